Background: an optimization exercise with open tools, aiming at small area, a short achievable clock period and few clock cycles per item. Do not read the settings as production practice.
In this exercise RTL edits were held to simulation tests only and were not proved equivalent to the original.
The runs stand in the order in which they began. Some may have run side by side, so a run need not build on the results above it, and the first need not be the original design.
Not every run is shown, and edits may drop behaviour that the tests do not exercise.
Power figures rest on the tool's default switching activity, not on a simulated workload.

--- flow/constraint.sdc ---
create_clock -name core_clock -period 7.0 [get_ports {clk}]
set_input_delay 1.4000 -clock core_clock [delete_from_list [all_inputs] [get_ports {clk}]]
set_output_delay 1.4000 -clock core_clock [all_outputs]
set_load 0.01 [all_outputs]
--- flow/run.sh ---
#!/bin/bash
# synth_recipe.tcl (not shown) runs the flow's synth.tcl, then flattens the netlist and writes it again
# the make line also repeats each setting of config.mk as NAME=value (left out here)
make -C /OpenROAD-flow-scripts/flow DESIGN_CONFIG=/design/flow/config.mk WORK_HOME=/design/flow/orfs CLKGATE_MAP_FILE= SYNTH_SCRIPT=/design/flow/synth_recipe.tcl finish
--- flow/config.mk ---
export PLATFORM = sky130hd
export DESIGN_NAME = cuckoo_insert_ctrl
export DESIGN_NICKNAME = cuckoo_insert_ctrl
export VERILOG_FILES = /design/flow/design.v
export SDC_FILE = /design/flow/constraint.sdc
export NUM_CORES = 4
export LEC_CHECK = 0
export CAP_MARGIN = 20
export CORE_MARGIN = 2
export CORE_UTILIZATION = 40
export SLEW_MARGIN = 20
--- flow/design.v ---
package cuckoo_pkg;
  localparam int DATA_W_DEF    = 32;
  localparam int IDX_W_DEF     = 5;
  localparam int MAX_KICKS_DEF = 16;
  localparam logic [1:0] ST_OK   = 2'b00;
  localparam logic [1:0] ST_DUP  = 2'b01;
  localparam logic [1:0] ST_FAIL = 2'b10;
  typedef enum logic [1:0] {S_IDLE, S_PROBE, S_DONE} state_t;
endpackage
module cuckoo_table
#(
  parameter int DATA_W = cuckoo_pkg::DATA_W_DEF,
  parameter int IDX_W  = cuckoo_pkg::IDX_W_DEF
) (
  input  logic              clk,
  input  logic              rst,
  input  logic              clr,
  input  logic              we,
  input  logic [IDX_W-1:0]  wr_idx,
  input  logic [DATA_W-1:0] wr_key,
  input  logic [IDX_W-1:0]  wr_idx1,
  input  logic [IDX_W-1:0]  wr_idx2,
  input  logic [IDX_W-1:0]  pr_idx,
  output logic              pr_valid,
  output logic [DATA_W-1:0] pr_key,
  output logic [IDX_W-1:0]  pr_idx1,
  output logic [IDX_W-1:0]  pr_idx2,
  input  logic [IDX_W-1:0]  rd_idx,
  output logic              rd_valid,
  output logic [DATA_W-1:0] rd_key
);
  localparam int DEPTH = 2 ** IDX_W;
  localparam int EW    = DATA_W + 2 * IDX_W;
  logic [DEPTH-1:0] valid;
  logic [EW-1:0]    mem [DEPTH];
  always_ff @(posedge clk) begin
    if (rst || clr) valid <= '0;
    else if (we)    valid[wr_idx] <= 1'b1;
  end
  always_ff @(posedge clk) begin
    if (we) mem[wr_idx] <= {wr_key, wr_idx1, wr_idx2};
  end
  assign pr_valid                   = valid[pr_idx];
  assign {pr_key, pr_idx1, pr_idx2} = mem[pr_idx];
  assign rd_valid                   = valid[rd_idx];
  assign rd_key                     = mem[rd_idx][EW-1 -: DATA_W];
endmodule
module cuckoo_insert_ctrl
#(
  parameter int DATA_W    = cuckoo_pkg::DATA_W_DEF,
  parameter int IDX_W     = cuckoo_pkg::IDX_W_DEF,
  parameter int MAX_KICKS = cuckoo_pkg::MAX_KICKS_DEF
) (
  input  logic              clk,
  input  logic              rst,
  input  logic              req_valid,
  output logic              req_ready,
  input  logic [DATA_W-1:0] req_key,
  input  logic [IDX_W-1:0]  req_idx1,
  input  logic [IDX_W-1:0]  req_idx2,
  input  logic              clear,
  output logic              done_valid,
  output logic [1:0]        done_status,
  output logic [IDX_W:0]    done_kicks,
  output logic [DATA_W-1:0] orphan_key,
  output logic [IDX_W+1:0]  occupancy,
  input  logic              rd_tbl,
  input  logic [IDX_W-1:0]  rd_idx,
  output logic              rd_valid,
  output logic [DATA_W-1:0] rd_key
);
  localparam logic [IDX_W:0]   KMAX     = MAX_KICKS[IDX_W:0];
  localparam logic [IDX_W+1:0] OCC_FULL = {1'b1, {(IDX_W+1){1'b0}}};
  cuckoo_pkg::state_t              state;
  logic                side;
  logic [DATA_W-1:0]   c_key;
  logic [IDX_W-1:0]    c_idx1, c_idx2;
  logic [IDX_W:0]      kicks;
  logic                t1_v, t2_v, rd1_v, rd2_v;
  logic [DATA_W-1:0]   t1_k, t2_k, rd1_k, rd2_k;
  logic [IDX_W-1:0]    t1_i1, t1_i2, t2_i1, t2_i2;
  logic                tgt_v, dup, wr_en, tbl_clr;
  logic [DATA_W-1:0]   tgt_k;
  logic [IDX_W-1:0]    tgt_i1, tgt_i2;
  assign tgt_v   = side ? t2_v  : t1_v;
  assign tgt_k   = side ? t2_k  : t1_k;
  assign tgt_i1  = side ? t2_i1 : t1_i1;
  assign tgt_i2  = side ? t2_i2 : t1_i2;
  assign dup     = (kicks == '0) && ((t1_v && t1_k == c_key) || (t2_v && t2_k == c_key));
  assign wr_en   = (state == cuckoo_pkg::S_PROBE) && !dup && (!tgt_v || kicks != KMAX);
  assign tbl_clr = (state == cuckoo_pkg::S_IDLE) && clear;
  assign req_ready = !rst && (state == cuckoo_pkg::S_IDLE) && !clear;
  assign rd_valid  = rd_tbl ? rd2_v : rd1_v;
  assign rd_key    = rd_tbl ? rd2_k : rd1_k;
  cuckoo_table #(.DATA_W(DATA_W), .IDX_W(IDX_W)) u_t1 (
    .clk(clk), .rst(rst), .clr(tbl_clr), .we(wr_en && !side),
    .wr_idx(c_idx1), .wr_key(c_key), .wr_idx1(c_idx1), .wr_idx2(c_idx2),
    .pr_idx(c_idx1), .pr_valid(t1_v), .pr_key(t1_k), .pr_idx1(t1_i1), .pr_idx2(t1_i2),
    .rd_idx(rd_idx), .rd_valid(rd1_v), .rd_key(rd1_k)
  );
  cuckoo_table #(.DATA_W(DATA_W), .IDX_W(IDX_W)) u_t2 (
    .clk(clk), .rst(rst), .clr(tbl_clr), .we(wr_en && side),
    .wr_idx(c_idx2), .wr_key(c_key), .wr_idx1(c_idx1), .wr_idx2(c_idx2),
    .pr_idx(c_idx2), .pr_valid(t2_v), .pr_key(t2_k), .pr_idx1(t2_i1), .pr_idx2(t2_i2),
    .rd_idx(rd_idx), .rd_valid(rd2_v), .rd_key(rd2_k)
  );
  always_ff @(posedge clk) begin
    if (rst) begin
      state       <= cuckoo_pkg::S_IDLE;
      side        <= 1'b0;
      kicks       <= '0;
      c_key       <= '0;
      c_idx1      <= '0;
      c_idx2      <= '0;
      done_valid  <= 1'b0;
      done_status <= cuckoo_pkg::ST_OK;
      done_kicks  <= '0;
      orphan_key  <= '0;
      occupancy   <= '0;
    end else begin
      case (state)
        cuckoo_pkg::S_IDLE: begin
          if (clear) begin
            occupancy <= '0;
          end else if (req_valid) begin
            c_key  <= req_key;
            c_idx1 <= req_idx1;
            c_idx2 <= req_idx2;
            side   <= 1'b0;
            kicks  <= '0;
            state  <= cuckoo_pkg::S_PROBE;
          end
        end
        cuckoo_pkg::S_PROBE: begin
          if (dup) begin
            state       <= cuckoo_pkg::S_DONE;
            done_valid  <= 1'b1;
            done_status <= cuckoo_pkg::ST_DUP;
            done_kicks  <= kicks;
          end else if (!tgt_v) begin
            if (occupancy != OCC_FULL) occupancy <= occupancy + 1'b1;
            state       <= cuckoo_pkg::S_DONE;
            done_valid  <= 1'b1;
            done_status <= cuckoo_pkg::ST_OK;
            done_kicks  <= kicks;
          end else if (kicks == KMAX) begin
            state       <= cuckoo_pkg::S_DONE;
            done_valid  <= 1'b1;
            done_status <= cuckoo_pkg::ST_FAIL;
            done_kicks  <= kicks;
            orphan_key  <= c_key;
          end else begin
            c_key  <= tgt_k;
            c_idx1 <= tgt_i1;
            c_idx2 <= tgt_i2;
            side   <= !side;
            kicks  <= kicks + 1'b1;
          end
        end
        cuckoo_pkg::S_DONE: begin
          state       <= cuckoo_pkg::S_IDLE;
          done_valid  <= 1'b0;
          done_status <= cuckoo_pkg::ST_OK;
          done_kicks  <= '0;
          orphan_key  <= '0;
        end
        default: state <= cuckoo_pkg::S_IDLE;
      endcase
    end
  end
endmodule
==> flow_summary.yaml, run 1 <==
setup_path:
  crit_fanout: 48
  critPathKind: "register to register"
  critPathLaunchType: "register"
  cp-end-kind: "register"
  crit_arrival_ns: 7.36
  required_ns: 7.65
floorplanning:
  num_io_pins: 134
  die_h_um: 568.6
  rows: 207
  coreArea_mm2: 0.3175
  dieArea_mm2: 0.3233
  die_w_um: 568.6
  start_util_pct: 40.16
placed_design:
  io_buffers: 133
  place_congestion: 0.9020
  dp_cells: 10750
  hpwl_mm: 266.5
  pre_cts_slack_ns: 0.4535
sta:
  slew_headroom_pct: 20.24
  maxSlewViolCount: 0
  clock_skew_ns: 0.03701
  setup_viol: 0
  worstMarginPinSlew_ns: 1.184
  rsz0062_at_grt: "false"
  tns_ns: 0
  clock.fmax_mhz: 149.1
  period_needed_ns: 6.707
  finalHoldViolations: 0
  finalWorstSetupSlack_ns: 0.2929
  period_share_pct: 95.82
detailed_routing:
  vias: 73425
  wl_mm: 421.6
  wl_per_cell_um: 37.34
  drt-initial-drc-count: 10396
  drtPass1Iterations: 5
  drc: 0
  vias_per_cell: 6.503
  antenna_left: 0
grt:
  grt_max_degree: 101
  grt_pass1_vias: 73005
  grt.overflow.total: 0
  antenna_found_initial: 22
  grt_pass1_wl_mm: 582.4
  grt_usage_pct: 25.75
logic_synthesis:
  syn_nets: 6505
  synth-seq-cells: 2861
  synth_edf_count: 2688
  postSynthAreaPerCell_um2: 19.81
  synth-async-reset-ratio_pct: 0
  synthDistinctLibCells: 65
  synth_top_area_share_pct: 63.30
  yosysSeqAreaShare_pct: 66.02
  yosys-top-cells-area: "edfxtp_1, mux4_2, mux2i_1, dfxtp_1, a22oi_1"
  yosys_warnings: 2
  syn-cell-area_mm2: 0.1275
  syn_inst: 6438
  yosysTopAreaCell: "edfxtp_1"
  dominantRegCellSynth: "edfxtp_1"
final_layout:
  layout_common_cells: "edfxtp_1, mux4_2, mux2i_1, clkbuf_16, buf_4"
  num-nets-final: 6937
  fillers: 26184
  layout_commonest_cell: "edfxtp_1"
  area_growth_pct: 16.30
  fin_cells: 11291
  drive_above_1_share_pct: 33.66
worst_hold_path:
  hold_class: "register to register"
clock_tree:
  cts_tree: "done"
  clk_pin_slew_worst_paths_ns: 0.06
  clock_latency_ns: 0.88
  cts.sinks: 2861
  postCtsSetupRepairBufs: 0
  root_buffer: "clkbuf_16"
  numCtsBuffers: 296
  clockBufferDepth: 4
  cts_max_level: 5
  hold_buffers: 0
  post_cts_resized: 0
job:
  cap_violations: 0
power:
  combPwrFrac_pct: 26.0
  p_clk_share_pct: 31.1
  ir_worst_vdd_uv: 258.9
  internal-power_mw: 34.76
  powerDensity_mw_per_mm2: 341.3
  switching_share_pct: 31.32
  seq_power_share_pct: 42.9
  leakage_nw: 45.91
  power_switching_mw: 15.85
status:
  status: "finished clean"
critical path: stages (launching register included):
cell,delay (ns)
dfxtp_4,0.93
buf_12,0.39
mux4_2,0.59
mux4_2,0.49
mux2i_1,0.31
xnor2_1,0.36
nor3_1,0.82
nand4_1,0.37
o41ai_4,0.56
buf_4,0.31
o31ai_4,0.12
buf_12,0.19
a211oi_1,0.87
kinds of logic (layout without fill, tap and decap cells):
group                      Yosys count  after routing  synth area share, %
DFF                               2861           2861                66.02
muxes                             1734           1734                26.31
and+or+nand+nor                    719            719                2.599
AOI/OAI and AO/OA                  534            534                2.734
buffers and inverters              504           1164                1.701
xor gates and xnor gates            71             71               0.4877
adders and majority gates           15             15               0.1472
other                                0             13                    0
cell usage after synthesis, types with 4 or more instances:
library cell and count:
mux2_2 45, a21oi_1 113, o22ai_1 48, inv_2 4, o41ai_1 4, o211ai_1 6, nor4_1 22, mux4_2 1290
a221oi_1 21, clkbuf_1 235, nor3_1 15, mux2i_1 399, nor2b_1 26, buf_6 8, and2_1 16, xor2_1 26
xnor2_1 45, ha_1 15, a32oi_1 5, or3_1 6, nand2_1 245, inv_1 36, nand3_1 59, buf_2 108
o21ai_0 109, a22oi_1 132, buf_4 22, nor2_1 224, buf_1 90, or3b_2 4, edfxtp_1 2688, a31oi_1 14
nor3b_1 36, and3_1 7, nand2b_1 14, nand4_1 26, a211oi_1 48, dfxtp_1 173, or2_2 7
final timing paths:
check,from,end,slack (ns),depth (start not counted)
setup reg to reg,register,register,0.29,12
hold / removal,done_kicks[2]$_SDFFE_PP0P_,done_kicks[2]$_SDFFE_PP0P_,0.46,2
setup / recovery,register,register,0.29,12
hold reg to reg,done_kicks[2]$_SDFFE_PP0P_,done_kicks[2]$_SDFFE_PP0P_,0.46,2
routing by layer:
metal | up-vias | global-route usage [%] | wire length [µm]
met5 | - | 0 | 23
met2 | 4462 | 41.70 | 204000
li1 | 28314 | - | -
met3 | 895 | 5.084 | 39250
met4 | 4 | 12.37 | 22600
met1 | 39750 | 33.40 | 155700
power groups by stage:
stage,clock [mW],sequential (mW),combinational [mW]
finish,15.7,21.7,13.2
global route,16.6,21.8,13.7
detailed placement,0,22.1,12.9
CTS,15.9,21.7,12.9
global placement,0,22.0,12.8
floorplan,0,22.2,7.19
final cells by class:
cell class / count / area (µm²) / area share (%)
Tap cell: 4180 / 5230 / 3.527
Inverter: 41 / 153.9 / 0.1038
Multi-Input combinational cell: 3073 / 41710 / 28.12
Timing Repair Buffer: 597 / 7405 / 4.993
Sequential cell: 2861 / 84280 / 56.83
Antenna cell: 13 / 32.53 / 0.02194
Clock buffer: 369 / 7940 / 5.354
Clock inverter: 157 / 1553 / 1.047
registers in the layout, summed over array words and instances, names as in the netlist, named ones only:
| name | count |
|---|---|
| u_t1.mem | 1344 |
| u_t2.mem | 1344 |
| c_key | 32 |
| orphan_key | 32 |
| u_t1.valid | 32 |
| u_t2.valid | 32 |
| occupancy | 7 |
| done_kicks | 6 |
| kicks | 6 |
| c_idx1 | 5 |
| c_idx2 | 5 |
| done_status | 2 |
| state | 2 |
| done_valid | 1 |
| side | 1 |
metrics by stage:
| step | util [%] | instance area [µm²] | hold slack [ns] | total power [mW] |
|---|---|---|---|---|
| 2_1_floorplan | - | 127500 | 0.4362 | 29.40 |
| 3_3_place_gp | 43.70 | 138700 | 0.4465 | 34.80 |
| 3_5_place_dp | 43.70 | 138800 | 0.4485 | 34.98 |
| 4_1_cts | 46.69 | 148200 | 0.4559 | 50.58 |
| 5_1_grt | 46.70 | 148300 | 0.4883 | 52.09 |
| 6_report | 46.71 | 148300 | 0.4584 | 50.61 |
Testbench counts, summed over its fixed seeds: cycles 9,971, items 2,535.
==> inputs of run 2 (changes only) <==
==> flow/design.v (replaced) <==
package cuckoo_pkg;
  localparam int DATA_W_DEF    = 32;
  localparam int IDX_W_DEF     = 5;
  localparam int MAX_KICKS_DEF = 16;
  localparam logic [1:0] ST_OK   = 2'b00;
  localparam logic [1:0] ST_DUP  = 2'b01;
  localparam logic [1:0] ST_FAIL = 2'b10;
  typedef enum logic [1:0] {S_IDLE, S_PROBE, S_DONE} state_t;
endpackage
module cuckoo_table
#(
  parameter int DATA_W = cuckoo_pkg::DATA_W_DEF,
  parameter int IDX_W  = cuckoo_pkg::IDX_W_DEF
) (
  input  logic              clk,
  input  logic              rst,
  input  logic              clr,
  input  logic              we,
  input  logic [IDX_W-1:0]  wr_idx,
  input  logic [DATA_W-1:0] wr_key,
  input  logic [IDX_W-1:0]  wr_alt,
  input  logic [IDX_W-1:0]  rd_idx,
  output logic              rd_valid,
  output logic [DATA_W-1:0] rd_key,
  output logic [IDX_W-1:0]  rd_alt
);
  localparam int DEPTH = 2 ** IDX_W;
  localparam int EW    = DATA_W + IDX_W;
  logic [DEPTH-1:0] valid;
  logic [EW-1:0]    mem [DEPTH];
  always_ff @(posedge clk) begin
    if (rst || clr) valid <= '0;
    else if (we)    valid[wr_idx] <= 1'b1;
  end
  always_ff @(posedge clk) begin
    if (we) mem[wr_idx] <= {wr_key, wr_alt};
  end
  logic [DEPTH-1:0] rsel;
  logic [EW-1:0]    rdata;
  logic             rvalid;
  always_comb begin
    rdata  = '0;
    rvalid = 1'b0;
    for (int j = 0; j < DEPTH; j++) begin
      rsel[j] = (rd_idx == IDX_W'(j));
      rdata   = rdata | ({EW{rsel[j]}} & mem[j]);
      rvalid  = rvalid | (rsel[j] & valid[j]);
    end
  end
  assign rd_valid         = rvalid;
  assign {rd_key, rd_alt} = rdata;
endmodule
module cuckoo_insert_ctrl
#(
  parameter int DATA_W    = cuckoo_pkg::DATA_W_DEF,
  parameter int IDX_W     = cuckoo_pkg::IDX_W_DEF,
  parameter int MAX_KICKS = cuckoo_pkg::MAX_KICKS_DEF
) (
  input  logic              clk,
  input  logic              rst,
  input  logic              req_valid,
  output logic              req_ready,
  input  logic [DATA_W-1:0] req_key,
  input  logic [IDX_W-1:0]  req_idx1,
  input  logic [IDX_W-1:0]  req_idx2,
  input  logic              clear,
  output logic              done_valid,
  output logic [1:0]        done_status,
  output logic [IDX_W:0]    done_kicks,
  output logic [DATA_W-1:0] orphan_key,
  output logic [IDX_W+1:0]  occupancy,
  input  logic              rd_tbl,
  input  logic [IDX_W-1:0]  rd_idx,
  output logic              rd_valid,
  output logic [DATA_W-1:0] rd_key
);
  localparam logic [IDX_W:0] KMAX = MAX_KICKS[IDX_W:0];
  logic                busy;      
  logic                side;      
  logic [DATA_W-1:0]   c_key;
  logic [IDX_W-1:0]    c_idx1, c_idx2;
  logic [IDX_W:0]      kicks;
  logic                t1_v, t2_v;
  logic [DATA_W-1:0]   t1_k, t2_k;
  logic [IDX_W-1:0]    t1_alt, t2_alt;
  logic [IDX_W-1:0]    a1, a2;
  logic                first, dup, tgt_v, fail, fin, accept, tbl_clr;
  logic                we1, we2;
  assign a1 = busy ? c_idx1 : rd_idx;
  assign a2 = busy ? c_idx2 : rd_idx;
  cuckoo_table #(.DATA_W(DATA_W), .IDX_W(IDX_W)) u_t1 (
    .clk(clk), .rst(rst), .clr(tbl_clr), .we(we1),
    .wr_idx(c_idx1), .wr_key(c_key), .wr_alt(c_idx2),
    .rd_idx(a1), .rd_valid(t1_v), .rd_key(t1_k), .rd_alt(t1_alt)
  );
  cuckoo_table #(.DATA_W(DATA_W), .IDX_W(IDX_W)) u_t2 (
    .clk(clk), .rst(rst), .clr(tbl_clr), .we(we2),
    .wr_idx(c_idx2), .wr_key(c_key), .wr_alt(c_idx1),
    .rd_idx(a2), .rd_valid(t2_v), .rd_key(t2_k), .rd_alt(t2_alt)
  );
  assign rd_valid = rd_tbl ? t2_v : t1_v;
  assign rd_key   = rd_tbl ? t2_k : t1_k;
  assign first = (kicks == '0);
  assign dup   = first && ((t1_v && t1_k == c_key) || (t2_v && t2_k == c_key));
  assign tgt_v = side ? t2_v : t1_v;
  assign fail  = tgt_v && (kicks == KMAX);
  assign fin   = dup || !tgt_v || fail;
  assign we1 = busy && !side && !dup && !fail;
  assign we2 = busy && side;
  assign tbl_clr   = clear && !busy;
  assign req_ready = !rst && !clear && (!busy || (fin && !fail));
  assign accept    = req_valid && req_ready;
  assign orphan_key = c_key;
  always_ff @(posedge clk) begin
    if (rst) begin
      busy       <= 1'b0;
      done_valid <= 1'b0;
      occupancy  <= '0;
    end else begin
      done_valid <= busy && fin;
      if (tbl_clr) occupancy <= '0;
      else if (busy && !tgt_v && !dup) occupancy <= occupancy + 1'b1;
      if (accept) busy <= 1'b1;
      else if (fin) busy <= 1'b0;
    end
  end
  always_ff @(posedge clk) begin
    if (busy && fin) begin
      done_status <= dup ? cuckoo_pkg::ST_DUP : (fail ? cuckoo_pkg::ST_FAIL : cuckoo_pkg::ST_OK);
      done_kicks  <= dup ? '0 : kicks;
    end
  end
  always_ff @(posedge clk) begin
    if (accept) begin
      c_key  <= req_key;
      c_idx1 <= req_idx1;
      c_idx2 <= req_idx2;
      side   <= 1'b0;
      kicks  <= '0;
    end else if (busy && !fin) begin
      if (side) begin
        c_key  <= t2_k;
        c_idx1 <= t2_alt;
      end else begin
        c_key  <= t1_k;
        c_idx2 <= t1_alt;
      end
      side  <= !side;
      kicks <= kicks + 1'b1;
    end
  end
endmodule
==> flow_summary.yaml, run 2 <==
clock_tree:
  cts_tree: "done"
  clockBufferDepth: 3
  cts_max_level: 4
  numCtsBuffers: 241
  clk_pin_slew_worst_paths_ns: 0.06
  clock_latency_ns: 0.95
  cts.sinks: 2498
  root_buffer: "clkbuf_16"
logic_synthesis:
  postSynthAreaPerCell_um2: 15.91
  synth-seq-cells: 2498
  synth.most_common_cell: "edfxtp_1"
  synth_commonest_cells: "edfxtp_1, a22oi_1, o21ai_0, clkbuf_1, nand2_1"
  synth_edf_count: 2418
  synth-async-reset-ratio_pct: 0
  syn_nets: 6205
  yosysSeqAreaShare_pct: 75.93
  yosysTopAreaCell: "edfxtp_1"
  synthDistinctLibCells: 104
  syn-cell-area_mm2: 0.09773
  synth_top_area_share_pct: 74.30
  yosys-top-cells-area: "edfxtp_1, a22oi_1, o21ai_0, dfxtp_1, a22o_1"
  syn_inst: 6142
  yosys_warnings: 2
  dominantRegCellSynth: "edfxtp_1"
final_layout:
  drive_above_1_share_pct: 26.43
  seqCellArea_mm2: 0.07422
  layout_commonest_cell: "edfxtp_1"
  area_growth_pct: 26.65
  num-nets-final: 7519
  multi_input_area_mm2: 0.02311
  finish.utilization_pct: 50.94
  fillers: 20111
  layout_common_cells: "edfxtp_1, buf_4, a22oi_1, o21ai_0, nand2_1"
  fin_cells: 10872
  largest_registers: "u_t1.mem x1184, u_t2.mem x1184"
  post-route-cell-area_mm2: 0.1238
sta:
  rsz0062_at_grt: "true"
  slew_headroom_pct: 16.77
  period_needed_ns: 7.315
  period_share_pct: 104.5
  clock_skew_ns: 0.05869
  finalWorstSetupSlack_ns: -0.3152
  setup_viol: 1
  maxSlewViolCount: 0
  hold_slack_ns: 0.4670
  worstMarginPinSlew_ns: 1.245
  finalHoldViolations: 0
  clock.fmax_mhz: 136.7
placed_design:
  place_congestion: 1.011
  placed_area_mm2: 0.1141
  hpwl_mm: 292.6
  dp_cells: 10318
  io_buffers: 133
floorplanning:
  coreArea_mm2: 0.2430
  num_io_pins: 134
  die_w_um: 498.3
  start_util_pct: 40.22
  rows: 181
  dieArea_mm2: 0.2483
  die_h_um: 498.3
grt:
  grt_usage_pct: 34.80
  grt_pass1_wl_mm: 590.7
  antenna_found_initial: 31
  grt_pass1_vias: 68149
  grt_max_degree: 69
  grt.overflow.total: 0
detailed_routing:
  drc: 0
  wl_mm: 448.1
  vias_per_cell: 6.815
  drt-initial-drc-count: 16470
  antenna_left: 0
  drtPass1Iterations: 9
  wl_per_cell_um: 41.21
  vias: 74091
power:
  powerDensity_mw_per_mm2: 262.0
  ir_worst_vdd_uv: 292.9
  power_mw: 32.43
  leakage_nw: 41.04
setup_path:
  required_ns: 5.60
  critPathKind: "input pin to output port"
  crit_arrival_ns: 5.92
  cp-end-kind: "output port"
  crit_fanout: 12
  critPathLaunchType: "input pin"
status:
  checkFailReasons: "setup timing"
  status: "finished with violations"
worst_hold_path:
  hold_class: "register to register"
job:
  cap_violations: 0
-- run 2: worst paths after layout --
kind / slack (ns) / end / start / cells past startpoint
min reg2reg: 0.47 / u_t1.valid[24]$_SDFFE_PP0P_ / u_t1.valid[24]$_SDFFE_PP0P_ / 1
min: 0.47 / u_t1.valid[24]$_SDFFE_PP0P_ / u_t1.valid[24]$_SDFFE_PP0P_ / 1
max reg2reg: 0.39 / u_t1.mem[25][0]$_DFFE_PP_ / busy$_SDFFE_PP0P_ / 21
max: -0.32 / req_ready / rd_idx[4] / 20
-- run 2: worst max-delay path: stages --
cell       delay [ns]
buf_2            0.23
buf_12           0.18
buf_6            0.19
nor4_2           0.08
nor2_4           0.26
buf_4            0.20
buf_4            0.22
buf_4            0.25
a21oi_1          0.16
a2111oi_1        0.52
and4_4           0.38
a21oi_1          0.07
and4b_1          0.31
nand4_1          0.20
nor4_4           0.46
buf_4            0.20
a221o_1          0.23
nor2_4           0.07
nor3_2           0.11
buf_2            0.16
-- run 2: kinds of logic (layout without fill, tap and decap cells) --
| family | count (synthesis) | after routing | synth area share [%] |
|---|---|---|---|
| buf+inv | 475 | 1990 | 2.028 |
| xor+xnor | 47 | 47 | 0.4212 |
| flops | 2498 | 2498 | 75.93 |
| simple gates | 1020 | 1020 | 5.646 |
| other cells | 0 | 13 | 0 |
| fa+ha+maj | 11 | 11 | 0.1408 |
| compound gates | 2004 | 2004 | 14.88 |
| mux | 87 | 87 | 0.9551 |
-- run 2: stage by stage --
| step | setup WS [ns] | TNS (ns) |
|---|---|---|
| floorplan | 0.4626 | 0 |
| global placement | -1.780 | -1739.67 |
| detailed placement | -1.779 | -1747.28 |
| CTS | -0.4415 | -0.4415 |
| global route | -0.2700 | -0.2700 |
| finish | -0.3152 | -0.3152 |
-- run 2: repair_timing --
action | CTS | global route
setup endpoints to repair | 1231 | 6
gates cloned | 2 | 6
setup buffers | 47 | 49
hold endpoints to repair | 0 | 0
resized for setup | 143 | 106
pin swaps | 45 | 58
hold buffers | 0 | 0
-- run 2: area by class of cell --
type / count / area share (%)
well taps: 3202 / 3.237
flip-flops and latches: 2498 / 59.96
multi-input cells: 3169 / 18.67
clock inverters: 138 / 0.9755
clock buffers: 306 / 5.136
diodes: 13 / 0.02628
repair buffers: 1505 / 11.87
inverters: 41 / 0.1243
-- run 2: metal layers --
| metal | track usage, % | routed length (µm) | share of wire [%] | up-vias |
|---|---|---|---|---|
| met5 | 0 | 80 | 0.018 | - |
| met4 | 18.93 | 30840 | 6.9 | 10 |
| met3 | 11.46 | 72330 | 16 | 1332 |
| met2 | 49.70 | 185700 | 41 | 7201 |
| met1 | 46.87 | 159200 | 36 | 37321 |
| li1 | - | - | - | 28227 |
-- run 2: power by group --
part | internal, mW | leakage [nW] | switching (mW)
clock network | 6.88 | 3.68 | 5.88
registers | 16.4 | 22.4 | 0.0251
logic | 1.17 | 14.9 | 2.09
total | 24.4 | 41.0 | 8.00
Testbench counts for the RTL of run 2, summed over its fixed seeds: cycles 5,068, items 2,535.
==> inputs of run 3 (changes only) <==
==> flow/design.v (replaced) <==
package cuckoo_pkg;
  localparam int DATA_W_DEF    = 32;
  localparam int IDX_W_DEF     = 5;
  localparam int MAX_KICKS_DEF = 16;
  localparam logic [1:0] ST_OK   = 2'b00;
  localparam logic [1:0] ST_DUP  = 2'b01;
  localparam logic [1:0] ST_FAIL = 2'b10;
  typedef enum logic [1:0] {S_IDLE, S_PROBE, S_DONE} state_t;
endpackage
module cuckoo_table
#(
  parameter int DATA_W = cuckoo_pkg::DATA_W_DEF,
  parameter int IDX_W  = cuckoo_pkg::IDX_W_DEF,
  parameter bit PORT_B = 1'b0
) (
  input  logic              clk,
  input  logic              rst,
  input  logic              clr,
  input  logic              we,
  input  logic [IDX_W-1:0]  idx,
  input  logic [DATA_W-1:0] wr_key,
  input  logic [IDX_W-1:0]  wr_alt,
  output logic              rd_valid,
  output logic [DATA_W-1:0] rd_key,
  output logic [IDX_W-1:0]  rd_alt,
  input  logic [IDX_W-1:0]  b_idx,
  output logic              b_valid,
  output logic [DATA_W-1:0] b_key
);
  localparam int DEPTH = 2 ** IDX_W;
  localparam int EW    = DATA_W + IDX_W;
  logic [DEPTH-1:0] valid;
  logic [EW-1:0]    mem [DEPTH];
  logic [DEPTH-1:0] sel, bsel;
  always_comb begin
    for (int j = 0; j < DEPTH; j++) begin
      sel[j]  = (idx == IDX_W'(j));
      bsel[j] = (b_idx == IDX_W'(j));
    end
  end
  always_ff @(posedge clk) begin
    for (int j = 0; j < DEPTH; j++) begin
      if (rst || clr)        valid[j] <= 1'b0;
      else if (we && sel[j]) valid[j] <= 1'b1;
    end
  end
  always_ff @(posedge clk) begin
    for (int j = 0; j < DEPTH; j++) begin
      if (we && sel[j]) mem[j] <= {wr_key, wr_alt};
    end
  end
  logic [EW-1:0]     rdata;
  logic              rvalid;
  logic [DATA_W-1:0] bdata;
  logic              bvalid;
  always_comb begin
    rdata  = '0;
    rvalid = 1'b0;
    bdata  = '0;
    bvalid = 1'b0;
    for (int j = 0; j < DEPTH; j++) begin
      rdata  = rdata | ({EW{sel[j]}} & mem[j]);
      rvalid = rvalid | (sel[j] & valid[j]);
      if (PORT_B) begin
        bdata  = bdata | ({DATA_W{bsel[j]}} & mem[j][EW-1 -: DATA_W]);
        bvalid = bvalid | (bsel[j] & valid[j]);
      end
    end
  end
  assign rd_valid         = rvalid;
  assign {rd_key, rd_alt} = rdata;
  assign b_valid          = bvalid;
  assign b_key            = bdata;
endmodule
module cuckoo_insert_ctrl
#(
  parameter int DATA_W    = cuckoo_pkg::DATA_W_DEF,
  parameter int IDX_W     = cuckoo_pkg::IDX_W_DEF,
  parameter int MAX_KICKS = cuckoo_pkg::MAX_KICKS_DEF
) (
  input  logic              clk,
  input  logic              rst,
  input  logic              req_valid,
  output logic              req_ready,
  input  logic [DATA_W-1:0] req_key,
  input  logic [IDX_W-1:0]  req_idx1,
  input  logic [IDX_W-1:0]  req_idx2,
  input  logic              clear,
  output logic              done_valid,
  output logic [1:0]        done_status,
  output logic [IDX_W:0]    done_kicks,
  output logic [DATA_W-1:0] orphan_key,
  output logic [IDX_W+1:0]  occupancy,
  input  logic              rd_tbl,
  input  logic [IDX_W-1:0]  rd_idx,
  output logic              rd_valid,
  output logic [DATA_W-1:0] rd_key
);
  localparam logic [IDX_W:0] KMAX = MAX_KICKS[IDX_W:0];
  logic                busy;      
  logic [DATA_W-1:0]   c_key;
  logic [IDX_W-1:0]    c_idx1, c_idx2;
  logic [IDX_W:0]      kicks;
  logic                h_v;       
  logic [DATA_W-1:0]   h_key;
  logic [IDX_W-1:0]    h_idx1, h_idx2;
  logic                t1_v, t2_v, b_v;
  logic [DATA_W-1:0]   t1_k, t2_k, b_k;
  logic [IDX_W-1:0]    t1_alt, t2_alt;
  logic [IDX_W-1:0]    a1, b2;
  logic                first, dup, fail, ok1, ok2, fin, we1, we2;
  logic                accept, take_h, take_req, free, tbl_clr;
  assign a1 = busy ? c_idx1 : rd_idx;
  assign b2 = busy ? c_idx2 : rd_idx;
  cuckoo_table #(.DATA_W(DATA_W), .IDX_W(IDX_W), .PORT_B(1'b0)) u_t1 (
    .clk(clk), .rst(rst), .clr(tbl_clr), .we(we1), .idx(a1),
    .wr_key(c_key), .wr_alt(c_idx2),
    .rd_valid(t1_v), .rd_key(t1_k), .rd_alt(t1_alt),
    .b_idx('0), .b_valid(), .b_key()
  );
  cuckoo_table #(.DATA_W(DATA_W), .IDX_W(IDX_W), .PORT_B(1'b1)) u_t2 (
    .clk(clk), .rst(rst), .clr(tbl_clr), .we(we2), .idx(t1_alt),
    .wr_key(t1_k), .wr_alt(c_idx1),
    .rd_valid(t2_v), .rd_key(t2_k), .rd_alt(t2_alt),
    .b_idx(b2), .b_valid(b_v), .b_key(b_k)
  );
  assign rd_valid = rd_tbl ? b_v : t1_v;
  assign rd_key   = rd_tbl ? b_k : t1_k;
  assign first = (kicks == '0);
  assign dup   = first && ((t1_v && t1_k == c_key) || (b_v && b_k == c_key));
  assign fail  = (kicks == KMAX);
  assign ok1   = first && !t1_v && !dup;
  assign we1   = busy && !dup && !fail;
  assign we2   = we1 && t1_v;
  assign ok2   = we2 && !t2_v;
  assign fin   = dup || fail || ok1 || ok2;
  assign tbl_clr   = clear && !busy;
  assign req_ready = !rst && !clear && !h_v;
  assign accept    = req_valid && req_ready;
  assign free      = !busy || (fin && !fail);
  assign take_h    = free && h_v;
  assign take_req  = free && !h_v && accept;
  assign orphan_key = c_key;
  always_ff @(posedge clk) begin
    if (rst) begin
      busy       <= 1'b0;
      h_v        <= 1'b0;
      done_valid <= 1'b0;
      occupancy  <= '0;
    end else begin
      done_valid <= busy && fin;
      if (tbl_clr) occupancy <= '0;
      else if (busy && (ok1 || ok2)) occupancy <= occupancy + 1'b1;
      if (take_h || take_req) busy <= 1'b1;
      else if (fin) busy <= 1'b0;
      if (take_h) h_v <= 1'b0;
      else if (accept && !free) h_v <= 1'b1;
    end
  end
  always_ff @(posedge clk) begin
    if (accept) begin
      h_key  <= req_key;
      h_idx1 <= req_idx1;
      h_idx2 <= req_idx2;
    end
  end
  always_ff @(posedge clk) begin
    if (busy && fin) begin
      done_status <= dup ? cuckoo_pkg::ST_DUP : (fail ? cuckoo_pkg::ST_FAIL : cuckoo_pkg::ST_OK);
      done_kicks  <= kicks + ok2;
    end
  end
  always_ff @(posedge clk) begin
    if (take_h) begin
      c_key  <= h_key;
      c_idx1 <= h_idx1;
      c_idx2 <= h_idx2;
      kicks  <= '0;
    end else if (take_req) begin
      c_key  <= req_key;
      c_idx1 <= req_idx1;
      c_idx2 <= req_idx2;
      kicks  <= '0;
    end else if (busy && !fin) begin
      c_key  <= t2_k;
      c_idx1 <= t2_alt;
      c_idx2 <= t1_alt;
      kicks  <= kicks + 2'd2;
    end
  end
endmodule
==> flow_summary.yaml, run 3 <==
logic_synthesis:
  yosysTopAreaCell: "edfxtp_1"
  synth-seq-cells: 2539
  synth_commonest_cells: "edfxtp_1, a22oi_1, nand2_1, a221oi_1, clkbuf_1"
  synth_edf_count: 2460
  postSynthAreaPerCell_um2: 14.57
  yosys_warnings: 5
  synth_top_area_share_pct: 69.63
  synth.most_common_cell: "edfxtp_1"
  syn_nets: 7337
  synth-async-reset-ratio_pct: 0
  dominantRegCellSynth: "edfxtp_1"
  yosysSeqAreaShare_pct: 71.12
  syn-cell-area_mm2: 0.1061
  syn_inst: 7282
  yosys-top-cells-area: "edfxtp_1, a22oi_1, a221oi_1, a222oi_1, a22o_1"
  synthDistinctLibCells: 100
clock_tree:
  cts.sinks: 2539
  cts_tree: "done"
  numCtsBuffers: 296
  clockBufferDepth: 4
  clk_pin_slew_worst_paths_ns: 0.06
  hold_buffers: 0
  root_buffer: "clkbuf_16"
  cts_max_level: 5
  clock_latency_ns: 0.99
grt:
  grt.overflow.total: 0
  grt_max_degree: 83
  antenna_found_initial: 38
  grt_usage_pct: 41.97
  grt_pass1_vias: 84786
  grt_pass1_wl_mm: 766.6
final_layout:
  finish.utilization_pct: 51.93
  fin_cells: 12524
  drive_above_1_share_pct: 25.75
  post-route-cell-area_mm2: 0.1373
  fillers: 22113
  num-nets-final: 8807
  layout_common_cells: "edfxtp_1, buf_4, a22oi_1, buf_12, nand2_1"
  largest_registers: "u_t1.mem x1184, u_t2.mem x1184"
  layout_commonest_cell: "edfxtp_1"
  area_growth_pct: 29.41
setup_path:
  critPathLaunchType: "input pin"
  critPathKind: "input pin to output port"
  reg2reg_from: "c_idx1[2]$_DFFE_PP_"
  crit_fanout: 9
  worstRegToRegCells: 18
  cp-end-kind: "output port"
  r2r-end: "u_t2.mem[25][32]$_DFFE_PP_"
  crit_arrival_ns: 5.68
  required_ns: 5.60
  cp-startpoint: "rd_idx[2]"
  rrSetupSlack_ns: 0.27
worst_hold_path:
  min_path_cells: 1
  hold_class: "register to register"
  holdPathEnd: "u_t1.valid[7]$_SDFFE_PP0P_"
  worstHoldStart: "u_t1.valid[7]$_SDFFE_PP0P_"
detailed_routing:
  wl_per_cell_um: 46.66
  antenna_left: 0
  wl_mm: 584.3
  drc: 0
  drt-initial-drc-count: 18315
  vias: 90350
  vias_per_cell: 7.214
  drtPass1Iterations: 10
floorplanning:
  dieArea_mm2: 0.2694
  rows: 189
  die_h_um: 519.0
  die_w_um: 519.0
  coreArea_mm2: 0.2644
  start_util_pct: 40.13
  num_io_pins: 134
status:
  status: "finished with violations"
  checkFailReasons: "setup timing"
sta:
  setup_viol: 2
  rsz0062_at_grt: "false"
  period_share_pct: 101.2
  maxSlewViolCount: 0
  clock_skew_ns: 0.05681
  slew_headroom_pct: 15.59
  finalHoldViolations: 0
  finalWorstSetupSlack_ns: -0.08426
  clock.fmax_mhz: 141.2
  hold_slack_ns: 0.4660
  worstMarginPinSlew_ns: 1.266
  period_needed_ns: 7.084
power:
  power_switching_mw: 10.46
  leakage_nw: 46.01
  switching_share_pct: 27.27
  combPwrFrac_pct: 15.8
  ir_worst_vdd_uv: 307.9
  internal-power_mw: 27.89
  seq_power_share_pct: 44.6
  powerDensity_mw_per_mm2: 279.3
  p_clk_share_pct: 39.6
placed_design:
  dp_cells: 11982
  io_buffers: 133
  hpwl_mm: 402.6
  place_congestion: 1.055
  placed_area_mm2: 0.1279
job:
  cap_violations: 0
run 3: changes by cell type after synthesis, moves of 46 or more:
cell      before  now
a22oi_1      432  521
nor4_1        30   76
o21ai_0      373  268
nand2_1      264  362
o221ai_1      60    9
a222oi_1     118  183
nand3_1      103  202
inv_1         37   83
mux2i_1       42  142
a221oi_1      81  329
o22ai_1      118  216
nor3_1        83  140
buf_2        102  182
run 3: metrics by stage:
stage | setup WS (ns) | total power, mW | setup TNS (ns)
after detailed placement | -0.6648 | 23.11 | -846.57
after CTS | 0.02584 | 37.94 | 0
after global placement | -0.8933 | 23.13 | -1420.03
final | -0.08426 | 38.34 | -0.1018
after floorplan | -0.9091 | 19.39 | -171.67
after global routing | 0.02249 | 38.82 | 0
run 3: power by group through the flow:
stage,sequential (mW),combinational [mW],clock (mW)
finish,17.1,6.06,15.2
global placement,17.4,5.70,0
CTS,17.1,5.71,15.1
floorplan,17.5,1.88,0
global route,17.1,6.03,15.7
detailed placement,17.4,5.68,0
run 3: kinds of logic (layout without fill, tap and decap cells):
| logic type | after synthesis | count (layout) | share of synthesized area (%) |
|---|---|---|---|
| buffers and inverters | 693 | 2374 | 2.822 |
| AND/OR/NAND/NOR | 1355 | 1355 | 6.563 |
| AO/OA/AOI/OAI | 2485 | 2485 | 17.54 |
| multiplexers | 158 | 158 | 1.517 |
| flip-flops | 2539 | 2539 | 71.12 |
| XOR/XNOR | 49 | 49 | 0.4045 |
| other | 0 | 28 | 0 |
| adder cells (fa/ha/maj) | 3 | 3 | 0.03538 |
run 3: worst max path at each step:
stage | end | slack [ns] | cells past startpoint
after floorplan | u_t1.mem[16][0]$_DFFE_PP_ | -0.91 | 17
after global placement | u_t2.mem[25][11]$_DFFE_PP_ | -0.89 | 21
after detailed placement | u_t2.mem[25][11]$_DFFE_PP_ | -0.66 | 24
after CTS | rd_key[5] | 0.03 | 15
after global routing | rd_key[12] | 0.02 | 16
final | rd_key[22] | -0.08 | 14
run 3: area by class of cell:
cell class	instances	area [µm²]	area share [%]
Timing Repair Buffer	1781	18900	13.76
Tap cell	3533	4420	3.220
Clock buffer	350	7754	5.647
Multi-Input combinational cell	4050	28920	21.06
Antenna cell	28	70.07	0.05103
Clock inverter	159	1463	1.065
Sequential cell	2539	75460	54.96
Inverter	84	315.3	0.2296
run 3: critical path, stage by stage:
cell             delay [ns]
clkdlybuf4s50_1        0.51
buf_12                 0.16
and3b_1                0.37
buf_4                  0.41
nor2_4                 0.08
buf_12                 0.19
buf_4                  0.21
buf_4                  0.17
or3_1                  0.37
nand4_1                0.10
a211oi_1               0.10
buf_4                  0.22
a21oi_1                0.64
clkdlybuf4s50_1        0.68
run 3: per-layer routing:
metal / vias to the layer above / GRT usage (%) / routed length, µm / part of all wire, %
met3: 2526 / 14.67 / 83120 / 14
li1: 33489 / - / - / -
met5: - / 0.3023 / 406 / 0.069
met2: 9176 / 61.39 / 248400 / 43
met1: 45119 / 50.79 / 196000 / 34
met4: 40 / 32.09 / 56320 / 9.6
run 3: repair_timing:
item | CTS | global route
endpoints found under the setup margin | 5 | 27
gates resized for setup | 8 | 9
pin swaps | 0 | 2
setup buffers | 0 | 4
Testbench counts for the RTL of run 3, summed over its fixed seeds: cycles 3,505, items 2,535.
==> inputs of run 4 (changes only) <==
==> flow/design.v (replaced) <==
package cuckoo_pkg;
  localparam int DATA_W_DEF    = 32;
  localparam int IDX_W_DEF     = 5;
  localparam int MAX_KICKS_DEF = 16;
  localparam logic [1:0] ST_OK   = 2'b00;
  localparam logic [1:0] ST_DUP  = 2'b01;
  localparam logic [1:0] ST_FAIL = 2'b10;
  typedef enum logic [1:0] {S_IDLE, S_PROBE, S_DONE} state_t;
endpackage
module cuckoo_table
#(
  parameter int DATA_W = cuckoo_pkg::DATA_W_DEF,
  parameter int IDX_W  = cuckoo_pkg::IDX_W_DEF,
  parameter bit PORT_B = 1'b0
) (
  input  logic              clk,
  input  logic              rst,
  input  logic              clr,
  input  logic              we,
  input  logic [IDX_W-1:0]  wr_idx,
  input  logic [DATA_W-1:0] wr_key,
  input  logic [IDX_W-1:0]  wr_alt,
  input  logic [IDX_W-1:0]  a_idx,
  output logic              a_valid,
  output logic [DATA_W-1:0] a_key,
  output logic [IDX_W-1:0]  a_alt,
  input  logic [IDX_W-1:0]  b_idx,
  output logic              b_valid,
  output logic [DATA_W-1:0] b_key
);
  localparam int DEPTH = 2 ** IDX_W;
  localparam int EW    = DATA_W + IDX_W;
  logic [DEPTH-1:0] valid;
  logic [EW-1:0]    mem [DEPTH];
  logic [DEPTH-1:0] wsel, asel, bsel;
  always_comb begin
    for (int j = 0; j < DEPTH; j++) begin
      wsel[j] = we && (wr_idx == IDX_W'(j));
      asel[j] = (a_idx == IDX_W'(j));
      bsel[j] = (b_idx == IDX_W'(j));
    end
  end
  always_ff @(posedge clk) begin
    for (int j = 0; j < DEPTH; j++) begin
      if (rst || clr)   valid[j] <= 1'b0;
      else if (wsel[j]) valid[j] <= 1'b1;
    end
  end
  always_ff @(posedge clk) begin
    for (int j = 0; j < DEPTH; j++) begin
      if (wsel[j]) mem[j] <= {wr_key, wr_alt};
    end
  end
  logic [EW-1:0]     adata;
  logic              avalid;
  logic [DATA_W-1:0] bdata;
  logic              bvalid;
  always_comb begin
    adata  = '0;
    avalid = 1'b0;
    bdata  = '0;
    bvalid = 1'b0;
    for (int j = 0; j < DEPTH; j++) begin
      adata  = adata | ({EW{asel[j]}} & mem[j]);
      avalid = avalid | (asel[j] & valid[j]);
      if (PORT_B) begin
        bdata  = bdata | ({DATA_W{bsel[j]}} & mem[j][EW-1 -: DATA_W]);
        bvalid = bvalid | (bsel[j] & valid[j]);
      end
    end
  end
  assign a_valid         = avalid;
  assign {a_key, a_alt}  = adata;
  assign b_valid         = bvalid;
  assign b_key           = bdata;
endmodule
module cuckoo_insert_ctrl
#(
  parameter int DATA_W    = cuckoo_pkg::DATA_W_DEF,
  parameter int IDX_W     = cuckoo_pkg::IDX_W_DEF,
  parameter int MAX_KICKS = cuckoo_pkg::MAX_KICKS_DEF
) (
  input  logic              clk,
  input  logic              rst,
  input  logic              req_valid,
  output logic              req_ready,
  input  logic [DATA_W-1:0] req_key,
  input  logic [IDX_W-1:0]  req_idx1,
  input  logic [IDX_W-1:0]  req_idx2,
  input  logic              clear,
  output logic              done_valid,
  output logic [1:0]        done_status,
  output logic [IDX_W:0]    done_kicks,
  output logic [DATA_W-1:0] orphan_key,
  output logic [IDX_W+1:0]  occupancy,
  input  logic              rd_tbl,
  input  logic [IDX_W-1:0]  rd_idx,
  output logic              rd_valid,
  output logic [DATA_W-1:0] rd_key
);
  localparam logic [IDX_W:0] KMAX = MAX_KICKS[IDX_W:0];
  logic                busy;      
  logic                in_c;      
  logic                r_wait;    
  logic [IDX_W:0]      kicks;
  logic [DATA_W-1:0]   r_key, c_key, k_key;
  logic [IDX_W-1:0]    r_idx1, r_idx2, c_idx1, c_idx2, k_idx1, k_idx2;
  logic                p1_v, p2_v;   
  logic [IDX_W-1:0]    p1_idx, p2_idx, p1_alt, p2_alt;
  logic [DATA_W-1:0]   p1_key, p2_key;
  logic                r1_v, r2_v, rb_v;   
  logic [DATA_W-1:0]   r1_k, r2_k, rb_k;
  logic [IDX_W-1:0]    r1_alt, r2_alt;
  logic                t1_v, t2_v, b_v;    
  logic [DATA_W-1:0]   t1_k, t2_k, b_k;
  logic [IDX_W-1:0]    t1_alt, t2_alt;
  logic                f1, f2, fb;
  logic [IDX_W-1:0]    a1, b2;
  logic                dup, fail, ok1, ok2, fin, we2, free;
  logic                accept, tbl_clr;
  assign k_key  = in_c ? c_key  : r_key;
  assign k_idx1 = in_c ? c_idx1 : r_idx1;
  assign k_idx2 = in_c ? c_idx2 : r_idx2;
  assign a1 = busy ? k_idx1 : rd_idx;
  assign b2 = busy ? k_idx2 : rd_idx;
  cuckoo_table #(.DATA_W(DATA_W), .IDX_W(IDX_W), .PORT_B(1'b0)) u_t1 (
    .clk(clk), .rst(rst), .clr(tbl_clr),
    .we(p1_v), .wr_idx(p1_idx), .wr_key(p1_key), .wr_alt(p1_alt),
    .a_idx(a1), .a_valid(r1_v), .a_key(r1_k), .a_alt(r1_alt),
    .b_idx('0), .b_valid(), .b_key()
  );
  cuckoo_table #(.DATA_W(DATA_W), .IDX_W(IDX_W), .PORT_B(1'b1)) u_t2 (
    .clk(clk), .rst(rst), .clr(tbl_clr),
    .we(p2_v), .wr_idx(p2_idx), .wr_key(p2_key), .wr_alt(p2_alt),
    .a_idx(t1_alt), .a_valid(r2_v), .a_key(r2_k), .a_alt(r2_alt),
    .b_idx(b2), .b_valid(rb_v), .b_key(rb_k)
  );
  assign f1 = busy && p1_v && (p1_idx == k_idx1);
  assign f2 = p2_v && (p2_idx == t1_alt);
  assign fb = busy && p2_v && (p2_idx == k_idx2);
  assign t1_v   = f1 || r1_v;
  assign t1_k   = f1 ? p1_key : r1_k;
  assign t1_alt = f1 ? p1_alt : r1_alt;
  assign t2_v   = f2 || r2_v;
  assign t2_k   = f2 ? p2_key : r2_k;
  assign t2_alt = f2 ? p2_alt : r2_alt;
  assign b_v    = fb || rb_v;
  assign b_k    = fb ? p2_key : rb_k;
  assign rd_valid = rd_tbl ? rb_v : r1_v;
  assign rd_key   = rd_tbl ? rb_k : r1_k;
  assign dup   = !in_c && ((t1_v && t1_k == k_key) || (b_v && b_k == k_key));
  assign fail  = (kicks == KMAX);
  assign ok1   = !in_c && !t1_v && !dup;
  assign we2   = busy && !dup && !fail && t1_v;
  assign ok2   = we2 && !t2_v;
  assign fin   = dup || fail || ok1 || ok2;
  assign free  = !busy || fin;
  assign tbl_clr   = clear && !busy;
  assign req_ready = !rst && !clear && !r_wait;
  assign accept    = req_valid && req_ready;
  assign orphan_key = c_key;
  always_ff @(posedge clk) begin
    if (rst) begin
      busy       <= 1'b0;
      r_wait     <= 1'b0;
      kicks      <= '0;
      p1_v       <= 1'b0;
      p2_v       <= 1'b0;
      done_valid <= 1'b0;
      occupancy  <= '0;
    end else begin
      busy       <= free ? (r_wait || accept) : 1'b1;
      r_wait     <= !free && (r_wait || accept);
      kicks      <= free ? '0 : kicks + 2'd2;
      p1_v       <= busy && !dup && !fail;
      p2_v       <= we2;
      done_valid <= busy && fin;
      if (tbl_clr) occupancy <= '0;
      else if (busy && (ok1 || ok2)) occupancy <= occupancy + 1'b1;
    end
  end
  always_ff @(posedge clk) begin
    in_c <= !free;
  end
  always_ff @(posedge clk) begin
    if (accept) begin
      r_key  <= req_key;
      r_idx1 <= req_idx1;
      r_idx2 <= req_idx2;
    end
  end
  always_ff @(posedge clk) begin
    if (!fail) begin
      c_key  <= t2_k;
      c_idx1 <= t2_alt;
      c_idx2 <= t1_alt;
    end
  end
  always_ff @(posedge clk) begin
    p1_idx      <= k_idx1;
    p1_key      <= k_key;
    p1_alt      <= k_idx2;
    p2_idx      <= t1_alt;
    p2_key      <= t1_k;
    p2_alt      <= k_idx1;
    done_status <= dup ? cuckoo_pkg::ST_DUP : (fail ? cuckoo_pkg::ST_FAIL : cuckoo_pkg::ST_OK);
    done_kicks  <= kicks + ok2;
  end
endmodule
--- a/flow/config.mk
+++ b/flow/config.mk
@@ -8,4 +8,8 @@
 export CAP_MARGIN = 20
 export CORE_MARGIN = 2
 export CORE_UTILIZATION = 40
+export CTS_CLUSTER_DIAMETER = 60
+export CTS_CLUSTER_SIZE = 24
+export SETUP_SLACK_MARGIN = 1.2
 export SLEW_MARGIN = 20
+export TNS_END_PERCENT = 10
==> flow_summary.yaml, run 4 <==
status:
  status: "finished clean"
final_layout:
  area_growth_pct: 30.22
  layout_common_cells: "edfxtp_1, buf_4, a22oi_1, nand2_1, and3_1"
  largest_registers: "u_t1.mem x1184, u_t2.mem x1184"
  post-route-cell-area_mm2: 0.1394
  fin_cells: 12696
  layout_commonest_cell: "edfxtp_1"
  num-nets-final: 9024
  seqCellArea_mm2: 0.07704
  multi_input_area_mm2: 0.03157
  finish.utilization_pct: 52.47
  fillers: 21976
  drive_above_1_share_pct: 29.96
job:
  cap_violations: 0
logic_synthesis:
  synth_edf_count: 2452
  dominantRegCellSynth: "edfxtp_1"
  synth_top_area_share_pct: 68.80
  postSynthAreaPerCell_um2: 14.66
  syn-cell-area_mm2: 0.1070
  syn_nets: 7354
  yosysSeqAreaShare_pct: 71.97
  yosys_warnings: 5
  synth-seq-cells: 2621
  synth.most_common_cell: "edfxtp_1"
  yosysTopAreaCell: "edfxtp_1"
  synth_commonest_cells: "edfxtp_1, a22oi_1, nand2_1, and3_1, nor2_1"
  synth-async-reset-ratio_pct: 0
  yosys-top-cells-area: "edfxtp_1, a22oi_1, dfxtp_1, mux2i_1, and3_1"
  syn_inst: 7299
  synthDistinctLibCells: 105
worst_hold_path:
  min_path_cells: 0
  worstHoldStart: "kicks[1]$_SDFF_PP0_"
  holdPathEnd: "done_kicks[1]$_DFF_P_"
  hold_class: "register to register"
clock_tree:
  root_buffer: "clkbuf_16"
  numCtsBuffers: 189
  cts.sinks: 2621
  clk_pin_slew_worst_paths_ns: 0.09
  cts_max_level: 4
  clock_latency_ns: 0.91
  clockBufferDepth: 3
  cts_tree: "done"
floorplanning:
  start_util_pct: 40.30
  num_io_pins: 134
  dieArea_mm2: 0.2717
  rows: 189
  die_w_um: 521.2
  coreArea_mm2: 0.2656
  die_h_um: 521.2
sta:
  maxSlewViolCount: 0
  clock.fmax_mhz: 157.4
  worstMarginPinSlew_ns: 1.323
  setup_viol: 0
  hold_slack_ns: 0.4071
  rsz0062_at_grt: "true"
  finalWorstSetupSlack_ns: 0.6486
  slew_headroom_pct: 11.59
  finalHoldViolations: 0
  period_share_pct: 90.73
  period_needed_ns: 6.351
  clock_skew_ns: 0.05807
placed_design:
  pre_cts_slack_ns: -0.7354
  place_congestion: 1.033
  placed_area_mm2: 0.1255
  io_buffers: 133
  hpwl_mm: 391.2
  dp_cells: 11967
grt:
  busiest_layer: "met2"
  grt_pass1_vias: 83603
  grt.overflow.total: 0
  met1_usage_pct: 50.10
  met2_usage_pct: 62.25
  grt_use_met3_pct: 14.14
  grt_max_degree: 52
  grt_pass1_wl_mm: 770.2
  antenna_found_initial: 44
  grt_usage_pct: 42.36
setup_path:
  cp-end-kind: "output port"
  critPathKind: "register to output port"
  critPathLaunchType: "register"
  r2r-end: "kicks[1]$_SDFF_PP0_"
  worstRegToRegCells: 25
  crit_fanout: 6
  required_ns: 5.60
  reg2reg_from: "in_c$_DFF_P_"
  rrSetupSlack_ns: 0.83
  crit_arrival_ns: 4.95
power:
  leakage_nw: 48.86
  ir_worst_vdd_uv: 286.7
  powerDensity_mw_per_mm2: 261.3
detailed_routing:
  wl_mm: 591.3
  antenna_left: 0
  drtPass1Iterations: 9
  vias_per_cell: 7.066
  drc: 0
  vias: 89704
  drt-initial-drc-count: 18727
  wl_per_cell_um: 46.57
-- run 4: cell types whose count changed after synthesis, sizes merged, moves of 127 or more --
cell / before / now
o22ai: 217 / 65
nor2: 202 / 335
nand4: 121 / 248
a221oi: 329 / 118
and3: 54 / 363
a22oi: 521 / 784
o21ai: 289 / 49
a222oi: 183 / 39
-- run 4: per-layer routing --
layer / vias up / share of wire (%)
met5: - / 0.021
met4: 18 / 11
met3: 2612 / 14
met2: 9147 / 43
met1: 44584 / 32
li1: 33343 / -
-- run 4: worst max-delay path by stage --
stage | startpoint | end | slack [ns] | depth (start not counted)
global route | in_c$_DFF_P_ | rd_key[12] | 0.72 | 18
CTS | in_c$_DFF_P_ | rd_key[6] | 0.79 | 19
global placement | rd_idx[0] | rd_key[3] | -0.96 | 18
finish | in_c$_DFF_P_ | rd_key[9] | 0.65 | 17
detailed placement | rd_idx[2] | kicks[1]$_SDFF_PP0_ | -0.74 | 20
floorplan | rd_idx[2] | c_key[21]$_DFFE_PN_ | 1.60 | 20
-- run 4: layout make-up --
class,count,share of cell area [%]
timing repair buffer,1933,13.73
sequential,2621,55.28
tap,3533,3.172
clock inverter,150,1.417
multi-input combinational,4162,22.65
clock buffer,201,3.503
inverter,62,0.1787
antenna,34,0.06106
-- run 4: kinds of logic (layout without fill, tap and decap cells) --
group,after synthesis,after routing,share of synthesized area (%)
flip-flops,2621,2621,71.97
AND/OR/NAND/NOR,1998,1998,9.791
AO/OA/AOI/OAI,1824,1825,12.96
buffers and inverters,517,2346,2.101
multiplexers,263,263,2.550
XOR/XNOR,73,73,0.5975
adder cells (fa/ha/maj),3,3,0.03508
other,0,34,0
-- run 4: power by group --
| part | total, mW | switching (mW) | internal (mW) |
|---|---|---|---|
| sequential | 18.0 | 0.429 | 17.6 |
| clock | 12.4 | 6.57 | 5.78 |
| combinational | 6.02 | 3.78 | 2.24 |
| total | 36.4 | 10.8 | 25.6 |
-- run 4: critical path, stage by stage (launching register included) --
cell     delay [ns]
dfxtp_4        0.37
buf_12         0.14
buf_16         0.16
mux2i_1        0.12
buf_4          0.21
a21oi_4        0.19
buf_12         0.18
buf_16         0.13
buf_4          0.20
nor2_1         0.12
buf_4          0.15
buf_4          0.17
buf_4          0.17
a22oi_1        0.55
nand3_2        0.33
nor3_4         0.42
mux2i_1        0.15
buf_2          0.20
-- run 4: repair_timing --
| item | CTS | global route |
|---|---|---|
| setup endpoints to repair | 91 | 91 |
| gates cloned | 14 | 3 |
| hold buffers | 0 | 0 |
| pin swaps | 138 | 98 |
| setup buffers | 236 | 88 |
| gates resized for setup | 595 | 208 |
-- run 4: stage by stage --
step                      power [mW]  setup TNS [ns]
after floorplan                19.85               0
after global placement         23.45          -41.98
after detailed placement       23.46          -34.21
after CTS                      35.87               0
after global routing           36.88               0
final                          36.41               0
Testbench counts for the RTL of run 4, summed over its fixed seeds: cycles 3,466, items 2,535.
==> inputs of run 5 (changes only) <==
--- a/flow/design.v
+++ b/flow/design.v
@@ -98,7 +98,7 @@
   output logic              rd_valid,
   output logic [DATA_W-1:0] rd_key
 );
-  localparam logic [IDX_W:0] KMAX = MAX_KICKS[IDX_W:0];
+  localparam logic [IDX_W:0] KLAST = MAX_KICKS[IDX_W:0] - 2'd2;
   logic                busy;      
   logic                in_c;      
   logic                r_wait;    
@@ -122,7 +122,7 @@
   assign k_idx1 = in_c ? c_idx1 : r_idx1;
   assign k_idx2 = in_c ? c_idx2 : r_idx2;
   assign a1 = busy ? k_idx1 : rd_idx;
-  assign b2 = busy ? k_idx2 : rd_idx;
+  assign b2 = busy ? r_idx2 : rd_idx;
   cuckoo_table #(.DATA_W(DATA_W), .IDX_W(IDX_W), .PORT_B(1'b0)) u_t1 (
     .clk(clk), .rst(rst), .clr(tbl_clr),
     .we(p1_v), .wr_idx(p1_idx), .wr_key(p1_key), .wr_alt(p1_alt),
@@ -137,7 +137,7 @@
   );
   assign f1 = busy && p1_v && (p1_idx == k_idx1);
   assign f2 = p2_v && (p2_idx == t1_alt);
-  assign fb = busy && p2_v && (p2_idx == k_idx2);
+  assign fb = busy && p2_v && (p2_idx == r_idx2);
   assign t1_v   = f1 || r1_v;
   assign t1_k   = f1 ? p1_key : r1_k;
   assign t1_alt = f1 ? p1_alt : r1_alt;
@@ -148,11 +148,11 @@
   assign b_k    = fb ? p2_key : rb_k;
   assign rd_valid = rd_tbl ? rb_v : r1_v;
   assign rd_key   = rd_tbl ? rb_k : r1_k;
-  assign dup   = !in_c && ((t1_v && t1_k == k_key) || (b_v && b_k == k_key));
-  assign fail  = (kicks == KMAX);
+  assign dup   = !in_c && ((t1_v && t1_k == r_key) || (b_v && b_k == r_key));
   assign ok1   = !in_c && !t1_v && !dup;
-  assign we2   = busy && !dup && !fail && t1_v;
+  assign we2   = busy && !dup && t1_v;
   assign ok2   = we2 && !t2_v;
+  assign fail  = we2 && t2_v && (kicks == KLAST);
   assign fin   = dup || fail || ok1 || ok2;
   assign free  = !busy || fin;
   assign tbl_clr   = clear && !busy;
@@ -172,7 +172,7 @@
       busy       <= free ? (r_wait || accept) : 1'b1;
       r_wait     <= !free && (r_wait || accept);
       kicks      <= free ? '0 : kicks + 2'd2;
-      p1_v       <= busy && !dup && !fail;
+      p1_v       <= busy && !dup;
       p2_v       <= we2;
       done_valid <= busy && fin;
       if (tbl_clr) occupancy <= '0;
@@ -190,11 +190,9 @@
     end
   end
   always_ff @(posedge clk) begin
-    if (!fail) begin
-      c_key  <= t2_k;
-      c_idx1 <= t2_alt;
-      c_idx2 <= t1_alt;
-    end
+    c_key  <= t2_k;
+    c_idx1 <= t2_alt;
+    c_idx2 <= t1_alt;
   end
   always_ff @(posedge clk) begin
     p1_idx      <= k_idx1;
@@ -204,6 +202,6 @@
     p2_key      <= t1_k;
     p2_alt      <= k_idx1;
     done_status <= dup ? cuckoo_pkg::ST_DUP : (fail ? cuckoo_pkg::ST_FAIL : cuckoo_pkg::ST_OK);
-    done_kicks  <= kicks + ok2;
+    done_kicks  <= kicks + {fail, ok2};
   end
 endmodule
==> flow/flow/run.sh (new file) <==
#!/bin/bash
# The standard layout (standard.sh, unchanged), except that buffer_ports
# gives every input and output port a sky130_fd_sc_hd__buf_4 rather than its
# default pick (a slow delay cell), which otherwise makes the I/O paths the
# critical ones and drives a lot of extra repair buffering.
# make's full output goes to standard.log; ORFS keeps each step's own log
# under orfs/logs/.
set -euo pipefail
export BUFFER_PORTS_ARGS="-buffer_cell sky130_fd_sc_hd__buf_4"
bash standard.sh > standard.log 2>&1
==> flow/standard.sh (new file) <==
#!/bin/bash
# synth_recipe.tcl (not shown) runs the flow's synth.tcl, then flattens the netlist and writes it again
# the make line also repeats each setting of config.mk as NAME=value (left out here)
make -C /OpenROAD-flow-scripts/flow DESIGN_CONFIG=/design/flow/config.mk WORK_HOME=/design/flow/orfs CLKGATE_MAP_FILE= SYNTH_SCRIPT=/design/flow/synth_recipe.tcl "${@:-finish}"
removed: flow/run.sh
==> flow_summary.yaml, run 5 <==
clock_tree:
  root_buffer: "clkbuf_16"
  clockBufferDepth: 3
  numCtsBuffers: 179
  cts.sinks: 2616
  clk_pin_slew_worst_paths_ns: 0.08
  cts_max_level: 4
  cts_tree: "done"
  hold_buffers: 0
  clock_latency_ns: 0.91
grt:
  grt_pass1_wl_mm: 734.4
  grt_max_degree: 59
  grt_usage_pct: 40.47
  antenna_found_initial: 39
  grt_pass1_vias: 79721
  grt.overflow.total: 0
logic_synthesis:
  synth_commonest_cells: "edfxtp_1, a22oi_1, nor2_1, nand3_1, clkbuf_1"
  synthDistinctLibCells: 109
  synth_edf_count: 2410
  dominantRegCellSynth: "edfxtp_1"
  yosysSeqAreaShare_pct: 72.16
  yosys_warnings: 5
  syn_inst: 7160
  yosys-top-cells-area: "edfxtp_1, a22oi_1, dfxtp_1, a22o_1, a221oi_1"
  postSynthAreaPerCell_um2: 14.80
  synth-seq-cells: 2616
  synth_top_area_share_pct: 68.27
  yosysTopAreaCell: "edfxtp_1"
  synth.most_common_cell: "edfxtp_1"
  syn_nets: 7216
  syn-cell-area_mm2: 0.1060
  synth-async-reset-ratio_pct: 0
detailed_routing:
  wl_per_cell_um: 47.88
  drc: 0
  vias_per_cell: 7.307
  antenna_left: 0
  drtPass1Iterations: 10
  wl_mm: 562.9
  vias: 85918
  drt-initial-drc-count: 19025
power:
  power_switching_mw: 10.32
  leakage_nw: 43.00
  combPwrFrac_pct: 14.7
  power_mw: 35.16
  switching_share_pct: 29.34
  powerDensity_mw_per_mm2: 272.8
  seq_power_share_pct: 51.2
  p_clk_share_pct: 34.1
  internal-power_mw: 24.84
  ir_worst_vdd_uv: 263.9
setup_path:
  crit_arrival_ns: 6.85
  critPathMostFrequentCell: "buf_4"
  critPathLaunchType: "input pin"
  critPathKind: "input pin to register"
  cp-end-kind: "register"
  crit_fanout: 12
  worstRegToRegCells: 25
  slowest_delay_ns: 0.48
  slowest_stage: "nor4_1"
  required_ns: 7.73
final_layout:
  layout_commonest_cell: "edfxtp_1"
  fillers: 22521
  drive_above_1_share_pct: 24.15
  post-route-cell-area_mm2: 0.1289
  largest_registers: "u_t1.mem x1184, u_t2.mem x1184"
  area_growth_pct: 21.57
  finish.utilization_pct: 49.00
  layout_common_cells: "edfxtp_1, buf_4, a22oi_1, nand3_1, nand2_1"
  num-nets-final: 8125
floorplanning:
  dieArea_mm2: 0.2691
  start_util_pct: 40.31
  die_h_um: 518.8
  coreArea_mm2: 0.2630
  die_w_um: 518.8
  num_io_pins: 134
  rows: 188
sta:
  tns_ns: 0
  period_share_pct: 87.40
  period_needed_ns: 6.118
  setup_viol: 0
  clock_skew_ns: 0.05669
  rsz0062_at_grt: "true"
  finalHoldViolations: 0
  maxSlewViolCount: 0
  slew_headroom_pct: 12.23
  clock.fmax_mhz: 163.5
  worstMarginPinSlew_ns: 1.316
  finalWorstSetupSlack_ns: 0.8823
status:
  status: "finished clean"
placed_design:
  io_buffers: 133
  placed_area_mm2: 0.1189
  place_congestion: 1.031
  hpwl_mm: 353.5
  pre_cts_slack_ns: -0.1609
worst_hold_path:
  min_path_cells: 1
  hold_class: "register to register"
job:
  cap_violations: 0
run 5: changes by cell type in the layout (fill, tap and decap cells not counted), sizes merged, moves of 37 or more:
cell	previous run	this run
a2111oi	143	79
a221oi	118	220
a22o	110	224
and3	363	203
buf	1801	1204
clkdlybuf4s50	94	0
dfxtp	169	206
edfxtp	2452	2410
mux2i	244	159
nand2	392	255
run 5: per-stage QoR:
step / hold slack, ns / instances
floorplan: 0.4325 / 7160
global placement: 0.4388 / 11223
detailed placement: 0.4529 / 11231
CTS: 0.4723 / 11731
global route: 0.4854 / 11741
finish: 0.4738 / 11758
run 5: area by class of cell:
class / instances / area [µm²] / share of cell area [%]
inverters: 53 / 207.7 / 0.1612
clock buffers: 194 / 4608 / 3.576
clock inverters: 141 / 1906 / 1.479
multi-input cells: 4008 / 29580 / 22.95
repair buffers: 1211 / 11590 / 8.995
flip-flops and latches: 2616 / 76530 / 59.38
diodes: 20 / 50.05 / 0.03884
well taps: 3515 / 4398 / 3.413
run 5: worst paths after layout:
kind	from	end	slack (ns)
worst max-delay path	rd_idx[2]	c_key[5]$_DFF_P_	0.88
worst min-delay path	u_t1.valid[15]$_SDFFE_PP0P_	u_t1.valid[15]$_SDFFE_PP0P_	0.47
worst max register to register	busy$_SDFF_PP0_	c_key[5]$_DFF_P_	0.91
worst min register to register	u_t1.valid[15]$_SDFFE_PP0P_	u_t1.valid[15]$_SDFFE_PP0P_	0.47
run 5: power by group through the flow:
stage                     sequential, mW  clock (mW)  combinational [mW]
final                               18.0        12.0                5.17
after global routing                18.0        12.5                5.16
after CTS                           18.0        11.9                4.85
after detailed placement            18.3           0                4.58
after global placement              18.3           0                4.57
after floorplan                     18.2           0                1.52
run 5: critical path, delay by kind of cell:
| family | cells | cell delay [ns] |
|---|---|---|
| buffers and inverters | 11 | 2.14 |
| and+or+nand+nor | 7 | 1.78 |
| AOI/OAI and AO/OA | 7 | 1.50 |
run 5: timing repair:
action                                  4_1_cts  5_1_grt
gates resized for setup                     316       40
cloned                                        9        0
pin swaps                                    70        6
endpoints found under the setup margin       95       89
setup buffers                               156        5
run 5: cells by family after synthesis:
logic type	after synthesis	synth area share (%)
flops	2616	72.16
compound gates	2042	14.74
simple gates	1724	8.581
buf+inv	537	2.221
mux	181	1.786
xor+xnor	56	0.4627
fa+ha+maj	4	0.04722
run 5: per-layer routing:
metal	vias up	wire [µm]	track usage [%]
met5	-	215	0
met4	24	58980	33.08
met3	2568	87170	15.48
met2	9244	237000	58.91
met1	42625	179500	47.52
li1	31457	-	-
Testbench counts for the RTL of run 5, summed over its fixed seeds: cycles 3,425, items 2,535.
==> inputs of run 6 (changes only) <==
--- a/flow/design.v
+++ b/flow/design.v
@@ -20,11 +20,11 @@
   input  logic [IDX_W-1:0]  wr_idx,
   input  logic [DATA_W-1:0] wr_key,
   input  logic [IDX_W-1:0]  wr_alt,
-  input  logic [IDX_W-1:0]  a_idx,
+  input  logic [2**IDX_W-1:0] a_sel,
   output logic              a_valid,
   output logic [DATA_W-1:0] a_key,
   output logic [IDX_W-1:0]  a_alt,
-  input  logic [IDX_W-1:0]  b_idx,
+  input  logic [2**IDX_W-1:0] b_sel,
   output logic              b_valid,
   output logic [DATA_W-1:0] b_key
 );
@@ -32,13 +32,9 @@
   localparam int EW    = DATA_W + IDX_W;
   logic [DEPTH-1:0] valid;
   logic [EW-1:0]    mem [DEPTH];
-  logic [DEPTH-1:0] wsel, asel, bsel;
+  logic [DEPTH-1:0] wsel;
   always_comb begin
-    for (int j = 0; j < DEPTH; j++) begin
-      wsel[j] = we && (wr_idx == IDX_W'(j));
-      asel[j] = (a_idx == IDX_W'(j));
-      bsel[j] = (b_idx == IDX_W'(j));
-    end
+    for (int j = 0; j < DEPTH; j++) wsel[j] = we && (wr_idx == IDX_W'(j));
   end
   always_ff @(posedge clk) begin
     for (int j = 0; j < DEPTH; j++) begin
@@ -61,11 +57,11 @@
     bdata  = '0;
     bvalid = 1'b0;
     for (int j = 0; j < DEPTH; j++) begin
-      adata  = adata | ({EW{asel[j]}} & mem[j]);
-      avalid = avalid | (asel[j] & valid[j]);
+      adata  = adata | ({EW{a_sel[j]}} & mem[j]);
+      avalid = avalid | (a_sel[j] & valid[j]);
       if (PORT_B) begin
-        bdata  = bdata | ({DATA_W{bsel[j]}} & mem[j][EW-1 -: DATA_W]);
-        bvalid = bvalid | (bsel[j] & valid[j]);
+        bdata  = bdata | ({DATA_W{b_sel[j]}} & mem[j][EW-1 -: DATA_W]);
+        bvalid = bvalid | (b_sel[j] & valid[j]);
       end
     end
   end
@@ -104,7 +100,7 @@
   logic                r_wait;    
   logic [IDX_W:0]      kicks;
   logic [DATA_W-1:0]   r_key, c_key, k_key;
-  logic [IDX_W-1:0]    r_idx1, r_idx2, c_idx1, c_idx2, k_idx1, k_idx2;
+  logic [IDX_W-1:0]    r_idx1, r_idx2, c_idx2, k_idx1, k_idx2;
   logic                p1_v, p2_v;   
   logic [IDX_W-1:0]    p1_idx, p2_idx, p1_alt, p2_alt;
   logic [DATA_W-1:0]   p1_key, p2_key;
@@ -115,25 +111,30 @@
   logic [DATA_W-1:0]   t1_k, t2_k, b_k;
   logic [IDX_W-1:0]    t1_alt, t2_alt;
   logic                f1, f2, fb;
-  logic [IDX_W-1:0]    a1, b2;
+  localparam int DEPTH = 2 ** IDX_W;
+  logic [DEPTH-1:0]    s1, s2a, s2b;
   logic                dup, fail, ok1, ok2, fin, we2, free;
   logic                accept, tbl_clr;
   assign k_key  = in_c ? c_key  : r_key;
-  assign k_idx1 = in_c ? c_idx1 : r_idx1;
   assign k_idx2 = in_c ? c_idx2 : r_idx2;
-  assign a1 = busy ? k_idx1 : rd_idx;
-  assign b2 = busy ? r_idx2 : rd_idx;
+  always_comb begin
+    for (int j = 0; j < DEPTH; j++) begin
+      s1[j]  = busy ? (k_idx1 == IDX_W'(j)) : (!rd_tbl && rd_idx == IDX_W'(j));
+      s2b[j] = busy ? (r_idx2 == IDX_W'(j)) : ( rd_tbl && rd_idx == IDX_W'(j));
+      s2a[j] = (t1_alt == IDX_W'(j));
+    end
+  end
   cuckoo_table #(.DATA_W(DATA_W), .IDX_W(IDX_W), .PORT_B(1'b0)) u_t1 (
     .clk(clk), .rst(rst), .clr(tbl_clr),
     .we(p1_v), .wr_idx(p1_idx), .wr_key(p1_key), .wr_alt(p1_alt),
-    .a_idx(a1), .a_valid(r1_v), .a_key(r1_k), .a_alt(r1_alt),
-    .b_idx('0), .b_valid(), .b_key()
+    .a_sel(s1), .a_valid(r1_v), .a_key(r1_k), .a_alt(r1_alt),
+    .b_sel('0), .b_valid(), .b_key()
   );
   cuckoo_table #(.DATA_W(DATA_W), .IDX_W(IDX_W), .PORT_B(1'b1)) u_t2 (
     .clk(clk), .rst(rst), .clr(tbl_clr),
     .we(p2_v), .wr_idx(p2_idx), .wr_key(p2_key), .wr_alt(p2_alt),
-    .a_idx(t1_alt), .a_valid(r2_v), .a_key(r2_k), .a_alt(r2_alt),
-    .b_idx(b2), .b_valid(rb_v), .b_key(rb_k)
+    .a_sel(s2a), .a_valid(r2_v), .a_key(r2_k), .a_alt(r2_alt),
+    .b_sel(s2b), .b_valid(rb_v), .b_key(rb_k)
   );
   assign f1 = busy && p1_v && (p1_idx == k_idx1);
   assign f2 = p2_v && (p2_idx == t1_alt);
@@ -146,8 +147,8 @@
   assign t2_alt = f2 ? p2_alt : r2_alt;
   assign b_v    = fb || rb_v;
   assign b_k    = fb ? p2_key : rb_k;
-  assign rd_valid = rd_tbl ? rb_v : r1_v;
-  assign rd_key   = rd_tbl ? rb_k : r1_k;
+  assign rd_valid = rb_v | r1_v;
+  assign rd_key   = rb_k | r1_k;
   assign dup   = !in_c && ((t1_v && t1_k == r_key) || (b_v && b_k == r_key));
   assign ok1   = !in_c && !t1_v && !dup;
   assign we2   = busy && !dup && t1_v;
@@ -191,8 +192,10 @@
   end
   always_ff @(posedge clk) begin
     c_key  <= t2_k;
-    c_idx1 <= t2_alt;
     c_idx2 <= t1_alt;
+    if (!free)       k_idx1 <= t2_alt;
+    else if (r_wait) k_idx1 <= r_idx1;
+    else             k_idx1 <= req_idx1;
   end
   always_ff @(posedge clk) begin
     p1_idx      <= k_idx1;
==> flow_summary.yaml, run 6 <==
status:
  status: "finished clean"
logic_synthesis:
  synthDistinctLibCells: 100
  syn_inst: 7021
  yosysSeqAreaShare_pct: 72.54
  yosysTopAreaCell: "edfxtp_1"
  synth_top_area_share_pct: 68.63
  yosys_warnings: 5
  syn-cell-area_mm2: 0.1054
  postSynthAreaPerCell_um2: 15.02
  synth-async-reset-ratio_pct: 0
  synth.most_common_cell: "edfxtp_1"
  yosys-top-cells-area: "edfxtp_1, a22oi_1, dfxtp_1, a22o_1, a221oi_1"
  synth_edf_count: 2410
  dominantRegCellSynth: "edfxtp_1"
  syn_nets: 7077
  synth-seq-cells: 2616
  synth_commonest_cells: "edfxtp_1, a22oi_1, nor2_1, nand2_1, nand4_1"
grt:
  antenna_found_initial: 35
  met1_usage_pct: 49.89
  grt_max_degree: 51
  grt_pass1_wl_mm: 739.2
  grt.overflow.total: 0
  met2_usage_pct: 60.57
  grt_usage_pct: 41.54
  busiest_layer: "met2"
  grt_pass1_vias: 79204
  grt_use_met3_pct: 14.51
job:
  cap_violations: 0
detailed_routing:
  vias: 85481
  drt-initial-drc-count: 18709
  antenna_left: 0
  drtPass1Iterations: 10
  vias_per_cell: 7.357
  drc: 0
  wl_per_cell_um: 48.97
  wl_mm: 569.0
power:
  ir_worst_vdd_uv: 314.8
  leakage_nw: 42.22
  powerDensity_mw_per_mm2: 261.1
  power_mw: 33.41
final_layout:
  seqCellArea_mm2: 0.07653
  multi_input_area_mm2: 0.02876
  layout_commonest_cell: "edfxtp_1"
  largest_registers: "u_t1.mem x1184, u_t2.mem x1184"
  area_growth_pct: 21.38
  drive_above_1_share_pct: 23.99
  fillers: 22217
  layout_common_cells: "edfxtp_1, a22oi_1, buf_4, nand2_1, nor2_1"
  num-nets-final: 7954
clock_tree:
  cts_max_level: 4
  clock_latency_ns: 0.92
  root_buffer: "clkbuf_16"
  numCtsBuffers: 190
  hold_buffers: 0
  clockBufferDepth: 3
  cts.sinks: 2616
  cts_tree: "done"
  clk_pin_slew_worst_paths_ns: 0.09
placed_design:
  place_congestion: 1.049
  hpwl_mm: 361.2
  io_buffers: 133
sta:
  maxSlewViolCount: 0
  clock.fmax_mhz: 166.0
  hold_slack_ns: 0.4374
  rsz0062_at_grt: "true"
  finalHoldViolations: 0
  slew_headroom_pct: 13.69
  period_needed_ns: 6.023
  worstMarginPinSlew_ns: 1.292
  clock_skew_ns: 0.04526
  period_share_pct: 86.04
  setup_viol: 0
setup_path:
  required_ns: 5.60
  critPathKind: "input pin to output port"
  crit_fanout: 17
  crit_arrival_ns: 4.62
  cp-end-kind: "output port"
  critPathLaunchType: "input pin"
floorplanning:
  rows: 188
  dieArea_mm2: 0.2677
  start_util_pct: 40.20
  coreArea_mm2: 0.2623
  num_io_pins: 134
  die_w_um: 517.4
  die_h_um: 517.4
worst_hold_path:
  hold_class: "register to register"
## run 6: layout make-up
type / count / area share, %
clock inverters: 152 / 1.604
clock buffers: 200 / 3.794
flip-flops and latches: 2616 / 59.79
inverters: 37 / 0.1085
well taps: 3515 / 3.436
diodes: 46 / 0.08993
repair buffers: 1160 / 8.710
multi-input cells: 3893 / 22.47
## run 6: per-layer routing
| layer | share of wire [%] | routed length (µm) |
|---|---|---|
| met5 | 0.059 | 334 |
| met4 | 10 | 57490 |
| met3 | 15 | 82580 |
| met2 | 42 | 240800 |
| met1 | 33 | 187800 |
## run 6: kinds of logic after synthesis
family | after synthesis | share of synthesized area [%]
AOI/OAI and AO/OA | 2019 | 15.01
xor gates and xnor gates | 66 | 0.5482
adders and majority gates | 4 | 0.04746
buffers and inverters | 512 | 2.138
DFF | 2616 | 72.54
muxes | 108 | 1.077
and+or+nand+nor | 1696 | 8.641
## run 6: critical path, cell delays in order
cell and delay, ns:
buf_6 0.16, buf_12 0.18, nand4b_1 0.11, buf_4 0.21, buf_4 0.20, o32ai_4 0.20, buf_12 0.24, a22o_1 0.21
a221oi_1 0.35, nand3_1 0.20, nor4_4 0.38, buf_4 0.21, nand3_1 0.27, buf_4 0.27
## run 6: timing repair
| item | in CTS | in global routing |
|---|---|---|
| setup buffers | 125 | 17 |
| pin swaps | 63 | 21 |
| gates cloned | 11 | 0 |
| setup endpoints to repair | 93 | 70 |
| resized for setup | 212 | 45 |
## run 6: power by group
part	internal [mW]	switching, mW	total, mW	leakage, nW
clock	5.82	6.59	12.4	3.33
sequential	17.3	0.340	17.7	23.5
combinational	1.13	2.20	3.33	15.4
## run 6: path summary, 6_finish.rpt
check                     from                end  slack, ns  depth (start not counted)
min reg2reg  k_idx1[1]$_DFF_P_  p2_alt[1]$_DFF_P_       0.44                          0
max                  rd_idx[0]          rd_key[8]       0.98                         14
max reg2reg    busy$_SDFF_PP0_  c_key[16]$_DFF_P_       1.00                         24
min          k_idx1[1]$_DFF_P_  p2_alt[1]$_DFF_P_       0.44                          0
## run 6: through the flow
step           setup TNS (ns)  instances  area (µm²)  setup WS, ns  util (%)
5_1_grt                     0      11576      127900         1.078     48.76
3_3_place_gp           -1.244      11062      118000       -0.2675     44.99
4_1_cts                     0      11555      127500         1.101     48.60
3_5_place_dp           -1.242      11067      118100       -0.1861     45.03
2_1_floorplan               0       7021      105400         1.401         -
6_report                    0      11619      128000        0.9770     48.80
Testbench counts for the RTL of run 6, summed over its fixed seeds: cycles 3,425, items 2,535.
==> inputs of run 7 (changes only) <==
--- a/flow/design.v
+++ b/flow/design.v
@@ -96,6 +96,8 @@
 );
   localparam logic [IDX_W:0] KLAST = MAX_KICKS[IDX_W:0] - 2'd2;
   logic                busy;      
+  logic                idle;      
+  logic                busy_d;
   logic                in_c;      
   logic                r_wait;    
   logic [IDX_W:0]      kicks;
@@ -119,8 +121,8 @@
   assign k_idx2 = in_c ? c_idx2 : r_idx2;
   always_comb begin
     for (int j = 0; j < DEPTH; j++) begin
-      s1[j]  = busy ? (k_idx1 == IDX_W'(j)) : (!rd_tbl && rd_idx == IDX_W'(j));
-      s2b[j] = busy ? (r_idx2 == IDX_W'(j)) : ( rd_tbl && rd_idx == IDX_W'(j));
+      s1[j]  = idle ? (!rd_tbl && rd_idx == IDX_W'(j)) : (k_idx1 == IDX_W'(j));
+      s2b[j] = idle ? ( rd_tbl && rd_idx == IDX_W'(j)) : (r_idx2 == IDX_W'(j));
       s2a[j] = (t1_alt == IDX_W'(j));
     end
   end
@@ -156,6 +158,7 @@
   assign fail  = we2 && t2_v && (kicks == KLAST);
   assign fin   = dup || fail || ok1 || ok2;
   assign free  = !busy || fin;
+  assign busy_d = free ? (r_wait || accept) : 1'b1;
   assign tbl_clr   = clear && !busy;
   assign req_ready = !rst && !clear && !r_wait;
   assign accept    = req_valid && req_ready;
@@ -163,6 +166,7 @@
   always_ff @(posedge clk) begin
     if (rst) begin
       busy       <= 1'b0;
+      idle       <= 1'b1;
       r_wait     <= 1'b0;
       kicks      <= '0;
       p1_v       <= 1'b0;
@@ -170,7 +174,8 @@
       done_valid <= 1'b0;
       occupancy  <= '0;
     end else begin
-      busy       <= free ? (r_wait || accept) : 1'b1;
+      busy       <= busy_d;
+      idle       <= !busy_d;
       r_wait     <= !free && (r_wait || accept);
       kicks      <= free ? '0 : kicks + 2'd2;
       p1_v       <= busy && !dup;
==> flow_summary.yaml, run 7 <==
setup_path:
  cp-end-kind: "output port"
  crit_fanout: 16
  worstRegToRegCells: 20
  crit_arrival_ns: 4.57
  critPathLaunchType: "input pin"
  critPathKind: "input pin to output port"
  required_ns: 5.60
power:
  ir_worst_vdd_uv: 277.2
  p_clk_share_pct: 35.3
  leakage_nw: 37.84
  powerDensity_mw_per_mm2: 264.4
  internal-power_mw: 23.21
  power_mw: 31.28
  power_switching_mw: 8.071
  combPwrFrac_pct: 7.8
  seq_power_share_pct: 56.9
  switching_share_pct: 25.80
placed_design:
  place_congestion: 0.9842
  placed_area_mm2: 0.1115
  dp_cells: 9900
  hpwl_mm: 275.7
  io_buffers: 133
job:
  cap_violations: 0
detailed_routing:
  wl_per_cell_um: 45.57
  vias_per_cell: 7.176
  drtPass1Iterations: 10
  drc: 0
  drt-initial-drc-count: 16087
  wl_mm: 468.5
  antenna_left: 0
  vias: 73781
final_layout:
  fin_cells: 10282
  post-route-cell-area_mm2: 0.1183
  drive_above_1_share_pct: 19.34
  layout_common_cells: "edfxtp_1, a22oi_1, buf_4, nand4_1, nand2_1"
  largest_registers: "u_t1.mem x1184, u_t2.mem x1184"
  fillers: 21639
  area_growth_pct: 16.29
  num-nets-final: 6821
  multi_input_area_mm2: 0.02474
  seqCellArea_mm2: 0.07656
  layout_commonest_cell: "edfxtp_1"
grt:
  grt_usage_pct: 35.32
  grt_pass1_wl_mm: 616.9
  antenna_found_initial: 23
  grt_pass1_vias: 69341
  grt.overflow.total: 0
  grt_max_degree: 66
clock_tree:
  clk_pin_slew_worst_paths_ns: 0.08
  clockBufferDepth: 3
  numCtsBuffers: 168
  cts_tree: "done"
  cts.sinks: 2617
  clock_latency_ns: 0.92
  root_buffer: "clkbuf_16"
  cts_max_level: 4
logic_synthesis:
  yosysSeqAreaShare_pct: 75.20
  synth_top_area_share_pct: 71.12
  dominantRegCellSynth: "edfxtp_1"
  syn-cell-area_mm2: 0.1018
  syn_inst: 6322
  postSynthAreaPerCell_um2: 16.09
  synth_commonest_cells: "edfxtp_1, a22oi_1, nand4_1, clkbuf_1, dfxtp_1"
  yosys_warnings: 5
  synth_edf_count: 2410
  yosys-top-cells-area: "edfxtp_1, a22oi_1, dfxtp_1, a22o_1, a221oi_1"
  synth.most_common_cell: "edfxtp_1"
  synthDistinctLibCells: 85
  synth-async-reset-ratio_pct: 0
  synth-seq-cells: 2617
  yosysTopAreaCell: "edfxtp_1"
  syn_nets: 6378
sta:
  period_share_pct: 85.32
  worstMarginPinSlew_ns: 1.263
  slew_headroom_pct: 15.59
  period_needed_ns: 5.973
  finalHoldViolations: 0
  hold_slack_ns: 0.4723
  rsz0062_at_grt: "true"
  clock.fmax_mhz: 167.4
  clock_skew_ns: 0.06663
  setup_viol: 0
  maxSlewViolCount: 0
  tns_ns: 0
floorplanning:
  die_w_um: 508.4
  coreArea_mm2: 0.2535
  die_h_um: 508.4
  dieArea_mm2: 0.2584
  rows: 185
  num_io_pins: 134
  start_util_pct: 40.15
worst_hold_path:
  hold_class: "register to register"
  min_path_cells: 1
status:
  status: "finished clean"
==> run 7: cell type report <==
cell class | count | share of cell area (%)
sequential | 2617 | 64.70
tap | 3366 | 3.559
timing repair buffer | 685 | 5.766
clock buffer | 191 | 3.776
antenna | 13 | 0.02749
inverter | 42 | 0.1332
clock inverter | 117 | 1.128
multi-input combinational | 3251 | 20.91
==> run 7: power groups by stage <==
| stage | logic (mW) | registers [mW] | clock network, mW |
|---|---|---|---|
| 3_3_place_gp | 2.26 | 18.1 | 0 |
| 2_1_floorplan | 0.823 | 17.9 | 0 |
| 5_1_grt | 2.45 | 17.8 | 11.6 |
| 6_report | 2.43 | 17.8 | 11.1 |
| 3_5_place_dp | 2.27 | 18.1 | 0 |
| 4_1_cts | 2.30 | 17.7 | 11.0 |
==> run 7: repair_timing <==
item / CTS / global route
setup endpoints to repair: 82 / 42
pin swaps: 12 / 5
cloned: 0 / 0
gates resized for setup: 41 / 21
hold buffers: 0 / 0
setup buffers: 45 / 13
==> run 7: kinds of logic (layout without fill, tap and decap cells) <==
group                      Yosys count  in the layout  synth area share [%]
muxes                               92             92                0.9554
and+or+nand+nor                   1102           1102                 5.958
xor gates and xnor gates            59             59                0.5226
DFF                               2617           2617                 75.20
other                                0             13                     0
adders and majority gates            4              4               0.04919
AOI/OAI and AO/OA                 1994           1994                 15.17
buffers and inverters              454           1035                 2.146
==> run 7: stage by stage <==
step	setup slack (ns)	util, %
4_1_cts	1.061	46.54
3_3_place_gp	-0.04383	43.89
3_5_place_dp	0.04011	44.01
5_1_grt	1.065	46.67
6_report	1.027	46.69
2_1_floorplan	1.884	-
==> run 7: critical path, cell delays in order <==
cell	delay [ns]
buf_4	0.21
nand4bb_1	0.29
buf_4	0.24
o22ai_4	0.19
buf_4	0.26
buf_4	0.18
a221oi_1	0.37
nand3_1	0.18
or4_4	0.63
or2_2	0.42
buf_4	0.18
==> run 7: final timing paths <==
check,from,to,slack (ns)
setup / recovery,rd_idx[0],rd_key[7],1.03
hold / removal,u_t1.valid[0]$_SDFFE_PP0P_,u_t1.valid[0]$_SDFFE_PP0P_,0.47
setup reg to reg,r_idx2[2]$_DFFE_PP_,done_kicks[3]$_DFF_P_,1.32
hold reg to reg,u_t1.valid[0]$_SDFFE_PP0P_,u_t1.valid[0]$_SDFFE_PP0P_,0.47
==> run 7: routing by layer <==
metal | global-route usage, % | part of all wire (%)
met1 | 43.12 | 33
met3 | 11.65 | 14
met5 | 0 | 0.029
met4 | 24.18 | 8.5
met2 | 53.13 | 44
Testbench counts for the RTL of run 7, summed over its fixed seeds: cycles 3,425, items 2,535.
==> inputs of run 8 (changes only) <==
--- a/flow/config.mk
+++ b/flow/config.mk
@@ -10,6 +10,6 @@
 export CORE_UTILIZATION = 40
 export CTS_CLUSTER_DIAMETER = 60
 export CTS_CLUSTER_SIZE = 24
-export SETUP_SLACK_MARGIN = 1.2
+export SETUP_SLACK_MARGIN = 1.8
 export SLEW_MARGIN = 20
 export TNS_END_PERCENT = 10
==> flow_summary.yaml, run 8 <==
status:
  status: "finished clean"
clock_tree:
  cts_max_level: 4
  cts_tree: "done"
  clk_pin_slew_worst_paths_ns: 0.08
  clockBufferDepth: 3
  clock_latency_ns: 0.92
  numCtsBuffers: 168
  cts.sinks: 2617
  root_buffer: "clkbuf_16"
  hold_buffers: 0
placed_design:
  io_buffers: 133
  hpwl_mm: 275.7
  place_congestion: 0.9842
final_layout:
  drive_above_1_share_pct: 23.47
  largest_registers: "u_t1.mem x1184, u_t2.mem x1184"
  area_growth_pct: 19.86
  layout_commonest_cell: "edfxtp_1"
  finish.utilization_pct: 48.12
  layout_common_cells: "edfxtp_1, a22oi_1, buf_4, nand4_1, nand2_1"
  num-nets-final: 7025
logic_synthesis:
  synth_mux_area_share_pct: 0.9554
  synth_compound_area_share_pct: 15.17
  dominantRegCellSynth: "edfxtp_1"
  synth_commonest_cells: "edfxtp_1, a22oi_1, nand4_1, clkbuf_1, dfxtp_1"
  synth-async-reset-ratio_pct: 0
  syn-cell-area_mm2: 0.1018
  postSynthAreaPerCell_um2: 16.09
  synth-simple-area-share_pct: 5.958
  synth-seq-cells: 2617
  synth.most_common_cell: "edfxtp_1"
  syn_nets: 6378
  synth_top_area_share_pct: 71.12
  synth_comb_area_leader: "compound AO/OA/AOI/OAI gates"
  syn_inst: 6322
  synth_edf_count: 2410
  yosysSeqAreaShare_pct: 75.20
  yosysTopAreaCell: "edfxtp_1"
  synth_xor_area_share_pct: 0.5226
  yosys-top-cells-area: "edfxtp_1, a22oi_1, dfxtp_1, a22o_1, a221oi_1"
  synthAdderAreaFrac_pct: 0.04919
  yosys_warnings: 5
  synthDistinctLibCells: 85
setup_path:
  cp-end-kind: "output port"
  critPathMostFrequentCell: "buf_4"
  crit_fanout: 9
  critical-path-top-delay-family: "simple AND/OR/NAND/NOR gates"
  required_ns: 5.60
  critPathLaunchType: "register"
  slowest_stage: "or4b_4"
  worstPathCellList: "buf_4 -> buf_4 -> or4b_4 -> o22ai_4 -> buf_4 -> a221oi_1 -> nand3_1 -> or4_4 -> or2_4 -> buf_4"
  critPathKind: "register to output port"
  crit_arrival_ns: 4.12
  slowest_delay_ns: 0.58
  path_buf_inv: 4
sta:
  clock.fmax_mhz: 181.1
  period_needed_ns: 5.520
  hold_slack_ns: 0.4705
  rsz0062_at_grt: "true"
  worstMarginPinSlew_ns: 1.306
  period_share_pct: 78.86
  setup_viol: 0
  clock_skew_ns: 0.06067
  maxSlewViolCount: 0
  finalHoldViolations: 0
  slew_headroom_pct: 12.91
detailed_routing:
  drc: 0
  vias_per_cell: 7.211
  drt-initial-drc-count: 17027
  vias: 75647
  wl_mm: 481.3
  wl_per_cell_um: 45.88
  drtPass1Iterations: 10
  antenna_left: 0
grt:
  grt_pass1_wl_mm: 629.8
  grt_pass1_vias: 70571
  grt_usage_pct: 36.13
  grt.overflow.total: 0
  antenna_found_initial: 26
  grt_max_degree: 66
power:
  ir_worst_vdd_uv: 280.3
  powerDensity_mw_per_mm2: 258.2
  leakage_nw: 39.46
floorplanning:
  start_util_pct: 40.15
  die_h_um: 508.4
  num_io_pins: 134
  rows: 185
  die_w_um: 508.4
  dieArea_mm2: 0.2584
  coreArea_mm2: 0.2535
job:
  cap_violations: 0
worst_hold_path:
  hold_class: "register to register"
run 8: through the flow:
stage                     worst slack (ns)  TNS [ns]  std cells  total power [mW]  area [µm²]
after CTS                            1.610         0      10439             31.21      121200
after global placement            -0.04383  -0.04383       9888             20.36      111200
after floorplan                      1.884         0       6322             18.72      101800
after global routing                 1.497         0      10473             31.98      121900
final                                1.480         0      10490             31.49      122000
after detailed placement           0.04011         0       9900             20.37      111500
run 8: cells by family (layout without fill, tap and decap cells):
| logic type | count (synthesis) | in the layout |
|---|---|---|
| XOR/XNOR | 59 | 59 |
| other | 0 | 17 |
| adder cells (fa/ha/maj) | 4 | 4 |
| AND/OR/NAND/NOR | 1102 | 1103 |
| flip-flops | 2617 | 2617 |
| multiplexers | 92 | 92 |
| buffers and inverters | 454 | 1238 |
| AO/OA/AOI/OAI | 1994 | 1994 |
run 8: layout make-up:
type / count / area, µm²
repair buffers: 888 / 9518
diodes: 17 / 42.54
fillers: 21279 / 131500
flip-flops and latches: 2617 / 76560
clock buffers: 191 / 4468
inverters: 42 / 157.7
well taps: 3366 / 4212
multi-input cells: 3252 / 25660
clock inverters: 117 / 1335
run 8: power breakdown:
part | switching [mW] | total (mW) | internal [mW]
registers | 0.514 | 17.8 | 17.3
clock network | 5.92 | 11.1 | 5.14
logic | 1.70 | 2.63 | 0.932
total | 8.13 | 31.5 | 23.4
run 8: worst reg2reg max path, delay by kind of cell, from the launching register on:
kind	cells	cell delay [ns]
muxes	1	0.13
AOI/OAI and AO/OA	5	2.04
and+or+nand+nor	6	1.07
DFF	1	0.53
buffers and inverters	6	1.38
run 8: routing by layer:
layer / GRT usage (%) / up-vias / wire length [µm]
li1: - / 27856 / -
met2: 54.29 / 7687 / 208100
met4: 24.97 / 16 / 43760
met1: 43.61 / 37970 / 158400
met5: 0 / - / 187
met3: 12.61 / 2118 / 70940
run 8: worst paths after layout:
check	startpoint	to	slack, ns	cells after the start
worst max register to register	idle$_SDFF_PP1_	k_idx1[2]$_DFF_P_	1.72	18
worst max-delay path	r_idx2[3]$_DFFE_PP_	rd_key[22]	1.48	10
worst min-delay path	u_t1.valid[9]$_SDFFE_PP0P_	u_t1.valid[9]$_SDFFE_PP0P_	0.47	1
worst min register to register	u_t1.valid[9]$_SDFFE_PP0P_	u_t1.valid[9]$_SDFFE_PP0P_	0.47	1
run 8: what timing repair did:
action / 4_1_cts / 5_1_grt
endpoints found under the setup margin: 97 / 92
setup buffers: 218 / 27
pin swaps: 134 / 38
gates resized for setup: 307 / 65
gates cloned: 13 / 5
==> inputs of run 9 (changes only) <==
--- a/flow/design.v
+++ b/flow/design.v
@@ -21,12 +21,12 @@
   input  logic [DATA_W-1:0] wr_key,
   input  logic [IDX_W-1:0]  wr_alt,
   input  logic [2**IDX_W-1:0] a_sel,
-  output logic              a_valid,
-  output logic [DATA_W-1:0] a_key,
-  output logic [IDX_W-1:0]  a_alt,
+  output logic              a_valid_n,
+  output logic [DATA_W-1:0] a_key_n,
+  output logic [IDX_W-1:0]  a_alt_n,
   input  logic [2**IDX_W-1:0] b_sel,
-  output logic              b_valid,
-  output logic [DATA_W-1:0] b_key
+  output logic              b_valid_n,
+  output logic [DATA_W-1:0] b_key_n
 );
   localparam int DEPTH = 2 ** IDX_W;
   localparam int EW    = DATA_W + IDX_W;
@@ -65,10 +65,10 @@
       end
     end
   end
-  assign a_valid         = avalid;
-  assign {a_key, a_alt}  = adata;
-  assign b_valid         = bvalid;
-  assign b_key           = bdata;
+  assign a_valid_n          = ~avalid;
+  assign {a_key_n, a_alt_n} = ~adata;
+  assign b_valid_n          = ~bvalid;
+  assign b_key_n            = ~bdata;
 endmodule
 module cuckoo_insert_ctrl
 #(
@@ -106,6 +106,9 @@
   logic                p1_v, p2_v;   
   logic [IDX_W-1:0]    p1_idx, p2_idx, p1_alt, p2_alt;
   logic [DATA_W-1:0]   p1_key, p2_key;
+  logic                r1_vn, r2_vn, rb_vn;   
+  logic [DATA_W-1:0]   r1_kn, r2_kn, rb_kn;
+  logic [IDX_W-1:0]    r1_altn, r2_altn;
   logic                r1_v, r2_v, rb_v;   
   logic [DATA_W-1:0]   r1_k, r2_k, rb_k;
   logic [IDX_W-1:0]    r1_alt, r2_alt;
@@ -129,14 +132,14 @@
   cuckoo_table #(.DATA_W(DATA_W), .IDX_W(IDX_W), .PORT_B(1'b0)) u_t1 (
     .clk(clk), .rst(rst), .clr(tbl_clr),
     .we(p1_v), .wr_idx(p1_idx), .wr_key(p1_key), .wr_alt(p1_alt),
-    .a_sel(s1), .a_valid(r1_v), .a_key(r1_k), .a_alt(r1_alt),
-    .b_sel('0), .b_valid(), .b_key()
+    .a_sel(s1), .a_valid_n(r1_vn), .a_key_n(r1_kn), .a_alt_n(r1_altn),
+    .b_sel('0), .b_valid_n(), .b_key_n()
   );
   cuckoo_table #(.DATA_W(DATA_W), .IDX_W(IDX_W), .PORT_B(1'b1)) u_t2 (
     .clk(clk), .rst(rst), .clr(tbl_clr),
     .we(p2_v), .wr_idx(p2_idx), .wr_key(p2_key), .wr_alt(p2_alt),
-    .a_sel(s2a), .a_valid(r2_v), .a_key(r2_k), .a_alt(r2_alt),
-    .b_sel(s2b), .b_valid(rb_v), .b_key(rb_k)
+    .a_sel(s2a), .a_valid_n(r2_vn), .a_key_n(r2_kn), .a_alt_n(r2_altn),
+    .b_sel(s2b), .b_valid_n(rb_vn), .b_key_n(rb_kn)
   );
   assign f1 = busy && p1_v && (p1_idx == k_idx1);
   assign f2 = p2_v && (p2_idx == t1_alt);
@@ -149,8 +152,16 @@
   assign t2_alt = f2 ? p2_alt : r2_alt;
   assign b_v    = fb || rb_v;
   assign b_k    = fb ? p2_key : rb_k;
-  assign rd_valid = rb_v | r1_v;
-  assign rd_key   = rb_k | r1_k;
+  assign r1_v   = ~r1_vn;
+  assign r1_k   = ~r1_kn;
+  assign r1_alt = ~r1_altn;
+  assign r2_v   = ~r2_vn;
+  assign r2_k   = ~r2_kn;
+  assign r2_alt = ~r2_altn;
+  assign rb_v   = ~rb_vn;
+  assign rb_k   = ~rb_kn;
+  assign rd_valid = ~(rb_vn & r1_vn);
+  assign rd_key   = ~(rb_kn & r1_kn);
   assign dup   = !in_c && ((t1_v && t1_k == r_key) || (b_v && b_k == r_key));
   assign ok1   = !in_c && !t1_v && !dup;
   assign we2   = busy && !dup && t1_v;
--- a/flow/config.mk
+++ b/flow/config.mk
@@ -12,4 +12,5 @@
 export CTS_CLUSTER_SIZE = 24
 export SETUP_SLACK_MARGIN = 1.8
 export SLEW_MARGIN = 20
+export SYNTH_HIERARCHICAL = 1
 export TNS_END_PERCENT = 10
==> flow_summary.yaml, run 9 <==
status:
  status: "finished clean"
detailed_routing:
  drt-initial-drc-count: 11116
  antenna_left: 0
  wl_mm: 386.3
  vias_per_cell: 6.675
  drtPass1Iterations: 8
  wl_per_cell_um: 36.89
  vias: 69898
  drc: 0
final_layout:
  drive_above_1_share_pct: 22.08
  largest_registers: "u_t1.mem x1184, u_t2.mem x1184"
  area_growth_pct: 18.87
  fin_cells: 10471
  multi_input_area_mm2: 0.02581
  layout_common_cells: "edfxtp_1, a22oi_1, buf_4, nand4_1, clkbuf_16"
  post-route-cell-area_mm2: 0.1208
  fillers: 21191
  num-nets-final: 7019
  layout_commonest_cell: "edfxtp_1"
  seqCellArea_mm2: 0.07657
logic_synthesis:
  syn_nets: 6476
  syn_inst: 6420
  yosys_warnings: 11
  postSynthAreaPerCell_um2: 15.83
  syn-cell-area_mm2: 0.1016
grt:
  grt_max_degree: 59
  grt.overflow.total: 0
  antenna_found_initial: 7
  grt_pass1_wl_mm: 526.0
  grt_pass1_vias: 66557
  grt_usage_pct: 29.06
setup_path:
  crit_fanout: 11
  worstPathCellList: "buf_8 -> nand3b_1 -> buf_12 -> buf_8 -> o22ai_4 -> buf_8 -> buf_4 -> a22oi_1 -> nand4_1 -> nor4_1 -> buf_4 -> nand2_2 -> buf_4"
  critPathKind: "input pin to output port"
  slowest_delay_ns: 0.44
  path_buf_inv: 7
  critPathLaunchType: "input pin"
  critical-path-top-delay-family: "buffers and inverters"
  cp-end-kind: "output port"
  crit_arrival_ns: 4.08
  required_ns: 5.60
  slowest_stage: "nor4_1"
sta:
  clock_skew_ns: 0.03087
  slew_headroom_pct: 17.27
  period_needed_ns: 5.481
  period_share_pct: 78.30
  maxSlewViolCount: 0
  finalHoldViolations: 0
  worstMarginPinSlew_ns: 1.230
  rsz0062_at_grt: "true"
  clock.fmax_mhz: 182.4
  setup_viol: 0
clock_tree:
  hold_buffers: 0
  clock_latency_ns: 0.89
  cts.sinks: 2617
  root_buffer: "clkbuf_16"
  cts_max_level: 4
  clk_pin_slew_worst_paths_ns: 0.08
  numCtsBuffers: 165
  clockBufferDepth: 3
  cts_tree: "done"
placed_design:
  placed_area_mm2: 0.1108
  place_congestion: 0.9447
  dp_cells: 9934
  hpwl_mm: 237.9
  io_buffers: 133
power:
  power_mw: 31.61
  leakage_nw: 37.15
  ir_worst_vdd_uv: 300.2
  powerDensity_mw_per_mm2: 261.7
job:
  cap_violations: 0
floorplanning:
  dieArea_mm2: 0.2581
  start_util_pct: 40.09
  rows: 185
  die_w_um: 508.0
  coreArea_mm2: 0.2535
  num_io_pins: 134
  die_h_um: 508.0
worst_hold_path:
  hold_class: "register to register"
## run 9: layout make-up
type,instances,share of cell area [%]
Sequential cell,2617,63.39
Tap cell,3366,3.487
Multi-Input combinational cell,3296,21.37
Timing Repair Buffer,836,6.745
Clock buffer,181,3.521
Antenna cell,3,0.006215
Inverter,47,0.1481
Clock inverter,125,1.338
## run 9: worst paths after layout
| kind | start | end | slack, ns | depth (start not counted) |
|---|---|---|---|---|
| worst min-delay path | k_idx1[0]$_DFF_P_ | p2_alt[0]$_DFF_P_ | 0.43 | 0 |
| worst min register to register | k_idx1[0]$_DFF_P_ | p2_alt[0]$_DFF_P_ | 0.43 | 0 |
| worst max register to register | k_idx1[0]$_DFF_P_ | occupancy[1]$_SDFFE_PP0P_ | 1.57 | 21 |
| worst max-delay path | rd_idx[4] | rd_key[30] | 1.52 | 13 |
## run 9: stage by stage
| stage | util [%] | setup TNS (ns) | worst slack (ns) | hold slack (ns) |
|---|---|---|---|---|
| after global placement | 43.70 | -8.270 | -0.5174 | 0.4183 |
| after detailed placement | 43.72 | -8.094 | -0.4382 | 0.4200 |
| after CTS | 47.22 | 0 | 1.622 | 0.4296 |
| after global routing | 47.65 | 0 | 1.563 | 0.4345 |
| after floorplan | - | 0 | 1.878 | 0.3889 |
| final | 47.66 | 0 | 1.519 | 0.4311 |
## run 9: power breakdown
group / internal, mW / switching [mW] / total (mW) / leakage, nW
logic: 0.949 / 1.82 / 2.77 / 10.8
clock network: 5.13 / 5.83 / 11.0 / 2.80
registers: 17.4 / 0.523 / 17.9 / 23.5
total: 23.4 / 8.17 / 31.6 / 37.2
## run 9: worst reg2reg max path, cell delays in order, from the launching register on
cell	delay, ns
dfxtp_2	0.42
or2_4	0.27
or3_4	0.27
o22ai_4	0.14
buf_6	0.23
a22oi_1	0.26
nand4_1	0.42
nor4_4	0.61
buf_4	0.22
buf_6	0.10
nor2b_4	0.13
o22ai_2	0.07
o211ai_1	0.33
nand4_1	0.41
nor4_4	0.32
a32oi_4	0.11
buf_12	0.20
buf_12	0.13
o221ai_4	0.26
buf_6	0.16
mux2i_1	0.17
nor2_1	0.05
## run 9: per-layer routing
layer  up-vias  wire length, µm  track usage (%)
li1      28061                -                -
met5         -               42                0
met3      1277            41710            7.260
met4         6            31540            19.94
met2      5050           179100            45.97
met1     35504           133800            35.05
## run 9: timing repair
item,CTS,global route
setup buffers,174,44
cloned,7,3
pin swaps,93,88
endpoints found under the setup margin,97,83
gates resized for setup,254,109
Testbench counts for the RTL of run 9, summed over its fixed seeds: cycles 3,425, items 2,535.
==> inputs of run 10 (changes only) <==
==> flow/design.v: back to that of run 7 <==
--- a/flow/config.mk
+++ b/flow/config.mk
@@ -8,9 +8,8 @@
 export CAP_MARGIN = 20
 export CORE_MARGIN = 2
 export CORE_UTILIZATION = 40
-export CTS_CLUSTER_DIAMETER = 60
-export CTS_CLUSTER_SIZE = 24
+export CTS_CLUSTER_DIAMETER = 70
+export CTS_CLUSTER_SIZE = 26
 export SETUP_SLACK_MARGIN = 1.8
 export SLEW_MARGIN = 20
-export SYNTH_HIERARCHICAL = 1
 export TNS_END_PERCENT = 10
==> flow_summary.yaml, run 10 <==
sta:
  clock_skew_ns: 0.06927
  clock.fmax_mhz: 181.0
  worstMarginPinSlew_ns: 1.329
  setup_viol: 0
  period_needed_ns: 5.524
  slew_headroom_pct: 11.19
  maxSlewViolCount: 0
  finalHoldViolations: 0
  period_share_pct: 78.91
  rsz0062_at_grt: "true"
placed_design:
  io_buffers: 133
  hpwl_mm: 275.7
  placed_area_mm2: 0.1115
  place_congestion: 0.9842
  dp_cells: 9900
logic_synthesis:
  synth.most_common_cell: "edfxtp_1"
  synth_top_area_share_pct: 71.12
  yosys-top-cells-area: "edfxtp_1, a22oi_1, dfxtp_1, a22o_1, a221oi_1"
  dominantRegCellSynth: "edfxtp_1"
  yosysTopAreaCell: "edfxtp_1"
  synth-async-reset-ratio_pct: 0
  synth_edf_count: 2410
  synthDistinctLibCells: 85
  synth-seq-cells: 2617
  synth_commonest_cells: "edfxtp_1, a22oi_1, nand4_1, clkbuf_1, dfxtp_1"
  syn_nets: 6378
  yosys_warnings: 5
  postSynthAreaPerCell_um2: 16.09
  yosysSeqAreaShare_pct: 75.20
  syn-cell-area_mm2: 0.1018
  syn_inst: 6322
clock_tree:
  cts.sinks: 2617
  cts_max_level: 4
  cts_tree: "done"
  clk_pin_slew_worst_paths_ns: 0.09
  clock_latency_ns: 0.91
  clockBufferDepth: 3
  numCtsBuffers: 149
  hold_buffers: 0
  root_buffer: "clkbuf_16"
grt:
  grt_pass1_vias: 69970
  grt_pass1_wl_mm: 627.6
  grt_max_degree: 66
  grt.overflow.total: 0
  antenna_found_initial: 36
  grt_usage_pct: 35.98
setup_path:
  critPathLaunchType: "input pin"
  crit_arrival_ns: 4.12
  cp-end-kind: "output port"
  critPathKind: "input pin to output port"
  required_ns: 5.60
  crit_fanout: 13
final_layout:
  fin_cells: 10439
  drive_above_1_share_pct: 22.84
  seqCellArea_mm2: 0.07657
  num-nets-final: 6996
  layout_common_cells: "edfxtp_1, a22oi_1, buf_4, nand4_1, nand2_1"
  area_growth_pct: 19.02
  largest_registers: "u_t1.mem x1184, u_t2.mem x1184"
  post-route-cell-area_mm2: 0.1211
  fillers: 21329
  multi_input_area_mm2: 0.02565
  layout_commonest_cell: "edfxtp_1"
detailed_routing:
  antenna_left: 0
  wl_per_cell_um: 45.93
  drc: 0
  vias: 75363
  wl_mm: 479.4
  vias_per_cell: 7.219
  drt-initial-drc-count: 16953
  drtPass1Iterations: 7
floorplanning:
  start_util_pct: 40.15
  dieArea_mm2: 0.2584
  die_w_um: 508.4
  die_h_um: 508.4
  coreArea_mm2: 0.2535
  rows: 185
  num_io_pins: 134
status:
  status: "finished clean"
power:
  powerDensity_mw_per_mm2: 252.8
  ir_worst_vdd_uv: 269.6
  leakage_nw: 38.99
job:
  cap_violations: 0
worst_hold_path:
  hold_class: "register to register"
[run 10: repair_timing]
action	in CTS	in global routing
gates cloned	14	5
pin swaps	123	52
gates resized for setup	284	65
endpoints found under the setup margin	97	92
setup buffers	203	33
[run 10: layout make-up]
type	count	area share, %
Clock buffer	167	3.194
Sequential cell	2617	63.22
Multi-Input combinational cell	3253	21.18
Antenna cell	15	0.03099
Tap cell	3366	3.478
Inverter	42	0.1302
Clock inverter	102	0.9939
Timing Repair Buffer	877	7.771
[run 10: worst paths after layout]
| kind | from | to | slack [ns] | cells past startpoint |
|---|---|---|---|---|
| worst max-delay path | rd_idx[4] | rd_key[20] | 1.48 | 11 |
| worst min-delay path | k_idx1[1]$_DFF_P_ | p2_alt[1]$_DFF_P_ | 0.47 | 0 |
| worst max register to register | idle$_SDFF_PP1_ | k_idx1[2]$_DFF_P_ | 1.76 | 19 |
| worst min register to register | k_idx1[1]$_DFF_P_ | p2_alt[1]$_DFF_P_ | 0.47 | 0 |
[run 10: metal layers]
metal	vias to the layer above	routed length (µm)	GRT usage, %	part of all wire, %
li1	27756	-	-	-
met1	37869	158500	44.21	33
met2	7664	208500	54.26	43
met3	2044	69020	11.23	14
met4	30	42980	24.73	9.0
met5	-	363	0	0.076
[run 10: per-stage QoR]
stage | setup TNS [ns] | utilization (%) | power, mW | worst slack, ns | hold slack, ns
floorplan | 0 | - | 18.72 | 1.884 | 0.3290
global placement | -0.04383 | 43.89 | 20.36 | -0.04383 | 0.4468
global route | 0 | 47.77 | 31.10 | 1.520 | 0.4711
CTS | 0 | 47.45 | 30.34 | 1.588 | 0.4660
finish | 0 | 47.78 | 30.61 | 1.476 | 0.4678
detailed placement | 0 | 44.01 | 20.37 | 0.04011 | 0.4533
[run 10: logic make-up (layout without fill, tap and decap cells)]
kind of cell	after synthesis	count (layout)	share of synthesized area, %
mux	92	92	0.9554
xor+xnor	59	59	0.5226
buf+inv	454	1188	2.146
other cells	0	15	0
flops	2617	2617	75.20
fa+ha+maj	4	4	0.04919
compound gates	1994	1994	15.17
simple gates	1102	1104	5.958
[run 10: worst max-delay path, stage by stage]
cell,delay [ns]
buf_8,0.09
nand3b_4,0.22
buf_16,0.16
o22ai_4,0.08
buf_12,0.20
a22o_1,0.25
a221oi_1,0.34
nand3_1,0.13
or4_4,0.70
or2_4,0.35
buf_4,0.16
[run 10: power by group]
part | internal (mW) | leakage (nW) | switching [mW] | total, mW
clock | 4.46 | 2.45 | 5.72 | 10.2
combinational | 0.926 | 13.0 | 1.70 | 2.63
sequential | 17.3 | 23.5 | 0.518 | 17.8
total | 22.7 | 39.0 | 7.94 | 30.6
Testbench counts for the RTL of run 10, summed over its fixed seeds: cycles 3,425, items 2,535.
==> inputs of run 11 (changes only) <==
==> flow/design.v: back to that of run 9 <==
--- a/flow/config.mk
+++ b/flow/config.mk
@@ -12,4 +12,5 @@
 export CTS_CLUSTER_SIZE = 26
 export SETUP_SLACK_MARGIN = 1.8
 export SLEW_MARGIN = 20
+export SYNTH_HIERARCHICAL = 1
 export TNS_END_PERCENT = 10
==> flow_summary.yaml, run 11 <==
status:
  status: "finished clean"
detailed_routing:
  antenna_left: 0
  wl_mm: 385.3
  vias: 69422
  drtPass1Iterations: 9
  vias_per_cell: 6.669
  drc: 0
  drt-initial-drc-count: 11145
  wl_per_cell_um: 37.01
placed_design:
  place_congestion: 0.9447
  placed_area_mm2: 0.1108
  io_buffers: 133
  hpwl_mm: 237.9
grt:
  grt_usage_pct: 28.96
  grt_pass1_wl_mm: 524.3
  antenna_found_initial: 9
  grt_max_degree: 59
  grt_pass1_vias: 66309
  grt.overflow.total: 0
floorplanning:
  dieArea_mm2: 0.2581
  num_io_pins: 134
  coreArea_mm2: 0.2535
  start_util_pct: 40.09
  die_h_um: 508.0
  die_w_um: 508.0
  rows: 185
setup_path:
  slowest_delay_ns: 0.62
  rrSetupSlack_ns: 1.60
  cp-end-kind: "output port"
  reg2reg_from: "c_idx2[4]$_DFF_P_"
  worstPathCellList: "buf_8 -> or3b_4 -> buf_6 -> buf_6 -> o22ai_4 -> buf_12 -> buf_12 -> buf_12 -> a22oi_2 -> nand4_1 -> nor4_4 -> buf_4 -> nand2_8 -> buf_6"
  critPathLaunchType: "input pin"
  r2r-end: "done_kicks[3]$_DFF_P_"
  crit_arrival_ns: 4.08
  slowest_stage: "nor4_4"
  crit_fanout: 5
  critPathKind: "input pin to output port"
  required_ns: 5.60
  worstRegToRegCells: 17
sta:
  slew_headroom_pct: 20.77
  period_needed_ns: 5.482
  clock.fmax_mhz: 182.4
  tns_ns: 0
  period_share_pct: 78.32
  setup_viol: 0
  maxSlewViolCount: 0
  finalHoldViolations: 0
  clock_skew_ns: 0.04004
  worstMarginPinSlew_ns: 1.187
  rsz0062_at_grt: "true"
final_layout:
  largest_registers: "u_t1.mem x1184, u_t2.mem x1184"
  drive_above_1_share_pct: 21.27
  finish.utilization_pct: 47.12
  layout_common_cells: "edfxtp_1, a22oi_1, buf_4, nand4_1, dfxtp_1"
  post-route-cell-area_mm2: 0.1194
  area_growth_pct: 17.54
  num-nets-final: 6991
  layout_commonest_cell: "edfxtp_1"
clock_tree:
  cts_max_level: 4
  clock_latency_ns: 0.89
  root_buffer: "clkbuf_16"
  cts.sinks: 2617
  cts_tree: "done"
  clk_pin_slew_worst_paths_ns: 0.10
  clockBufferDepth: 3
  numCtsBuffers: 141
logic_synthesis:
  syn-cell-area_mm2: 0.1016
  syn_inst: 6420
  syn_nets: 6476
  yosys_warnings: 11
  postSynthAreaPerCell_um2: 15.83
power:
  powerDensity_mw_per_mm2: 254.1
  leakage_nw: 36.64
  ir_worst_vdd_uv: 308.4
worst_hold_path:
  worstHoldStart: "k_idx1[1]$_DFF_P_"
  hold_class: "register to register"
  holdPathEnd: "p2_alt[1]$_DFF_P_"
  min_path_cells: 0
job:
  cap_violations: 0
-- run 11: changes by cell type in the layout (fill, tap and decap cells not counted), sizes merged, moves of 40 or more --
cell and change:
a221oi -190, a22o -185, a22oi +399, buf -40, nand2 -67, nand3 -144, nand4 +206, nor2 -45
nor2b +109, nor3 -41, nor4 +78, o211ai +49
-- run 11: critical path: cells and delay by family --
family,cells,cell delay [ns]
AOI/OAI and AO/OA,2,0.21
buffers and inverters,8,1.12
and+or+nand+nor,4,1.33
-- run 11: report_power, final --
group | switching [mW] | leakage, nW | total, mW | internal [mW]
Clock | 5.43 | 2.31 | 9.70 | 4.27
Combinational | 1.82 | 10.8 | 2.77 | 0.945
Sequential | 0.516 | 23.5 | 17.9 | 17.4
Total | 7.77 | 36.6 | 30.3 | 22.6
-- run 11: timing repair --
action,4_1_cts,5_1_grt
setup endpoints to repair,97,84
resized for setup,295,45
hold buffers,0,0
setup buffers,188,27
pin swaps,116,40
gates cloned,7,2
-- run 11: routing by layer --
metal	global-route usage (%)	share of wire [%]	vias up
met5	0	0.046	-
met4	19.63	8.2	4
met3	6.619	10	1224
met2	46.12	46	5023
met1	35.17	35	35250
li1	-	-	27921
-- run 11: how the worst max path moves through the flow --
stage	from	to	cells after the start
3_3_place_gp	rd_idx[4]	done_kicks[5]$_DFF_P_	23
4_1_cts	rd_idx[4]	rd_key[23]	14
3_5_place_dp	rd_idx[4]	done_kicks[5]$_DFF_P_	24
5_1_grt	rd_tbl	rd_key[23]	14
2_1_floorplan	rd_tbl	done_kicks[5]$_DFF_P_	21
6_report	rd_tbl	rd_key[23]	14
-- run 11: stage by stage --
step | worst slack (ns) | hold slack (ns) | std cells | power (mW)
6_report | 1.518 | 0.4523 | 10409 | 30.35
5_1_grt | 1.510 | 0.4633 | 10404 | 30.94
4_1_cts | 1.666 | 0.4499 | 10375 | 30.23
3_5_place_dp | -0.4382 | 0.4200 | 9934 | 20.67
3_3_place_gp | -0.5174 | 0.4183 | 9932 | 20.65
2_1_floorplan | 1.878 | 0.3889 | 6420 | 18.90
-- run 11: final cells by class --
type                    instances  area [µm²]
inverters                      47       178.9
clock inverters                79        1044
flip-flops and latches       2617       76570
clock buffers                 167        3720
fillers                     21332      134000
diodes                          5       12.51
repair buffers                833        7965
multi-input cells            3295       25740
well taps                    3366        4212
Testbench counts for the RTL of run 11, summed over its fixed seeds: cycles 3,425, items 2,535.

## port drivers added, routing unchanged
The results above use ideal ports. As a check the final layouts listed here were re-extracted and re-timed, cells and wires unchanged.
Step 1, drivers: a clkbuf_16 drives clk and a buf_2 each remaining input, both assumed.
Step 2 times the ports against the registers' clock, not the clock port: input delays grow and output delays shrink by t, the midpoint of the rising clock arrivals with the driver on.
Slacks: ideal ports / drivers / drivers and shift; pairs: ideal ports / drivers.
run | shift t [ns] | setup slack, ns | worst hold slack (ns) | worst register clock-pin slew, ns | worst data-port slew with drivers (ns)
run 1 | 0.960 | 0.293 / 0.293 / 0.293 | 0.458 / 0.458 / 0.458 | 0.07 / 0.07 | 0.15
run 2 | 1.026 | -0.315 / -0.346 / -0.649 | 0.467 / 0.467 / 0.467 | 0.07 / 0.07 | 0.08
run 3 | 1.065 | -0.084 / -0.110 / -0.834 | 0.466 / 0.466 / 0.466 | 0.07 / 0.07 | 0.06
run 4 | 0.988 | 0.649 / 0.554 / -0.244 | 0.407 / 0.407 / 0.407 | 0.10 / 0.10 | 0.18
run 5 | 0.976 | 0.882 / 0.881 / -0.030 | 0.474 / 0.474 / 0.474 | 0.10 / 0.10 | 0.09
run 6 | 0.989 | 0.977 / 0.846 / 0.041 | 0.437 / 0.437 / 0.437 | 0.10 / 0.10 | 0.17
run 7 | 0.981 | 1.027 / 0.901 / 0.249 | 0.472 / 0.472 / 0.472 | 0.10 / 0.10 | 0.14
run 8 | 0.992 | 1.480 / 1.372 / 0.637 | 0.471 / 0.471 / 0.471 | 0.10 / 0.10 | 0.15
run 9 | 0.962 | 1.519 / 1.413 / 0.550 | 0.431 / 0.431 / 0.431 | 0.10 / 0.10 | 0.12
run 10 | 0.963 | 1.476 / 1.346 / 0.668 | 0.468 / 0.468 / 0.468 | 0.11 / 0.11 | 0.15
run 11 | 0.954 | 1.518 / 1.411 / 0.574 | 0.452 / 0.452 / 0.452 | 0.11 / 0.11 | 0.12
With both steps, setup timing fails in run 4 and run 5, where it was met with ideal ports. For run 9, which loses most, drivers alone change the setup slack by -0.106 ns; drivers and shift together by -0.969 ns.
